From an optimization exercise on the open Yosys and OpenROAD flow, aimed at small area, a short achievable clock period and few clock cycles per item; shortcuts taken in it are not production practice. RTL that was checked went through simulation tests only; none was proved equivalent to the original. Runs are listed by start time; runs that overlapped did not see each other's results, and the first one shown may already differ from the original design. The series may have gaps, and a smaller design here may also do less where the tests do not look. No functional check of the RTL was part of runs 2 and 4. Power figures rest on the tool's default switching activity, not on a simulated workload.

**run.sh**
```bash
#!/bin/bash
# synth_recipe.tcl (not shown) runs the flow's synth.tcl, then flattens the netlist and writes it again
# the make line also repeats each setting of config.mk as NAME=value (left out here)
make -C /OpenROAD-flow-scripts/flow DESIGN_CONFIG=/design/flow/config.mk WORK_HOME=/design/flow/orfs CLKGATE_MAP_FILE= SYNTH_SCRIPT=/design/flow/synth_recipe.tcl finish
```
**config.mk**
```make
export PLATFORM = sky130hd
export DESIGN_NAME = ordered_list_engine_unit
export DESIGN_NICKNAME = ordered_list_engine_unit
export VERILOG_FILES = /design/flow/design.v
export SDC_FILE = /design/flow/constraint.sdc
export NUM_CORES = 4
export LEC_CHECK = 0
export CAP_MARGIN = 20
export CORE_MARGIN = 2
export CORE_UTILIZATION = 50
export SLEW_MARGIN = 20
```
**constraint.sdc**
```tcl
create_clock -name core_clock -period 4.5 [get_ports {clk}]
set_input_delay 0.9000 -clock core_clock [delete_from_list [all_inputs] [get_ports {clk}]]
set_output_delay 0.9000 -clock core_clock [all_outputs]
set_load 0.01 [all_outputs]
```
**design.v**
```verilog
package olist_pkg;
  localparam int unsigned ValueW = 32;
  typedef enum logic [1:0] {
    OP_PUSH_FRONT = 2'd0,
    OP_PUSH_BACK  = 2'd1,
    OP_DELETE     = 2'd2,
    OP_READ_OUT   = 2'd3
  } op_t;
  typedef enum logic [1:0] {
    ST_OK        = 2'd0,
    ST_EMPTY     = 2'd1,
    ST_NOT_FOUND = 2'd2,
    ST_FULL      = 2'd3
  } status_t;
endpackage
module ordered_list_engine_unit (
  input  logic         clk,
  input  logic         rst_n,
  input  logic         in_valid,
  output logic         in_ready,
  input  logic [1:0]   in_operation,
  input  logic signed [31:0] in_value,
  output logic         out_valid,
  input  logic         out_ready,
  output logic signed [31:0] out_item_value,
  output logic [1:0]   out_status,
  output logic         out_last
);
  localparam int N = 16;
  localparam int W = olist_pkg::ValueW;
  logic         va;
  logic [1:0]   opa;
  logic [W-1:0] vala;
  logic         vb;
  logic [1:0]   opb;
  logic [W-1:0] valb;
  logic [N-1:0] mb;      
  logic [N-1:0] rr;      
  logic [W-1:0] cells [N];
  logic [N-1:0] occ;
  logic         ov, sv;
  logic [W+2:0] od, sd;
  logic         ir;
  logic go, empty, full, found, rd_last, b_done, b_free, xfer;
  logic pf_go, pb_go, del_go, rd_go;
  logic [N-1:0] m, ah, first_free, last_pos;
  logic [N-1:0] sl, sr, st;
  logic [W-1:0] tdata;
  assign go      = vb && !sv;
  assign empty   = !occ[0];
  assign full    = occ[N-1];
  assign m       = mb & occ;
  assign found   = |m;
  assign rd_last = !rr[1];
  always_comb begin
    ah[0] = m[0];
    for (int i = 1; i < N; i++) ah[i] = ah[i-1] | m[i];
    for (int i = 0; i < N; i++) begin
      first_free[i] = ((i == 0) ? 1'b1 : occ[(i == 0) ? 0 : i-1]) & !occ[i];
      last_pos[i]   = occ[i] & ((i == N-1) ? 1'b1 : !occ[(i == N-1) ? i : i+1]);
    end
  end
  assign pf_go  = go && opb == olist_pkg::OP_PUSH_FRONT && !full;
  assign pb_go  = go && opb == olist_pkg::OP_PUSH_BACK  && !full;
  assign del_go = go && opb == olist_pkg::OP_DELETE     && found;
  assign rd_go  = go && opb == olist_pkg::OP_READ_OUT   && !empty;
  assign b_done = go && (opb != olist_pkg::OP_READ_OUT || empty || rd_last);
  assign b_free = !vb || b_done;
  assign xfer   = va && b_free;
  always_comb begin
    for (int i = 0; i < N; i++) begin
      sl[i] = pf_go;
      sr[i] = (del_go && ah[i]) || (rd_go && !last_pos[i]);
      st[i] = (pb_go && first_free[i]) || (rd_go && last_pos[i]);
    end
  end
  assign tdata = opb[1] ? cells[0] : valb;
  always_ff @(posedge clk) begin
    for (int i = 0; i < N; i++) begin
      if (sl[i])      cells[i] <= (i == 0) ? valb : cells[(i == 0) ? 0 : i-1];
      else if (sr[i]) cells[i] <= cells[(i == N-1) ? i : i+1];
      else if (st[i]) cells[i] <= tdata;
    end
  end
  logic [N-1:0] occ_nxt;
  always_comb begin
    occ_nxt = occ;
    if (pf_go || pb_go) occ_nxt = {occ[N-2:0], 1'b1};
    else if (del_go)    occ_nxt = {1'b0, occ[N-1:1]};
  end
  logic [N-1:0] raw, corr;
  logic         eqv;
  always_comb begin
    for (int i = 0; i < N; i++) raw[i] = (cells[i] == vala);
    eqv = (valb == vala);
    for (int i = 0; i < N; i++) begin
      corr[i] = raw[i];
      if (sl[i])      corr[i] = (i == 0) ? eqv : raw[(i == 0) ? 0 : i-1];
      else if (sr[i]) corr[i] = (i == N-1) ? raw[i] : raw[(i == N-1) ? i : i+1];
      else if (st[i]) corr[i] = opb[1] ? raw[0] : eqv;
    end
  end
  logic acc;
  assign acc = in_valid && ir;
  logic [1:0]   opb_nxt;
  logic [N-1:0] rr_nxt;
  logic         va_nxt, vb_nxt;
  assign va_nxt  = acc || (va && !xfer);
  assign vb_nxt  = xfer || (vb && !b_done);
  assign opb_nxt = xfer ? opa : opb;
  always_comb begin
    rr_nxt = rr;
    if (xfer)       rr_nxt = occ_nxt;
    else if (rd_go) rr_nxt = {1'b0, rr[N-1:1]};
  end
  always_ff @(posedge clk) begin
    if (acc) begin
      opa  <= in_operation;
      vala <= in_value;
    end
    if (xfer) begin
      opb  <= opa;
      valb <= vala;
      mb   <= corr;
    end
    rr <= rr_nxt;
  end
  logic [W+2:0] res;
  logic [1:0]   rstat;
  always_comb begin
    unique case (opb)
      olist_pkg::OP_PUSH_FRONT,
      olist_pkg::OP_PUSH_BACK: rstat = full ? olist_pkg::ST_FULL : olist_pkg::ST_OK;
      olist_pkg::OP_DELETE:    rstat = empty ? olist_pkg::ST_EMPTY :
                                       found ? olist_pkg::ST_OK : olist_pkg::ST_NOT_FOUND;
      default:                 rstat = empty ? olist_pkg::ST_EMPTY : olist_pkg::ST_OK;
    endcase
    res = {(opb == olist_pkg::OP_READ_OUT && !empty) ? cells[0] : '0,
           rstat,
           (opb == olist_pkg::OP_READ_OUT && !empty) ? rd_last : 1'b1};
  end
  logic ofree, sv_nxt;
  assign ofree  = !ov || out_ready;
  assign sv_nxt = ofree ? 1'b0 : (sv || go);
  always_ff @(posedge clk) begin
    if (ofree) od <= sv ? sd : res;
    if (!ofree && go) sd <= res;
  end
  logic ir_nxt;
  assign ir_nxt = !va_nxt || !vb_nxt ||
                  (!sv_nxt && (opb_nxt != olist_pkg::OP_READ_OUT || !occ_nxt[0] || !rr_nxt[1]));
  always_ff @(posedge clk) begin
    if (!rst_n) begin
      va  <= 1'b0;
      vb  <= 1'b0;
      occ <= '0;
      ov  <= 1'b0;
      sv  <= 1'b0;
      ir  <= 1'b1;
    end else begin
      va  <= va_nxt;
      vb  <= vb_nxt;
      occ <= occ_nxt;
      ov  <= ofree ? (sv || go) : 1'b1;
      sv  <= sv_nxt;
      ir  <= ir_nxt;
    end
  end
  assign in_ready       = ir;
  assign out_valid      = ov;
  assign out_item_value = od[W+2:3];
  assign out_status     = od[2:1];
  assign out_last       = od[0];
endmodule
```
==> results of run 1 <==
==> worst max-delay path by stage <==
stage                         endpoint  startpoint  cells past startpoint  slack [ps]
after floorplan                  sd[0]   out_ready                      3         980
after global placement    cells[1][18]       mb[1]                      8         820
after detailed placement  cells[1][10]       mb[1]                      8         700
after CTS                 cells[1][17]       mb[1]                      8         700
after global routing      cells[1][31]      occ[1]                      8         430
final                     cells[1][25]       mb[1]                      8         690
==> power by group <==
part | total, uW | internal, uW | switching, uW | leakage, uW
registers | 7830 | 7520 | 310 | 0.00644
logic | 2310 | 733 | 1570 | 0.00956
clock network | 6940 | 4050 | 2890 | 0.00132
total | 17100 | 12300 | 4770 | 0.0173
==> Yosys cell counts, drive strengths merged (2+ instances only) <==
| cell | count |
|---|---|
| a21boi | 4 |
| nor2 | 91 |
| o22a | 6 |
| mux2 | 84 |
| dfxtp | 24 |
| buf | 86 |
| nand3 | 25 |
| o21a | 2 |
| or3 | 3 |
| a2bb2oi | 6 |
| mux2i | 398 |
| a31oi | 12 |
| and2 | 37 |
| o21bai | 5 |
| o21ai | 574 |
| o211ai | 2 |
| nor2b | 21 |
| o22ai | 19 |
| nand4 | 45 |
| a21oi | 72 |
| xor2 | 512 |
| nor4 | 131 |
| and3 | 4 |
| o31a | 2 |
| xnor2 | 32 |
| nand2 | 578 |
| edfxtp | 678 |
| o2bb2ai | 3 |
| inv | 10 |
| a41oi | 4 |
| nand2b | 17 |
| a22oi | 11 |
| a222oi | 2 |
| nor3 | 11 |
| clkbuf | 227 |
==> per-stage QoR <==
stage	cell area, um2	util, %	total power [uW]	setup slack (ps)
after detailed placement	42500	53.1	10200	704
after CTS	45200	56.5	17000	696
after global routing	45300	56.5	17400	426
after floorplan	40200	-	9010	983
after global placement	42400	53.0	10100	819
final	45300	56.6	17100	693
==> routing by layer <==
layer	wire length, um	up-vias	GRT usage [%]	part of all wire [%]
li1	-	13400	-	-
met1	61800	15500	52.6	38
met2	66100	2396	53.6	40
met3	22800	464	13.1	14
met4	13300	4	26.5	8.1
met5	22	-	0	0.013
==> flip-flops by register name, summed over array words and instances (netlist names) <==
signal / count
cells: 512
od: 35
sd: 35
vala: 32
valb: 32
mb: 16
occ: 16
rr: 15
opa: 2
opb: 2
ir: 1
ov: 1
sv: 1
va: 1
vb: 1
==> placed cells by master, fill, tap and decap left out, drive strengths merged, types with 45 or more instances in the layout <==
cell | synthesis | layout
edfxtp | 678 | 678
nand2 | 578 | 578
o21ai | 574 | 574
xor2 | 512 | 512
mux2i | 398 | 398
buf | 86 | 139
nor4 | 131 | 131
clkbuf | 227 | 101
nor2 | 91 | 91
mux2 | 84 | 84
clkdlybuf4s50 | 0 | 74
a21oi | 72 | 72
nand4 | 45 | 45
==> cell families (layout without fill, tap and decap cells) <==
kind of cell / Yosys count / count (layout) / synth area share [%]
flops: 702 / 702 / 51.8
simple gates: 967 / 967 / 10.8
mux: 482 / 482 / 12.3
other cells: 0 / 7 / 0
fa+ha+maj: 1 / 1 / 0.0249
xor+xnor: 544 / 544 / 11.8
compound gates: 732 / 732 / 9.73
buf+inv: 323 / 371 / 3.53
==> layout make-up <==
type	count	share of cell area [%]
Antenna cell	7	0.0387
Clock buffer	101	4.78
Clock inverter	47	1.19
Inverter	10	0.0857
Multi-Input combinational cell	2726	40.5
Sequential cell	702	46.0
Tap cell	1060	2.93
Timing Repair Buffer	213	4.42
==> impl_results.md, run 1 <==
- Top FF cell, synth: edfxtp_1
- Status: complete, no violations
- Post-Synthesis Cells: roughly 3,800
- CP peak stage delay: around 800 ps
- DRT antenna net count: 0
- Hold crit path type: reg -> reg
- I/O Buffers: 74
- Seq/Total Area, Yosys: about half
- Fill cells: slightly below 7,000
- Number of gates resized after CTS: 0
- Worst Reg-to-Reg Cells: 8
- Initial cell density of the core: between 50% and 60%
- Root buf cell: clkbuf_16
- Critical R2R Launch: mb[1]
- Reg area: around 21,000 um2
- CP top delay family: compound AO/OA/AOI/OAI gates
- Pin count of the biggest net entering global routing: between 200 and 250
- Hold_sp: opa[0]
- Leak pwr: between 0.015 and 0.02 uW
- Peak supply drop: approximately 0.27 mV
- Share of cells above drive strength 1: approximately a tenth
- Worst-skew pair later-pin latency: approximately 660 ps
- Synth Net Count: around 3,800
- Non-filler cells in the finished layout: 4,866
- WHS: roughly 530 ps
- Pwr Density: 377 nW/um2
- First-pass DRT Iterations: 5
- Die H: about 290 um
- Worst slew pin tran: between 1000 and 1500 ps
- Syn avg cell area: around 11 um2
- Synthesized cell area: between 40,000 and 50,000 um2
- Initial DRC Count: just over 5,000
- Total grt overflow: 0
- Worst Path Buf+Inv: 3
- Slowest CP cell: a222oi_1
- Placed Cells: 4,710
- CTS Hold Buffers Added: 0
- Crit path top cell by count: buf_4
- # clock sinks: around 700
- CORE AREA: 80,000 um2
- CTS tree: built
- Hold depth: 1
- Final setup vio count: 0
- Relative slew slack: roughly 17%
- Area grow syn2layout: 12.5%
- Yosys warning count: 2
- Total die area: roughly 83,000 um2
- Ordered list of cells on the worst path: a222oi_1 -> nand4_1 -> o21ai_2 -> buf_4 -> a2bb2oi_4 -> buf_4 -> nand3_2 -> buf_4
- Cell taking the most area after synthesis: edfxtp_1
- Number of H-tree levels: 3
- Register bit count reported by yosys: ~700
- Hpwl dp: 114 mm
- Cell row count: 104
- Worst EP required: between 4000 and 5000 ps
- WL final: roughly 160 mm
- Startpoint Class: flop
- Fin. max-slew vios: 0
- RSZ-0062 raised after global routing: false
- All-Layer GR Usage: approximately 40%
- CP Max Fanout: 35
- Fmax: between 200 and 300 MHz
- Avg WL per Cell: ~34 um
- Initial antenna violation count: 5
- Post-CTS Repair Setup Buffers: 0
- Vias per cell: ~6.5
- # Max-Cap Violations: 0
- Top Ports: 75
- Clock skew: ~22 ps
- Min-Delay Endpoint: opb[0]
- Post-synth ARST share: 0%
- RePlAce Congestion: 0.994
- Area contributors post-synth: edfxtp_1, xor2_1, mux2i_1
- EDFF count, synth: about 680
- Clock-pin slew on the worst setup and hold paths: 60 ps
- Kind of critical path: reg -> reg
- Multi-input logic area: around 18,000 um2
- Reg2reg end: cells[1][25]
- Count of cell types in the netlist: 60
- Crit path DAT: 4160 ps
- CTS Buf Count: 81
- Global-route wire length before repair: about 230 mm
- CP Capture Type: flop
- Clock Path Buffers: 3
- Vias in the first global route: slightly above 30,000
- DRC: 0
- Final Hold Violating Endpoints: 0
- Reg2reg setup slack: 690 ps
- Die X: approximately 290 um
- Final Cycle Share: around 85%
- Final min period: roughly 3800 ps
- Total negative setup slack: 0 ps
- # nets final: ~3,800
- Via count: approximately 32,000
- Top-area cell type share of the netlist area: about half
Testbench counts, summed over its fixed seeds: cycles 14,669, items 4,800.
==> run 2, diff against run 1 <==
==> design.v (replaced) <==
package olist_pkg;
  localparam int unsigned ValueW = 32;
  typedef enum logic [1:0] {
    OP_PUSH_FRONT = 2'd0,
    OP_PUSH_BACK  = 2'd1,
    OP_DELETE     = 2'd2,
    OP_READ_OUT   = 2'd3
  } op_t;
  typedef enum logic [1:0] {
    ST_OK        = 2'd0,
    ST_EMPTY     = 2'd1,
    ST_NOT_FOUND = 2'd2,
    ST_FULL      = 2'd3
  } status_t;
endpackage
module ordered_list_engine_unit (
  input  logic         clk,
  input  logic         rst_n,
  input  logic         in_valid,
  output logic         in_ready,
  input  logic [1:0]   in_operation,
  input  logic signed [31:0] in_value,
  output logic         out_valid,
  input  logic         out_ready,
  output logic signed [31:0] out_item_value,
  output logic [1:0]   out_status,
  output logic         out_last
);
  localparam int N = 16;
  localparam int W = olist_pkg::ValueW;
  logic         va;
  logic [1:0]   opa;
  logic [W-1:0] vala;
  logic         vb;
  logic [1:0]   opb;
  logic [W-1:0] valb;
  logic [N-1:0] ah;      
  logic [3:0]   rk;      
  logic         rl;      
  logic         pd;      
  logic [W-1:0] cells [N];
  logic [N-1:0] occ;
  logic         ov;
  logic [W+2:0] od;
  logic ofree, go, empty, full, found, b_done, b_free, xfer;
  logic pf_go, pb_go, del_go, del_op, rd_go;
  logic [N-1:0] first_free, last_pos;
  logic [N-1:0] sl, sr, st, sh;
  logic [W-1:0] tdata;
  assign ofree = !ov || out_ready;
  assign go    = vb && ofree;
  assign empty = !occ[0];
  assign full  = occ[N-1];
  assign found = ah[N-1];
  always_comb begin
    for (int i = 0; i < N; i++) begin
      first_free[i] = ((i == 0) ? 1'b1 : occ[(i == 0) ? 0 : i-1]) & !occ[i];
      last_pos[i]   = occ[i] & ((i == N-1) ? 1'b1 : !occ[(i == N-1) ? i : i+1]);
    end
  end
  assign pf_go  = go && opb == olist_pkg::OP_PUSH_FRONT && !full;
  assign pb_go  = go && opb == olist_pkg::OP_PUSH_BACK  && !full;
  assign del_op = go && opb == olist_pkg::OP_DELETE;
  assign del_go = del_op && found;
  assign rd_go  = go && opb == olist_pkg::OP_READ_OUT   && !empty;
  assign b_done = go && pd;
  assign b_free = !vb || b_done;
  assign xfer   = va && b_free;
  always_comb begin
    for (int i = 0; i < N; i++) begin
      sl[i] = pf_go;
      sr[i] = (del_op && ah[i]) || (rd_go && !last_pos[i]);
      st[i] = (pb_go && first_free[i]) || (rd_go && last_pos[i]);
      sh[i] = !(sl[i] || sr[i] || st[i]);
    end
  end
  assign tdata = opb[1] ? cells[0] : valb;
  logic [W-1:0] cells_nxt [N];
  always_comb begin
    for (int i = 0; i < N; i++) begin
      cells_nxt[i] = ({W{sh[i]}} & cells[i])
                   | ({W{sl[i]}} & ((i == 0) ? valb : cells[(i == 0) ? 0 : i-1]))
                   | ({W{sr[i]}} & cells[(i == N-1) ? i : i+1])
                   | ({W{st[i]}} & tdata);
    end
  end
  always_ff @(posedge clk) begin
    for (int i = 0; i < N; i++) cells[i] <= cells_nxt[i];
  end
  logic [N-1:0] occ_nxt;
  always_comb begin
    occ_nxt = occ;
    if (pf_go || pb_go) occ_nxt = {occ[N-2:0], 1'b1};
    else if (del_go)    occ_nxt = {1'b0, occ[N-1:1]};
  end
  logic [N-1:0] raw, corr;
  logic         eqv;
  always_comb begin
    for (int i = 0; i < N; i++) raw[i] = (cells[i] == vala);
    eqv = (valb == vala);
    for (int i = 0; i < N; i++) begin
      corr[i] = raw[i];
      if (sl[i])      corr[i] = (i == 0) ? eqv : raw[(i == 0) ? 0 : i-1];
      else if (sr[i]) corr[i] = (i == N-1) ? raw[i] : raw[(i == N-1) ? i : i+1];
      else if (st[i]) corr[i] = opb[1] ? raw[0] : eqv;
    end
  end
  logic [N-1:0] mc, ah_nxt;
  always_comb begin
    mc = corr & occ_nxt;
    ah_nxt[0] = mc[0];
    for (int i = 1; i < N; i++) ah_nxt[i] = ah_nxt[i-1] | mc[i];
  end
  logic acc;
  assign in_ready = !va || b_free;
  assign acc      = in_valid && in_ready;
  logic [1:0] opb_nxt;
  logic       va_nxt, vb_nxt, rl_nxt;
  logic [3:0] rk1;
  assign va_nxt  = acc || (va && !xfer);
  assign vb_nxt  = xfer || (vb && !b_done);
  assign opb_nxt = xfer ? opa : opb;
  assign rk1     = rk + 4'd1;
  always_comb begin
    rl_nxt = rl;
    if (xfer)       rl_nxt = !occ_nxt[1];
    else if (rd_go) rl_nxt = (rk1 == 4'(N-1)) ? 1'b1 : !occ[rk1 + 4'd1];
  end
  always_ff @(posedge clk) begin
    if (acc) begin
      opa  <= in_operation;
      vala <= in_value;
    end
    if (xfer) begin
      opb  <= opa;
      valb <= vala;
      rk   <= '0;
    end else if (rd_go) begin
      rk   <= rk1;
    end
    rl <= rl_nxt;
    ah <= xfer ? ah_nxt : ah;
    pd <= opb_nxt != olist_pkg::OP_READ_OUT || !occ_nxt[0] || rl_nxt;
  end
  logic [W+2:0] res;
  logic [1:0]   rstat;
  always_comb begin
    unique case (opb)
      olist_pkg::OP_PUSH_FRONT,
      olist_pkg::OP_PUSH_BACK: rstat = full ? olist_pkg::ST_FULL : olist_pkg::ST_OK;
      olist_pkg::OP_DELETE:    rstat = empty ? olist_pkg::ST_EMPTY :
                                       found ? olist_pkg::ST_OK : olist_pkg::ST_NOT_FOUND;
      default:                 rstat = empty ? olist_pkg::ST_EMPTY : olist_pkg::ST_OK;
    endcase
    res = {(opb == olist_pkg::OP_READ_OUT && !empty) ? cells[0] : '0,
           rstat,
           (opb == olist_pkg::OP_READ_OUT && !empty) ? rl : 1'b1};
  end
  always_ff @(posedge clk) begin
    if (go) od <= res;
  end
  always_ff @(posedge clk) begin
    if (!rst_n) begin
      va  <= 1'b0;
      vb  <= 1'b0;
      occ <= '0;
      ov  <= 1'b0;
    end else begin
      va  <= va_nxt;
      vb  <= vb_nxt;
      occ <= occ_nxt;
      if (ofree) ov <= go;
    end
  end
  assign out_valid      = ov;
  assign out_item_value = od[W+2:3];
  assign out_status     = od[2:1];
  assign out_last       = od[0];
endmodule
--- a/config.mk
+++ b/config.mk
@@ -5,7 +5,9 @@
 export SDC_FILE = /design/flow/constraint.sdc
 export NUM_CORES = 4
 export LEC_CHECK = 0
+export ABC_CLOCK_PERIOD_IN_PS = 2200
 export CAP_MARGIN = 20
 export CORE_MARGIN = 2
-export CORE_UTILIZATION = 50
+export CORE_UTILIZATION = 40
+export SETUP_SLACK_MARGIN = 2.3
 export SLEW_MARGIN = 20
==> impl_results.md, run 2 <==
- Status: complete, no violations
- Pre-CTS WS: 469 ps (-235 ps)
- Post-Synthesis Cells: 3,591 (-4.3%)
- Kind of critical path: reg -> reg
- Hold crit path type: reg -> reg
- Post-layout util: 51.4% (-5.2 points)
- Initial DRC Count: 8,108 (+57%)
- Critical R2R Launch: vala[20]
- Simple-Gate Fraction of Synth Area: 16.6% (+5.8 points)
- Die X: 293 um (+2.0%)
- EDFF count, synth: 117 (-83%)
- Hold_sp: cells[10][20]
- Routing usage on met2: 48.7% (-4.9 points)
- Die H: 293 um (+2.0%)
- RSZ-0062 raised after global routing: true
- RePlAce Congestion: 1.08 (+8.5%)
- All-Layer GR Usage: 33.5% (-5.8 points)
- WHS: 492 ps (-42.2 ps)
- Top Ports: 75 (unchanged)
- Yosys warning count: 3 (+1)
- Count leader, synth: nand2_1
- Hpwl dp: 95.9 mm (-16%)
- CP Capture Type: flop
- Cell taking the most area after synthesis: dfxtp_1
- XOR/XNOR Fraction of Synth Area: 14.4% (+2.5 points)
- Final min period: 3100 ps (-705 ps)
- Adder-cell area share of the yosys netlist: 0.0748% (+0.050 points)
- CTS Buf Count: 75 (-7.4%)
- Most common cell after layout, fill and taps aside: nand2_1
- CP Max Fanout: 16 (-54%)
- Max FFs per register: 512 (unchanged)
- Avg WL per Cell: 32.7 um (-3.0%)
- Hold depth: 2 (+1)
- Commonest cells after routing, fill and taps aside: nand2_1, dfxtp_1, a222oi_1
- # clock sinks: 656 (-6.6%)
- Initial antenna violation count: 2 (-3)
- Area grow syn2layout: 27.8%
- Total negative setup slack: 0 ps (unchanged)
- First-pass DRT Iterations: 11 (+6)
- Top cells by count, synth: nand2_1, dfxtp_1, xnor2_1
- Cell row count: 106 (+1.9%)
- Total die area: 86,000 um2 (+4.0%)
- Total grt overflow: 0 (unchanged)
- Via count: 33,200 (+4.4%)
- Peak supply drop: 0.264 mV (-3.2%)
- Seq/Total Area, Yosys: 42.7% (-9.1 points)
- Reg2reg setup slack: 1400 ps (+700 ps)
- Relative slew slack: 45.4% (+29 points)
- WL final: 159 mm (-2.8%)
- DRT antenna net count: 0 (unchanged)
- CTS tree: built
- Met1 Use GR: 43.6% (-9.0 points)
- I/O Buffers: 74 (unchanged)
- Crit path DAT: 3450 ps (-710 ps)
- Leak pwr: 0.0163 uW (-5.8%)
- CTS Hold Buffers Added: 0 (unchanged)
- Area after DPL: 35,300 um2 (-17%)
- Final Cycle Share: 68.9% (-16 points)
- Worst-skew pair later-pin latency: 670 ps (about the same)
- Largest regs: cells x512, od x35
- Register bit count reported by yosys: 656 (-6.6%)
- Final setup vio count: 0 (unchanged)
- Fmax: 322 MHz (+23%)
- Vias in the first global route: 29,500 (-2.4%)
- Initial cell density of the core: 40.2% (-10 points)
- Most flops, register: cells
- Global-route wire length before repair: 214 mm (-6.1%)
- Reg2reg end: ah[15]
- # nets final: 3,777 (+0.13%)
- Clock-pin slew on the worst setup and hold paths: 60 ps (about the same)
- Final instance area: 42,800 um2 (-5.5%)
- Vias per cell: 6.80 (+4.1%)
- Number of H-tree levels: 3 (unchanged)
- Top-area cell type share of the netlist area: 32.2% (-18 points)
- Mux cell area share after synthesis: 2.67% (-9.6 points)
- Fin. max-slew vios: 0 (unchanged)
- Compound-cell area share of the yosys netlist: 18.9% (+9.2 points)
- Synthesized cell area: 33,500 um2 (-17%)
- Top FF cell, synth: dfxtp_1
- Final Hold Violating Endpoints: 0 (unchanged)
- Count of cell types in the netlist: 74 (+23%)
- Min-Delay Endpoint: cells[10][20]
- Worst slew pin tran: 813 ps (-434 ps)
- Share of cells above drive strength 1: 19.9% (+9.4 points)
- Startpoint Class: flop
- DRC: 0 (unchanged)
- Clock Path Buffers: 3 (unchanged)
- # Max-Cap Violations: 0 (unchanged)
- Syn avg cell area: 9.32 um2 (-13%)
- Post-synth ARST share: 0% (unchanged)
- Final worst slack: 1400 ps (+705 ps)
- Clock skew: 43.3 ps (+21.5 ps)
- Pwr Density: 429 nW/um2 (+14%)
- Global routing met3 resource utilization: 7.76% (-5.3 points)
- Root buf cell: clkbuf_16
- Area contributors post-synth: dfxtp_1, a222oi_1, xnor2_1
- Worst Reg-to-Reg Cells: 11 (+3)
- Worst EP required: 4850 ps (about the same)
- CORE AREA: 83,300 um2 (+4.1%)
- Pin count of the biggest net entering global routing: 87 (-57%)
- Synth Net Count: 3,631 (-4.2%)
- Largest family of logic cells by synthesized area: compound AO/OA/AOI/OAI gates
- GR peak layer: met2
-- run 2: how the worst max path moves through the flow --
stage / startpoint / to / slack (ps) / cells past startpoint
6_report: vala[20] / ah[15] / 1400 / 11
5_1_grt: vala[20] / ah[13] / 1300 / 12
2_1_floorplan: out_ready / ah[15] / 1040 / 12
3_3_place_gp: out_ready / ah[15] / 510 / 9
4_1_cts: vala[27] / ah[13] / 1590 / 11
3_5_place_dp: out_ready / ah[15] / 470 / 11
-- run 2: layout make-up --
class	count	area, um2
fillers	7414	40500
multi-input cells	2594	19300
flip-flops and latches	656	14300
repair buffers	400	5120
clock buffers	116	2320
well taps	1080	1350
clock inverters	20	293
inverters	10	46.3
diodes	3	7.51
-- run 2: logic make-up after synthesis --
logic type               after synthesis
AND/OR/NAND/NOR                     1257
multiplexers                          80
XOR/XNOR                             550
AO/OA/AOI/OAI                        694
flip-flops                           656
adder cells (fa/ha/maj)                2
buffers and inverters                352
-- run 2: stage by stage --
stage / power (uW) / cells
CTS: 17800 / 4787
global route: 18800 / 4877
finish: 18400 / 4879
floorplan: 9650 / 3591
global placement: 10900 / 4506
detailed placement: 11000 / 4507
-- run 2: where the power goes --
part / internal (uW) / switching (uW) / leakage, uW
Combinational: 1580 / 2280 / 0.00953
Sequential: 6710 / 1180 / 0.00549
Clock: 3910 / 2710 / 0.00128
-- run 2: layer usage --
metal,routed length [um],vias to the layer above,share of wire (%)
met5,0,-,0
met4,16200,0,10
met3,20500,701,13
met2,65400,2785,41
met1,57300,15800,36
li1,-,13900,-
-- run 2: critical path: stages (launching register included) --
cell and delay (ps):
edfxtp_1 510, buf_8 240, xnor2_1 160, nand4_1 310, nor4_2 110, buf_4 170
nand3_1 90, nand4_1 180, a32oi_2 330, nand4_4 220, nor4b_4 330, o2111ai_1 140
-- run 2: timing repair --
| item | 4_1_cts | 5_1_grt |
|---|---|---|
| setup buffers | 114 | 48 |
| endpoints found under the setup margin | 620 | 576 |
| pin swaps | 62 | 133 |
| hold endpoints to repair | 0 | 0 |
| gates resized for setup | 321 | 260 |
| cloned | 30 | 41 |
==> run 3, diff against run 2 <==
--- a/design.v
+++ b/design.v
@@ -34,7 +34,7 @@
   logic         vb;
   logic [1:0]   opb;
   logic [W-1:0] valb;
-  logic [N-1:0] ah;      
+  logic [N-1:0] mb;      
   logic [3:0]   rk;      
   logic         rl;      
   logic         pd;      
@@ -44,15 +44,17 @@
   logic [W+2:0] od;
   logic ofree, go, empty, full, found, b_done, b_free, xfer;
   logic pf_go, pb_go, del_go, del_op, rd_go;
-  logic [N-1:0] first_free, last_pos;
+  logic [N-1:0] ah, first_free, last_pos;
   logic [N-1:0] sl, sr, st, sh;
   logic [W-1:0] tdata;
   assign ofree = !ov || out_ready;
   assign go    = vb && ofree;
   assign empty = !occ[0];
   assign full  = occ[N-1];
-  assign found = ah[N-1];
+  assign found = |mb;
   always_comb begin
+    ah[0] = mb[0];
+    for (int i = 1; i < N; i++) ah[i] = ah[i-1] | mb[i];
     for (int i = 0; i < N; i++) begin
       first_free[i] = ((i == 0) ? 1'b1 : occ[(i == 0) ? 0 : i-1]) & !occ[i];
       last_pos[i]   = occ[i] & ((i == N-1) ? 1'b1 : !occ[(i == N-1) ? i : i+1]);
@@ -105,12 +107,6 @@
       else if (st[i]) corr[i] = opb[1] ? raw[0] : eqv;
     end
   end
-  logic [N-1:0] mc, ah_nxt;
-  always_comb begin
-    mc = corr & occ_nxt;
-    ah_nxt[0] = mc[0];
-    for (int i = 1; i < N; i++) ah_nxt[i] = ah_nxt[i-1] | mc[i];
-  end
   logic acc;
   assign in_ready = !va || b_free;
   assign acc      = in_valid && in_ready;
@@ -134,12 +130,12 @@
     if (xfer) begin
       opb  <= opa;
       valb <= vala;
+      mb   <= corr & occ_nxt;
       rk   <= '0;
     end else if (rd_go) begin
       rk   <= rk1;
     end
     rl <= rl_nxt;
-    ah <= xfer ? ah_nxt : ah;
     pd <= opb_nxt != olist_pkg::OP_READ_OUT || !occ_nxt[0] || rl_nxt;
   end
   logic [W+2:0] res;
--- a/config.mk
+++ b/config.mk
@@ -9,5 +9,5 @@
 export CAP_MARGIN = 20
 export CORE_MARGIN = 2
 export CORE_UTILIZATION = 40
-export SETUP_SLACK_MARGIN = 2.3
+export SETUP_SLACK_MARGIN = 2.1
 export SLEW_MARGIN = 20
==> impl_results.md, run 3 <==
- WL final: 129 mm (-19%)
- Area contributors post-synth: dfxtp_1, a222oi_1, nand2_1
- Fmax: 357 MHz (+11%)
- Vias per cell: 6.34 (-6.8%)
- Final Cycle Share: 62.3% (-6.6 points)
- Top cells by count, synth: nand2_1, dfxtp_1, a222oi_1
- DRT antenna net count: 0 (unchanged)
- CP Max Fanout: 6 (-10)
- Area grow syn2layout: 22.0%
- Cell row count: 105 (-0.94%)
- Yosys warning count: 3 (unchanged)
- Initial antenna violation count: 0 (-2)
- Critical R2R Launch: mb[9]
- Count leader, synth: nand2_1
- Pwr Density: 428 nW/um2 (-0.25%)
- Global-route wire length before repair: 184 mm (-14%)
- CP peak stage delay: 570 ps (+60 ps)
- Commonest cells after routing, fill and taps aside: nand2_1, dfxtp_1, a222oi_1
- I/O Buffers: 74 (unchanged)
- Clock-pin slew on the worst setup and hold paths: 60 ps (about the same)
- Largest family of logic cells by synthesized area: simple AND/OR/NAND/NOR gates
- Relative slew slack: 40.1% (-5.3 points)
- # Max-Cap Violations: 0 (unchanged)
- Top FF cell, synth: dfxtp_1
- CORE AREA: 81,700 um2 (-1.9%)
- EDFF count, synth: 117 (unchanged)
- Post-synth ARST share: 0% (unchanged)
- Die H: 291 um (-0.85%)
- Worst slew pin tran: 899 ps (+85.2 ps)
- Final setup vio count: 0 (unchanged)
- Synthesized cell area: 32,900 um2 (-1.7%)
- Root buf cell: clkbuf_16
- Placed Cells: 4,527 (+0.44%)
- Share of cells above drive strength 1: 15.8% (-4.1 points)
- Syn avg cell area: 9.15 um2 (-1.8%)
- Final Hold Violating Endpoints: 0 (unchanged)
- Number of H-tree levels: 3 (unchanged)
- Hold crit path type: reg -> reg
- Pin count of the biggest net entering global routing: 113 (+30%)
- Clock Path Buffers: 3 (unchanged)
- Pre-CTS WS: 621 ps (+152 ps)
- Worst Reg-to-Reg Cells: 9 (-2)
- Mux cell area share after synthesis: 1.89% (-0.78 points)
- Leak pwr: 0.0159 uW (-2.4%)
- Slowest CP cell: or4_4
- Via count: 30,400 (-8.4%)
- CTS Buf Count: 77 (+2.7%)
- All-Layer GR Usage: 28.3% (-5.2 points)
- Crit path DAT: 3180 ps (-270 ps)
- # clock sinks: 656 (unchanged)
- Synth Net Count: 3,635 (+0.11%)
- Post-Synthesis Cells: 3,595 (+0.11%)
- Non-filler cells in the finished layout: 4,793 (-1.8%)
- Register bit count reported by yosys: 656 (unchanged)
- Adder-cell area share of the yosys netlist: 0.0761% (+0.0013 points)
- Final worst slack: 1700 ps (+297 ps)
- Count of cell types in the netlist: 55 (-26%)
- Cell taking the most area after synthesis: dfxtp_1
- Compound-cell area share of the yosys netlist: 17.9% (-1.1 points)
- Kind of critical path: reg -> reg
- Simple-Gate Fraction of Synth Area: 18.3% (+1.7 points)
- Status: complete, no violations
- Top Ports: 75 (unchanged)
- Seq/Total Area, Yosys: 43.5% (+0.74 points)
- Antenna Cells: 0 (-3)
- Vias in the first global route: 26,900 (-8.6%)
- Reg2reg setup slack: 1700 ps (+300 ps)
- Total negative setup slack: 0 ps (unchanged)
- Initial DRC Count: 5,618 (-31%)
- Hpwl dp: 90.1 mm (-6.1%)
- Peak supply drop: 0.275 mV (+4.0%)
- Die X: 291 um (-0.85%)
- Top-area cell type share of the netlist area: 32.8% (+0.56 points)
- RePlAce Congestion: 0.977 (-9.4%)
- CTS Hold Buffers Added: 0 (unchanged)
- # nets final: 3,706 (-1.9%)
- Largest regs: cells x512, od x35
- Crit path top cell by count: nor3_4
- Reg2reg end: mb[14]
- CTS tree: built
- Startpoint Class: flop
- Fin. max-slew vios: 0 (unchanged)
- RSZ-0062 raised after global routing: true
- First-pass DRT Iterations: 13 (+2)
- CP endpoint: mb[14]
- Final min period: 2800 ps (-297 ps)
- Most flops, register: cells
- XOR/XNOR Fraction of Synth Area: 14.6% (+0.22 points)
- Tot Pwr: 17,200 uW (-6.4%)
- Initial cell density of the core: 40.3% (+0.074 points)
- Avg WL per Cell: 26.9 um (-18%)
- Clock skew: 24.0 ps (-19.3 ps)
- Hold depth: 2 (unchanged)
- DRC: 0 (unchanged)
- Total die area: 84,600 um2 (-1.7%)
- Worst EP required: 4880 ps (+30 ps)
- Total grt overflow: 0 (unchanged)
- CP Capture Type: flop
- Worst-skew pair later-pin latency: 630 ps (-40 ps)
- Setup crit start: mb[9]
- Ordered list of cells on the worst path: or4_4 -> or3_4 -> buf_4 -> nor3_4 -> o22ai_4 -> nor3_4 -> buf_12 -> a21boi_2 -> and3_1
- Most common cell after layout, fill and taps aside: nand2_1
- Max FFs per register: 512 (unchanged)
==> run 3: routing by layer <==
| metal | vias up | GRT usage, % | share of wire, % |
|---|---|---|---|
| li1 | 13700 | - | - |
| met1 | 14500 | 40.0 | 41 |
| met2 | 1851 | 41.7 | 43 |
| met3 | 328 | 3.34 | 9.3 |
| met4 | 0 | 16.2 | 6.6 |
| met5 | - | 0 | 0 |
==> run 3: final cells by class <==
| type | count | area (um2) |
|---|---|---|
| Sequential cell | 656 | 14300 |
| Inverter | 7 | 33.8 |
| Tap cell | 1070 | 1340 |
| Clock buffer | 108 | 2270 |
| Timing Repair Buffer | 316 | 3410 |
| Fill cell | 7573 | 41600 |
| Clock inverter | 28 | 221 |
| Multi-Input combinational cell | 2608 | 18500 |
==> run 3: stage by stage <==
stage / hold WS [ps] / instance area (um2) / utilization [%]
after global routing: 507 / 40100 / 49.1
after CTS: 490 / 38900 / 47.6
final: 492 / 40100 / 49.1
after detailed placement: 482 / 35200 / 43.1
after floorplan: 424 / 33500 / -
after global placement: 478 / 35100 / 42.9
==> run 3: where the power goes <==
group,total (uW),switching (uW),internal (uW)
clock network,6320,2640,3690
logic,3110,1910,1210
registers,7760,1090,6670
total,17200,5630,11600
==> run 3: logic make-up after synthesis <==
kind of cell,after synthesis
and+or+nand+nor,1381
muxes,53
buffers and inverters,332
adders and majority gates,2
DFF,656
xor gates and xnor gates,549
AOI/OAI and AO/OA,622
==> run 3: critical path, delay by kind of cell (launching register included) <==
family                 cells  cell delay, ps
AOI/OAI and AO/OA          2             290
DFF                        1             420
buffers and inverters      2             340
and+or+nand+nor            5            1520
==> run 3: what timing repair did <==
item | 4_1_cts | 5_1_grt
setup buffers | 55 | 57
endpoints found under the setup margin | 648 | 495
resized for setup | 160 | 135
gates cloned | 6 | 12
pin swaps | 32 | 79
==> run 3: how the worst min path moves through the flow <==
stage / startpoint / to / slack [ps]
after floorplan: vala[0] / valb[0] / 420
after global placement: cells[14][25] / cells[14][25] / 480
after detailed placement: cells[1][29] / cells[1][29] / 480
after CTS: cells[1][29] / cells[1][29] / 490
after global routing: cells[14][25] / cells[14][25] / 510
final: cells[14][18] / cells[14][18] / 490
Testbench counts for the RTL of run 3, summed over its fixed seeds: cycles 14,669, items 4,800.
==> run 4, diff against run 3 <==
--- a/design.v
+++ b/design.v
@@ -34,7 +34,10 @@
   logic         vb;
   logic [1:0]   opb;
   logic [W-1:0] valb;
-  logic [N-1:0] mb;      
+  localparam int G = 4;   
+  logic [N-1:0]   lp;    
+  logic [N/G-1:0] gm;    
+  logic [N-1:0]   ah;    
   logic [3:0]   rk;      
   logic         rl;      
   logic         pd;      
@@ -44,17 +47,21 @@
   logic [W+2:0] od;
   logic ofree, go, empty, full, found, b_done, b_free, xfer;
   logic pf_go, pb_go, del_go, del_op, rd_go;
-  logic [N-1:0] ah, first_free, last_pos;
+  logic [N-1:0] first_free, last_pos;
   logic [N-1:0] sl, sr, st, sh;
   logic [W-1:0] tdata;
   assign ofree = !ov || out_ready;
   assign go    = vb && ofree;
   assign empty = !occ[0];
   assign full  = occ[N-1];
-  assign found = |mb;
+  assign found = |(ah & last_pos);
   always_comb begin
-    ah[0] = mb[0];
-    for (int i = 1; i < N; i++) ah[i] = ah[i-1] | mb[i];
+    for (int i = 0; i < N; i++) begin
+      ah[i] = lp[i];
+      for (int k = 0; k < i / G; k++) ah[i] = ah[i] | gm[k];
+    end
+  end
+  always_comb begin
     for (int i = 0; i < N; i++) begin
       first_free[i] = ((i == 0) ? 1'b1 : occ[(i == 0) ? 0 : i-1]) & !occ[i];
       last_pos[i]   = occ[i] & ((i == N-1) ? 1'b1 : !occ[(i == N-1) ? i : i+1]);
@@ -103,16 +110,26 @@
     for (int i = 0; i < N; i++) begin
       corr[i] = raw[i];
       if (sl[i])      corr[i] = (i == 0) ? eqv : raw[(i == 0) ? 0 : i-1];
-      else if (sr[i]) corr[i] = (i == N-1) ? raw[i] : raw[(i == N-1) ? i : i+1];
+      else if (sr[i]) corr[i] = (i == N-1) ? 1'b0 : raw[(i == N-1) ? i : i+1];
       else if (st[i]) corr[i] = opb[1] ? raw[0] : eqv;
     end
   end
-  logic acc;
-  assign in_ready = !va || b_free;
+  logic [N-1:0]   lp_nxt;
+  logic [N/G-1:0] gm_nxt;
+  always_comb begin
+    for (int i = 0; i < N; i++)
+      lp_nxt[i] = (i % G == 0) ? corr[i] : (lp_nxt[(i % G == 0) ? i : i-1] | corr[i]);
+    for (int k = 0; k < N/G; k++) gm_nxt[k] = lp_nxt[k*G + G-1];
+  end
+  logic acc, irx, iry;
+  assign in_ready = irx || (iry && out_ready);
   assign acc      = in_valid && in_ready;
   logic [1:0] opb_nxt;
   logic       va_nxt, vb_nxt, rl_nxt;
   logic [3:0] rk1;
+  logic       pd_nxt, ov_nxt;
+  assign pd_nxt  = opb_nxt != olist_pkg::OP_READ_OUT || !occ_nxt[0] || rl_nxt;
+  assign ov_nxt  = ofree ? go : ov;
   assign va_nxt  = acc || (va && !xfer);
   assign vb_nxt  = xfer || (vb && !b_done);
   assign opb_nxt = xfer ? opa : opb;
@@ -130,13 +147,15 @@
     if (xfer) begin
       opb  <= opa;
       valb <= vala;
-      mb   <= corr & occ_nxt;
+      lp   <= lp_nxt;
+      gm   <= gm_nxt;
       rk   <= '0;
     end else if (rd_go) begin
       rk   <= rk1;
     end
     rl <= rl_nxt;
-    pd <= opb_nxt != olist_pkg::OP_READ_OUT || !occ_nxt[0] || rl_nxt;
+    pd  <= pd_nxt;
+    iry <= pd_nxt;
   end
   logic [W+2:0] res;
   logic [1:0]   rstat;
@@ -161,11 +180,13 @@
       vb  <= 1'b0;
       occ <= '0;
       ov  <= 1'b0;
+      irx <= 1'b1;
     end else begin
       va  <= va_nxt;
       vb  <= vb_nxt;
       occ <= occ_nxt;
-      if (ofree) ov <= go;
+      ov  <= ov_nxt;
+      irx <= !va_nxt || !vb_nxt || (pd_nxt && !ov_nxt);
     end
   end
   assign out_valid      = ov;
--- a/config.mk
+++ b/config.mk
@@ -5,9 +5,12 @@
 export SDC_FILE = /design/flow/constraint.sdc
 export NUM_CORES = 4
 export LEC_CHECK = 0
-export ABC_CLOCK_PERIOD_IN_PS = 2200
+export ABC_CLOCK_PERIOD_IN_PS = 2000
 export CAP_MARGIN = 20
 export CORE_MARGIN = 2
-export CORE_UTILIZATION = 40
-export SETUP_SLACK_MARGIN = 2.1
+export CORE_UTILIZATION = 50
+export CTS_BUF_LIST = sky130_fd_sc_hd__clkbuf_8
+export CTS_CLUSTER_SIZE = 30
+export SETUP_SLACK_MARGIN = 2.0
 export SLEW_MARGIN = 20
+export TNS_END_PERCENT = 10
==> impl_results.md, run 4 <==
- Commonest cells after routing, fill and taps aside: nand2_1, dfxtp_1, a222oi_1
- Total grt overflow: 0 (unchanged)
- CTS Buf Count: 112 (+45%)
- Hpwl dp: 89.2 mm (-1.1%)
- Hold_sp: cells[15][19]
- Status: complete, no violations
- Clock skew: 41.1 ps (+17.0 ps)
- Reg2reg setup slack: 1590 ps (-100 ps)
- Clock-pin slew on the worst setup and hold paths: 60 ps (about the same)
- Reg2reg end: irx
- Largest regs: cells x512, od x35
- Initial DRC Count: 5,356 (-4.7%)
- Hold crit path type: reg -> reg
- # clock sinks: 657 (+0.15%)
- Die H: 261 um (-10%)
- Hold depth: 2 (unchanged)
- Worst Reg-to-Reg Cells: 10 (+1)
- Reg area: 14,300 um2 (+0.12%)
- Yosys warning count: 3 (unchanged)
- Leak pwr: 0.0161 uW (+1.0%)
- Via count: 30,400 (+0.13%)
- I/O Buffers: 74 (unchanged)
- Area grow syn2layout: 18.7%
- Fmax: 344 MHz (-3.6%)
- Most common cell after layout, fill and taps aside: nand2_1
- Synth Net Count: 3,684 (+1.3%)
- Global-route wire length before repair: 184 mm (-0.28%)
- Seq/Total Area, Yosys: 43.3% (-0.16 points)
- Vias per cell: 6.55 (+3.3%)
- RSZ-0062 raised after global routing: true
- XOR/XNOR Fraction of Synth Area: 14.6% (-0.049 points)
- WL final: 123 mm (-4.7%)
- Most flops, register: cells
- Final min period: 2910 ps (+104 ps)
- Worst EP required: 5100 ps (+220 ps)
- DRT antenna net count: 0 (unchanged)
- All-Layer GR Usage: 35.1% (+6.8 points)
- CP Max Fanout: 7 (+1)
- Pin count of the biggest net entering global routing: 93 (-18%)
- Total die area: 68,200 um2 (-19%)
- CP Capture Type: flop
- # nets final: 3,730 (+0.65%)
- Top Ports: 75 (unchanged)
- Count leader, synth: nand2_1
- Count of cell types in the netlist: 67 (+22%)
- Fill cells: 5,614 (-26%)
- Peak supply drop: 0.312 mV (+14%)
- First-pass DRT Iterations: 12 (-1)
- Final Cycle Share: 64.6% (+2.3 points)
- Vias in the first global route: 28,800 (+6.9%)
- CTS tree: built
- Mux cell area share after synthesis: 1.91% (+0.024 points)
- Critical R2R Launch: lp[3]
- Cell row count: 94 (-10%)
- Area contributors post-synth: dfxtp_1, a222oi_1, nand2_1
- Top FF cell, synth: dfxtp_1
- Adder-cell area share of the yosys netlist: 0.106% (+0.030 points)
- Top cells by count, synth: nand2_1, dfxtp_1, a222oi_1
- Min-Delay Endpoint: cells[15][19]
- Compound-cell area share of the yosys netlist: 18.0% (+0.15 points)
- Register bit count reported by yosys: 657 (+0.15%)
- Simple-Gate Fraction of Synth Area: 18.0% (-0.31 points)
- Initial cell density of the core: 50.4% (+10 points)
- WHS: 469 ps (-22.5 ps)
- Max FFs per register: 512 (unchanged)
- Worst-skew pair later-pin latency: 760 ps (+130 ps)
- Crit path DAT: 3510 ps (+330 ps)
- Avg WL per Cell: 26.4 um (-1.7%)
- CORE AREA: 65,600 um2 (-20%)
- Final Hold Violating Endpoints: 0 (unchanged)
- Die X: 261 um (-10%)
- EDFF count, synth: 117 (unchanged)
- Cell taking the most area after synthesis: dfxtp_1
- Share of cells above drive strength 1: 15.1% (-0.72 points)
- Post-layout util: 59.8% (+11 points)
- Number of H-tree levels: 3 (unchanged)
- Fin. max-slew vios: 0 (unchanged)
- Clock Path Buffers: 3 (unchanged)
- Worst slew pin tran: 917 ps (+18.5 ps)
- Pwr Density: 461 nW/um2 (+7.6%)
- Synthesized cell area: 33,100 um2 (+0.52%)
- DRC: 0 (unchanged)
- Relative slew slack: 38.9% (-1.2 points)
- Post-synth ARST share: 0% (unchanged)
- Top-area cell type share of the netlist area: 32.7% (-0.11 points)
- Final setup vio count: 0 (unchanged)
- Syn avg cell area: 9.08 um2 (-0.83%)
- Largest family of logic cells by synthesized area: compound AO/OA/AOI/OAI gates
- # Max-Cap Violations: 0 (unchanged)
- Root buf cell: clkbuf_8
- Total negative setup slack: 0 ps (unchanged)
- Multi-input logic area: 18,800 um2 (+1.3%)
- Kind of critical path: reg -> reg
- Post-Synthesis Cells: 3,644 (+1.4%)
- Startpoint Class: flop
- RePlAce Congestion: 0.984 (+0.73%)
- Initial antenna violation count: 1 (+1)
[run 4: cell types whose count changed after synthesis, moves of 7 or more]
cell,before,now
a221o_1,33,2
a22oi_1,9,34
buf_1,2,17
buf_2,2,40
clkbuf_1,320,274
inv_1,7,14
nand2_1,1010,1069
nor2b_1,58,5
o211a_1,1,13
o21ai_0,16,9
o22ai_1,11,20
xnor2_1,387,379
xor2_1,162,171
[run 4: repair_timing]
| item | 4_1_cts | 5_1_grt |
|---|---|---|
| cloned | 2 | 2 |
| resized for setup | 208 | 59 |
| endpoints found under the setup margin | 585 | 580 |
| hold buffers | 0 | 0 |
| setup buffers | 47 | 26 |
| pin swaps | 39 | 12 |
[run 4: per-layer routing]
| layer | global-route usage, % | routed length, um |
|---|---|---|
| met5 | 0 | 0 |
| met4 | 24.1 | 9270 |
| met3 | 4.52 | 10100 |
| met2 | 54.6 | 55300 |
| met1 | 45.5 | 48200 |
[run 4: how the worst max path moves through the flow]
stage | slack (ps) | from | depth (start not counted) | endpoint
6_report | 1590 | lp[3] | 10 | irx
3_5_place_dp | 590 | out_ready | 8 | lp[7]
4_1_cts | 1660 | lp[3] | 10 | irx
3_3_place_gp | 730 | out_ready | 8 | lp[7]
2_1_floorplan | 1620 | out_ready | 9 | lp[11]
5_1_grt | 1520 | lp[3] | 10 | irx
[run 4: stage by stage]
step	instances	setup WS [ps]	cell area (um2)	power, uW
after global routing	4644	1520	39300	18800
final	4644	1590	39300	18100
after CTS	4611	1660	38700	17900
after global placement	4363	730	34800	12200
after detailed placement	4363	590	34800	12300
after floorplan	3644	1620	33200	10600
[run 4: power by group]
| part | leakage (uW) | internal (uW) | switching [uW] |
|---|---|---|---|
| registers | 0.00551 | 7060 | 1590 |
| clock network | 0.00131 | 2840 | 2560 |
| logic | 0.00926 | 1570 | 2490 |
| total | 0.0161 | 11500 | 6630 |
[run 4: area by class of cell]
| type | instances | share of cell area (%) |
|---|---|---|
| flip-flops and latches | 657 | 36.5 |
| repair buffers | 265 | 6.95 |
| diodes | 5 | 0.0319 |
| well taps | 864 | 2.75 |
| clock inverters | 56 | 0.679 |
| clock buffers | 143 | 5.01 |
| multi-input cells | 2639 | 47.9 |
| inverters | 15 | 0.175 |
[run 4: worst max-delay path, stage by stage (launching register included)]
cell and delay, ps:
edfxtp_1 480, buf_8 210, nor3_4 190, o22ai_2 110
or4_4 540, o31a_1 350, buf_12 140, nand2_4 50
or4b_4 460, nor2_4 110, o311ai_2 90
[run 4: kinds of logic after synthesis]
| family | count (synthesis) |
|---|---|
| xor gates and xnor gates | 550 |
| adders and majority gates | 3 |
| buffers and inverters | 348 |
| AOI/OAI and AO/OA | 638 |
| muxes | 54 |
| DFF | 657 |
| and+or+nand+nor | 1394 |
==> run 5, diff against run 4 <==
==> design.v: back to that of run 3 <==
--- a/config.mk
+++ b/config.mk
@@ -5,7 +5,7 @@
 export SDC_FILE = /design/flow/constraint.sdc
 export NUM_CORES = 4
 export LEC_CHECK = 0
-export ABC_CLOCK_PERIOD_IN_PS = 2000
+export ABC_CLOCK_PERIOD_IN_PS = 2200
 export CAP_MARGIN = 20
 export CORE_MARGIN = 2
 export CORE_UTILIZATION = 50
==> impl_results.md, run 5 <==
- Avg WL per Cell: 28.2 um (+6.5%)
- Vias in the first global route: 28,300 (-1.7%)
- Fin. max-slew vios: 0 (unchanged)
- CP Max Fanout: 17 (+10)
- Hold depth: 2 (unchanged)
- Most flops, register: cells
- Total die area: 67,900 um2 (-0.51%)
- Non-filler cells in the finished layout: 4,569 (-1.6%)
- Count of cell types in the netlist: 55 (-18%)
- Largest regs: cells x512, od x35
- Placed Cells: 4,302 (-1.4%)
- CORE AREA: 65,400 um2 (-0.36%)
- Final setup vio count: 0 (unchanged)
- Seq/Total Area, Yosys: 43.5% (+0.16 points)
- WL final: 129 mm (+4.8%)
- Total grt overflow: 0 (unchanged)
- Tot Pwr: 16,200 uW (-11%)
- Clock-pin slew on the worst setup and hold paths: 60 ps (about the same)
- Crit path DAT: 3430 ps (-80 ps)
- Count leader, synth: nand2_1
- EDFF count, synth: 117 (unchanged)
- Clock Path Buffers: 3 (unchanged)
- Top FF cell, synth: dfxtp_1
- Max FFs per register: 512 (unchanged)
- Pwr Density: 419 nW/um2 (-9.1%)
- Area contributors post-synth: dfxtp_1, a222oi_1, nand2_1
- Synthesized cell area: 32,900 um2 (-0.52%)
- Post-layout util: 59.1% (-0.75 points)
- Pin count of the biggest net entering global routing: 100 (+7.5%)
- Via count: 30,500 (+0.35%)
- Number of H-tree levels: 3 (unchanged)
- Cell taking the most area after synthesis: dfxtp_1
- Top Ports: 75 (unchanged)
- Area grow syn2layout: 17.4%
- Relative slew slack: 42.3% (+3.4 points)
- # Max-Cap Violations: 0 (unchanged)
- Syn avg cell area: 9.15 um2 (+0.84%)
- CP Capture Type: flop
- Fmax: 351 MHz (+2.1%)
- RePlAce Congestion: 0.955 (-2.9%)
- CTS Buf Count: 114 (+1.8%)
- Worst slew pin tran: 866 ps (-50.8 ps)
- Total negative setup slack: 0 ps (unchanged)
- Most common cell after layout, fill and taps aside: nand2_1
- Die H: 261 um (-0.26%)
- First-pass DRT Iterations: 11 (-1)
- Worst Reg-to-Reg Cells: 7 (-3)
- Clock skew: 26.7 ps (-14.3 ps)
- Final Cycle Share: 63.3% (-1.3 points)
- Worst-skew pair later-pin latency: 760 ps (about the same)
- Leak pwr: 0.0154 uW (-4.0%)
- Peak supply drop: 0.263 mV (-16%)
- Global-route wire length before repair: 188 mm (+2.4%)
- Register bit count reported by yosys: 656 (-0.15%)
- Top-area cell type share of the netlist area: 32.8% (+0.11 points)
- DRT antenna net count: 0 (unchanged)
- Initial antenna violation count: 1 (unchanged)
- I/O Buffers: 74 (unchanged)
- # nets final: 3,658 (-1.9%)
- Root buf cell: clkbuf_8
- Hold_sp: opa[1]
- Vias per cell: 6.68 (+2.0%)
- Area after DPL: 34,600 um2 (-0.60%)
- Cell row count: 94 (unchanged)
- Reg2reg end: mb[8]
- Initial cell density of the core: 50.3% (-0.081 points)
- All-Layer GR Usage: 36.8% (+1.7 points)
- Post-synth ARST share: 0% (unchanged)
- Min-Delay Endpoint: opb[1]
- Final Hold Violating Endpoints: 0 (unchanged)
- CTS tree: built
- Top cells by count, synth: nand2_1, dfxtp_1, a222oi_1
- RSZ-0062 raised after global routing: true
- Worst EP required: 5080 ps (-20 ps)
- Final instance area: 38,600 um2 (-1.6%)
- Yosys warning count: 3 (unchanged)
- Die X: 261 um (-0.26%)
- Kind of critical path: reg -> reg
- Critical R2R Launch: vala[20]
- # clock sinks: 656 (-0.15%)
- Hold crit path type: reg -> reg
- Startpoint Class: flop
- CP peak stage delay: 460 ps (-80 ps)
- Hpwl dp: 88.7 mm (-0.57%)
- Synth Net Count: 3,635 (-1.3%)
- Share of cells above drive strength 1: 12.9% (-2.2 points)
- Initial DRC Count: 5,045 (-5.8%)
- Status: complete, no violations
- Post-Synthesis Cells: 3,595 (-1.3%)
- DRC: 0 (unchanged)
- Reg2reg setup slack: 1650 ps (+60 ps)
- Slowest CP cell: nor4_4
- Final min period: 2850 ps (-59.2 ps)
- Ordered list of cells on the worst path: buf_4 -> xnor2_2 -> nand4_1 -> nor4_4 -> nand2_1 -> a22o_1 -> nor3_2
- Commonest cells after routing, fill and taps aside: nand2_1, dfxtp_1, a222oi_1
==> run 5: worst max path at each step <==
| stage | from | end | slack, ps | cells after the start |
|---|---|---|---|---|
| 6_report | vala[20] | mb[8] | 1650 | 7 |
| 3_3_place_gp | out_ready | cells[1][16] | 720 | 9 |
| 2_1_floorplan | out_ready | mb[6] | 1560 | 8 |
| 5_1_grt | mb[9] | mb[4] | 1680 | 9 |
| 4_1_cts | vala[26] | mb[13] | 1770 | 8 |
| 3_5_place_dp | out_ready | cells[10][17] | 660 | 9 |
==> run 5: timing repair <==
action,in CTS,in global routing
hold endpoints to repair,0,0
hold buffers,0,0
endpoints found under the setup margin,590,535
cloned,18,4
pin swaps,56,18
gates resized for setup,116,75
setup buffers,20,22
==> run 5: routing by layer <==
| layer | up-vias | wire length, um | GRT usage [%] |
|---|---|---|---|
| met5 | - | 0 | 0 |
| met4 | 0 | 12500 | 30.8 |
| met1 | 14700 | 48500 | 45.7 |
| met2 | 1866 | 57100 | 56.5 |
| li1 | 13500 | - | - |
| met3 | 425 | 10400 | 5.39 |
==> run 5: metrics by stage <==
stage	hold slack (ps)	worst slack, ps
finish	468	1650
global route	497	1680
CTS	476	1770
detailed placement	464	663
global placement	447	719
floorplan	424	1560
==> run 5: area by class of cell <==
type                       instances  area, um2
clock inverter                    58        250
tap                              864       1080
clock buffer                     144       1980
antenna                            1       2.50
inverter                           7       30.0
sequential                       656      14300
timing repair buffer             226       2640
fill                            5614      26800
multi-input combinational       2613      18300
==> run 5: logic make-up after synthesis <==
logic type	Yosys count	synth area share (%)
AND/OR/NAND/NOR	1381	18.3
flip-flops	656	43.5
AO/OA/AOI/OAI	622	17.9
XOR/XNOR	549	14.6
buffers and inverters	332	3.82
multiplexers	53	1.89
adder cells (fa/ha/maj)	2	0.0760
==> run 5: worst max-delay path, delay by kind of cell, from the launching register on <==
family,cells,cell delay (ps)
and+or+nand+nor,4,1290
DFF,1,430
xor gates and xnor gates,1,410
buffers and inverters,1,270
AOI/OAI and AO/OA,1,250
==> run 5: where the power goes <==
part           internal [uW]  switching (uW)  leakage, uW  total (uW)
Sequential              6670            1030      0.00550        7700
Combinational           1150            1910      0.00861        3050
Clock                   2850            2580      0.00132        5430
Testbench counts for the RTL of run 5, summed over its fixed seeds: cycles 14,669, items 4,800.
==> run 6, diff against run 5 <==
--- a/design.v
+++ b/design.v
@@ -28,13 +28,13 @@
 );
   localparam int N = 16;
   localparam int W = olist_pkg::ValueW;
-  logic         va;
-  logic [1:0]   opa;
-  logic [W-1:0] vala;
   logic         vb;
   logic [1:0]   opb;
   logic [W-1:0] valb;
-  logic [N-1:0] mb;      
+  localparam int G = 4;   
+  logic [N-1:0]   lp;    
+  logic [N/G-1:0] gm;    
+  logic [N-1:0]   ah;    
   logic [3:0]   rk;      
   logic         rl;      
   logic         pd;      
@@ -42,19 +42,21 @@
   logic [N-1:0] occ;
   logic         ov;
   logic [W+2:0] od;
-  logic ofree, go, empty, full, found, b_done, b_free, xfer;
+  logic ofree, go, empty, full, found, b_done, acc;
   logic pf_go, pb_go, del_go, del_op, rd_go;
-  logic [N-1:0] ah, first_free, last_pos;
+  logic [N-1:0] first_free, last_pos;
   logic [N-1:0] sl, sr, st, sh;
   logic [W-1:0] tdata;
   assign ofree = !ov || out_ready;
   assign go    = vb && ofree;
   assign empty = !occ[0];
   assign full  = occ[N-1];
-  assign found = |mb;
+  assign found = |(ah & last_pos);
   always_comb begin
-    ah[0] = mb[0];
-    for (int i = 1; i < N; i++) ah[i] = ah[i-1] | mb[i];
+    for (int i = 0; i < N; i++) begin
+      ah[i] = lp[i];
+      for (int k = 0; k < i / G; k++) ah[i] = ah[i] | gm[k];
+    end
     for (int i = 0; i < N; i++) begin
       first_free[i] = ((i == 0) ? 1'b1 : occ[(i == 0) ? 0 : i-1]) & !occ[i];
       last_pos[i]   = occ[i] & ((i == N-1) ? 1'b1 : !occ[(i == N-1) ? i : i+1]);
@@ -65,9 +67,10 @@
   assign del_op = go && opb == olist_pkg::OP_DELETE;
   assign del_go = del_op && found;
   assign rd_go  = go && opb == olist_pkg::OP_READ_OUT   && !empty;
-  assign b_done = go && pd;
-  assign b_free = !vb || b_done;
-  assign xfer   = va && b_free;
+  assign b_done   = go && pd;
+  logic irx, iry;
+  assign in_ready = irx || (iry && out_ready);
+  assign acc      = in_valid && in_ready;
   always_comb begin
     for (int i = 0; i < N; i++) begin
       sl[i] = pf_go;
@@ -98,45 +101,49 @@
   logic [N-1:0] raw, corr;
   logic         eqv;
   always_comb begin
-    for (int i = 0; i < N; i++) raw[i] = (cells[i] == vala);
-    eqv = (valb == vala);
+    for (int i = 0; i < N; i++) raw[i] = (cells[i] == in_value);
+    eqv = (valb == in_value);
     for (int i = 0; i < N; i++) begin
       corr[i] = raw[i];
       if (sl[i])      corr[i] = (i == 0) ? eqv : raw[(i == 0) ? 0 : i-1];
-      else if (sr[i]) corr[i] = (i == N-1) ? raw[i] : raw[(i == N-1) ? i : i+1];
+      else if (sr[i]) corr[i] = (i == N-1) ? 1'b0 : raw[(i == N-1) ? i : i+1];
       else if (st[i]) corr[i] = opb[1] ? raw[0] : eqv;
     end
   end
-  logic acc;
-  assign in_ready = !va || b_free;
-  assign acc      = in_valid && in_ready;
+  logic [N-1:0]   lp_nxt;
+  logic [N/G-1:0] gm_nxt;
+  always_comb begin
+    for (int i = 0; i < N; i++)
+      lp_nxt[i] = (i % G == 0) ? corr[i] : (lp_nxt[(i % G == 0) ? i : i-1] | corr[i]);
+    for (int k = 0; k < N/G; k++) gm_nxt[k] = lp_nxt[k*G + G-1];
+  end
   logic [1:0] opb_nxt;
-  logic       va_nxt, vb_nxt, rl_nxt;
+  logic       vb_nxt, rl_nxt;
   logic [3:0] rk1;
-  assign va_nxt  = acc || (va && !xfer);
-  assign vb_nxt  = xfer || (vb && !b_done);
-  assign opb_nxt = xfer ? opa : opb;
+  logic       pd_nxt, ov_nxt;
+  assign pd_nxt = opb_nxt != olist_pkg::OP_READ_OUT || !occ_nxt[0] || rl_nxt;
+  assign ov_nxt = ofree ? go : ov;
+  assign vb_nxt  = acc || (vb && !b_done);
+  assign opb_nxt = acc ? in_operation : opb;
   assign rk1     = rk + 4'd1;
   always_comb begin
     rl_nxt = rl;
-    if (xfer)       rl_nxt = !occ_nxt[1];
+    if (acc)        rl_nxt = !occ_nxt[1];
     else if (rd_go) rl_nxt = (rk1 == 4'(N-1)) ? 1'b1 : !occ[rk1 + 4'd1];
   end
   always_ff @(posedge clk) begin
     if (acc) begin
-      opa  <= in_operation;
-      vala <= in_value;
-    end
-    if (xfer) begin
-      opb  <= opa;
-      valb <= vala;
-      mb   <= corr & occ_nxt;
+      opb  <= in_operation;
+      valb <= in_value;
+      lp   <= lp_nxt;
+      gm   <= gm_nxt;
       rk   <= '0;
     end else if (rd_go) begin
       rk   <= rk1;
     end
     rl <= rl_nxt;
-    pd <= opb_nxt != olist_pkg::OP_READ_OUT || !occ_nxt[0] || rl_nxt;
+    pd  <= pd_nxt;
+    iry <= pd_nxt;
   end
   logic [W+2:0] res;
   logic [1:0]   rstat;
@@ -157,15 +164,15 @@
   end
   always_ff @(posedge clk) begin
     if (!rst_n) begin
-      va  <= 1'b0;
       vb  <= 1'b0;
       occ <= '0;
       ov  <= 1'b0;
+      irx <= 1'b1;
     end else begin
-      va  <= va_nxt;
       vb  <= vb_nxt;
       occ <= occ_nxt;
-      if (ofree) ov <= go;
+      ov  <= ov_nxt;
+      irx <= !vb_nxt || (pd_nxt && !ov_nxt);
     end
   end
   assign out_valid      = ov;
--- a/config.mk
+++ b/config.mk
@@ -8,9 +8,6 @@
 export ABC_CLOCK_PERIOD_IN_PS = 2200
 export CAP_MARGIN = 20
 export CORE_MARGIN = 2
-export CORE_UTILIZATION = 50
-export CTS_BUF_LIST = sky130_fd_sc_hd__clkbuf_8
-export CTS_CLUSTER_SIZE = 30
-export SETUP_SLACK_MARGIN = 2.0
+export CORE_UTILIZATION = 40
+export SETUP_SLACK_MARGIN = 2.1
 export SLEW_MARGIN = 20
-export TNS_END_PERCENT = 10
==> impl_results.md, run 6 <==
- Slowest CP cell: edfxtp_1
- # nets final: 3,756 (+2.7%)
- Fmax: 360 MHz (+2.5%)
- Clock-pin slew on the worst setup and hold paths: 60 ps (about the same)
- CTS Buf Count: 69 (-39%)
- Status: complete, no violations
- WL final: 131 mm (+1.7%)
- Startpoint Class: flop
- Yosys warning count: 3 (unchanged)
- Via count: 30,900 (+1.3%)
- Largest family of logic cells by synthesized area: compound AO/OA/AOI/OAI gates
- RSZ-0062 raised after global routing: true
- Root buf cell: clkbuf_16
- Total die area: 82,700 um2 (+22%)
- Initial antenna violation count: 1 (unchanged)
- Share of cells above drive strength 1: 20.7% (+7.8 points)
- Area contributors post-synth: dfxtp_1, a222oi_1, nand2_1
- CTS Hold Buffers Added: 0 (unchanged)
- Total negative setup slack: 0 ps (unchanged)
- Reg2reg setup slack: 1720 ps (+70 ps)
- RePlAce Congestion: 1.07 (+12%)
- DRT antenna net count: 0 (unchanged)
- Vias in the first global route: 27,300 (-3.5%)
- Global-route wire length before repair: 189 mm (+0.27%)
- EDFF count, synth: 83 (-29%)
- Pwr Density: 587 nW/um2 (+40%)
- Register bit count reported by yosys: 622 (-5.2%)
- Cell taking the most area after synthesis: dfxtp_1
- Ordered list of cells on the worst path: nor4_2 -> nor2_1 -> nor4b_4 -> a31oi_4 -> buf_12 -> nand2b_4 -> o2bb2ai_4 -> a21o_1 -> nand4b_4
- I/O Buffers: 74 (unchanged)
- Seq/Total Area, Yosys: 41.3% (-2.2 points)
- Synthesized cell area: 32,200 um2 (-2.3%)
- Routed met1 length: 53.0 mm (+9.2%)
- # clock sinks: 622 (-5.2%)
- Peak supply drop: 0.302 mV (+15%)
- Die H: 288 um (+10%)
- Crit path DAT: 3280 ps (-150 ps)
- Simple-Gate Fraction of Synth Area: 18.5% (+0.27 points)
- Number of H-tree levels: 3 (unchanged)
- Max FFs per register: 512 (unchanged)
- Top-area cell type share of the netlist area: 33.6% (+0.76 points)
- First-pass DRT Iterations: 15 (+4)
- Top FF cell, synth: dfxtp_1
- Final Cycle Share: 61.8% (-1.5 points)
- Avg WL per Cell: 27.1 um (-3.7%)
- # Max-Cap Violations: 0 (unchanged)
- Fin. max-slew vios: 0 (unchanged)
- Commonest cells after routing, fill and taps aside: nand2_1, dfxtp_1, a222oi_1
- Syn avg cell area: 9.00 um2 (-1.6%)
- Critical R2R Launch: lp[7]
- Worst slew pin tran: 775 ps (-91.5 ps)
- Max layer used: met4
- Hold crit path type: reg -> reg
- Count of cell types in the netlist: 69 (+25%)
- Pin count of the biggest net entering global routing: 89 (-11%)
- CORE AREA: 79,300 um2 (+21%)
- CP Capture Type: flop
- Worst Reg-to-Reg Cells: 9 (+2)
- Final setup vio count: 0 (unchanged)
- CTS tree: built
- Worst-skew pair later-pin latency: 640 ps (-120 ps)
- Area after DPL: 34,200 um2 (-1.1%)
- Leak pwr: 0.0168 uW (+8.6%)
- CP peak stage delay: 600 ps (+140 ps)
- Post-Synthesis Cells: 3,572 (-0.64%)
- Metal3 WL: 13.2 mm (+27%)
- Most common cell after layout, fill and taps aside: nand2_1
- Initial DRC Count: 6,279 (+24%)
- Final Hold Violating Endpoints: 0 (unchanged)
- Adder-cell area share of the yosys netlist: 0.0778% (+0.0018 points)
- Clock skew: 31.1 ps (+4.40 ps)
- Compound-cell area share of the yosys netlist: 18.7% (+0.83 points)
- Reg2reg end: iry
- Vias per cell: 6.41 (-4.0%)
- Cell row count: 103 (+9.6%)
- XOR/XNOR Fraction of Synth Area: 15.0% (+0.37 points)
- Mux cell area share after synthesis: 1.91% (+0.017 points)
- Setup crit start: lp[7]
- Hold depth: 2 (unchanged)
- Die X: 288 um (+10%)
- Most flops, register: cells
- Final instance area: 40,600 um2 (+5.2%)
- Top Ports: 75 (unchanged)
- Min-Delay Endpoint: cells[0][17]
- Kind of critical path: reg -> reg
- Final min period: 2780 ps (-68.2 ps)
- Post-synth ARST share: 0% (unchanged)
- Synth Net Count: 3,612 (-0.63%)
- CP Max Fanout: 9 (-8)
- Initial cell density of the core: 40.6% (-9.7 points)
- Fill cells: 7,104 (+27%)
- Count leader, synth: nand2_1
- Routed met2 length: 55.3 mm (-3.2%)
- Hpwl dp: 89.7 mm (+1.1%)
- Top cells by count, synth: nand2_1, dfxtp_1, a222oi_1
- All-Layer GR Usage: 29.9% (-6.8 points)
- Clock Path Buffers: 3 (unchanged)
- Relative slew slack: 48.4% (+6.1 points)
- Hold_sp: cells[0][17]
- Area grow syn2layout: 26.4%
- Largest regs: cells x512, od x35, valb x32
- DRC: 0 (unchanged)
- Worst EP required: 5000 ps (-80 ps)
- Total grt overflow: 0 (unchanged)
-- run 6: changes by cell type after synthesis, sizes merged, moves of 10 or more --
cell,before,now
xor2,162,218
buf,5,105
nor2b,58,37
xnor2,387,332
clkbuf,320,226
edfxtp,117,83
nor3,31,20
nor2,37,50
nand2,1010,1000
nand4,106,96
a211oi,3,14
nor4,69,80
-- run 6: per-layer routing --
| metal | track usage, % | vias up |
|---|---|---|
| met2 | 43.3 | 2091 |
| li1 | - | 13700 |
| met3 | 4.31 | 365 |
| met5 | 0 | - |
| met1 | 41.7 | 14800 |
| met4 | 18.8 | 0 |
-- run 6: how the worst max path moves through the flow --
stage | end | cells after the start
3_5_place_dp | lp[3] | 10
6_report | iry | 9
2_1_floorplan | lp[3] | 11
4_1_cts | iry | 10
3_3_place_gp | lp[3] | 10
5_1_grt | iry | 9
-- run 6: worst max-delay path, delay by kind of cell (launching register included) --
family | cells | cell delay, ps
AND/OR/NAND/NOR | 5 | 1400
flip-flops | 1 | 600
AO/OA/AOI/OAI | 3 | 480
buffers and inverters | 1 | 160
-- run 6: what timing repair did --
action | CTS | global route
gates resized for setup | 460 | 186
pin swaps | 71 | 73
setup buffers | 64 | 123
gates cloned | 7 | 6
setup endpoints to repair | 576 | 549
-- run 6: report_power, final --
part	total [uW]	internal (uW)	switching, uW
logic	6690	2940	3750
clock network	6110	3590	2520
registers	11000	7750	3300
total	23800	14300	9570
-- run 6: layout make-up --
type,instances,area (um2),share of cell area (%)
Clock buffer,102,2140,5.26
Sequential cell,622,13300,32.8
Inverter,16,60.1,0.148
Clock inverter,24,282,0.693
Multi-Input combinational cell,2607,19400,47.8
Antenna cell,1,2.50,0.00616
Tap cell,1050,1310,3.23
Timing Repair Buffer,400,4110,10.1
-- run 6: kinds of logic (layout without fill, tap and decap cells) --
family                     count (synthesis)  count (layout)
AOI/OAI and AO/OA                        636             636
xor gates and xnor gates                 550             550
adders and majority gates                  2               2
buffers and inverters                    347             542
DFF                                      622             622
muxes                                     51              51
other                                      0               1
and+or+nand+nor                         1364            1368
-- run 6: through the flow --
step                      util, %  hold WS, ps  setup WS (ps)  power (uW)  instances
after global placement       43.2          477            465       16500       4495
after detailed placement     43.2          477            373       16600       4495
final                        51.3          479           1720       23800       4822
after CTS                    48.8          487           1760       23100       4692
after global routing         51.3          489           1660       24700       4822
after floorplan                 -          454           1630       13800       3572
Testbench counts for the RTL of run 6, summed over its fixed seeds: cycles 14,661, items 4,800.
==> run 7, diff against run 6 <==
--- a/config.mk
+++ b/config.mk
@@ -8,6 +8,9 @@
 export ABC_CLOCK_PERIOD_IN_PS = 2200
 export CAP_MARGIN = 20
 export CORE_MARGIN = 2
-export CORE_UTILIZATION = 40
-export SETUP_SLACK_MARGIN = 2.1
+export CORE_UTILIZATION = 50
+export CTS_BUF_LIST = sky130_fd_sc_hd__clkbuf_8
+export CTS_CLUSTER_SIZE = 30
+export SETUP_SLACK_MARGIN = 2.0
 export SLEW_MARGIN = 20
+export TNS_END_PERCENT = 10
==> impl_results.md, run 7 <==
- Non-filler cells in the finished layout: 4,590 (-4.8%)
- Synthesized cell area: 32,200 um2 (unchanged)
- WL final: 131 mm (+0.34%)
- Pin count of the biggest net entering global routing: 94 (+5.6%)
- Vias in the first global route: 28,300 (+3.7%)
- Leak pwr: 0.0160 uW (-4.3%)
- Clock Path Buffers: 3 (unchanged)
- Global-route wire length before repair: 192 mm (+1.8%)
- Most common cell after layout, fill and taps aside: nand2_1
- Hpwl dp: 93.4 mm (+4.2%)
- Crit path DAT: 3270 ps (about the same)
- # clock sinks: 622 (unchanged)
- CTS tree: built
- CP Capture Type: flop
- Worst-skew pair later-pin latency: 740 ps (+100 ps)
- Worst slew pin tran: 711 ps (-63.4 ps)
- Final min period: 2680 ps (-104 ps)
- Synth Net Count: 3,612 (unchanged)
- Pwr Density: 595 nW/um2 (+1.3%)
- # nets final: 3,692 (-1.7%)
- Avg WL per Cell: 28.6 um (+5.4%)
- Final setup vio count: 0 (unchanged)
- Count of cell types in the netlist: 69 (unchanged)
- Hold depth: 2 (unchanged)
- Placed Cells: 4,271 (-5.0%)
- DRT antenna net count: 0 (unchanged)
- CORE AREA: 63,300 um2 (-20%)
- RSZ-0062 raised after global routing: true
- Switching share of power: 41.5% (+1.4 points)
- Startpoint Class: flop
- Clock group share of total power: 23.6% (-2.0 points)
- Commonest cells after routing, fill and taps aside: nand2_1, dfxtp_1, a222oi_1
- Setup crit start: lp[7]
- # Max-Cap Violations: 0 (unchanged)
- Area after DPL: 33,700 um2 (-1.5%)
- Via count: 30,400 (-1.6%)
- Number of H-tree levels: 3 (unchanged)
- Fmax: 374 MHz (+3.9%)
- RePlAce Congestion: 0.967 (-9.3%)
- Top Ports: 75 (unchanged)
- Combinational power share: 29.0% (+1.0 points)
- CTS Hold Buffers Added: 0 (unchanged)
- Share of cells above drive strength 1: 17.7% (-3.0 points)
- Total die area: 66,400 um2 (-20%)
- Register bit count reported by yosys: 622 (unchanged)
- Top FF cell, synth: dfxtp_1
- Hold crit path type: reg -> reg
- Int Pwr: 13,500 uW (-5.5%)
- Area contributors post-synth: dfxtp_1, a222oi_1, nand2_1
- Largest regs: cells x512, od x35, valb x32
- Final Hold Violating Endpoints: 0 (unchanged)
- Routed met2 length: 60.1 mm (+8.7%)
- Worst Reg-to-Reg Cells: 9 (unchanged)
- I/O Buffers: 74 (unchanged)
- Reg2reg setup slack: 1820 ps (+100 ps)
- EDFF count, synth: 83 (unchanged)
- Vias per cell: 6.63 (+3.3%)
- Switching pwr: 9590 uW (+0.18%)
- Max layer used: met4
- Final worst slack: 1820 ps (+104 ps)
- Clock skew: 25.4 ps (-5.69 ps)
- Yosys warning count: 3 (unchanged)
- Post-Synthesis Cells: 3,572 (unchanged)
- Sequential power share: 47.5% (+1.2 points)
- Clock-pin slew on the worst setup and hold paths: 60 ps (about the same)
- Post-layout util: 61.3% (+10 points)
- Top-area cell type share of the netlist area: 33.6% (unchanged)
- All-Layer GR Usage: 38.0% (+8.1 points)
- Final Cycle Share: 59.5% (-2.3 points)
- Initial antenna violation count: 1 (unchanged)
- Seq/Total Area, Yosys: 41.3% (unchanged)
- First-pass DRT Iterations: 11 (-4)
- Initial cell density of the core: 50.8% (+10 points)
- Total grt overflow: 0 (unchanged)
- Count leader, synth: nand2_1
- Die H: 258 um (-10%)
- Routed met1 length: 49.8 mm (-6.0%)
- Status: complete, no violations
- Die X: 258 um (-10%)
- CTS Buf Count: 109 (+58%)
- Top cells by count, synth: nand2_1, dfxtp_1, a222oi_1
- Root buf cell: clkbuf_8
- Metal3 WL: 10.9 mm (-18%)
- Area grow syn2layout: 20.7%
- Kind of critical path: reg -> reg
- Relative slew slack: 52.4% (+4.1 points)
- Most flops, register: cells
- CP Max Fanout: 5 (-4)
- CP endpoint: iry
- DRC: 0 (unchanged)
- Syn avg cell area: 9.00 um2 (unchanged)
- Peak supply drop: 0.321 mV (+6.4%)
- Reg2reg end: iry
- Pre-CTS WS: -16.4 ps (-390 ps)
- Final instance area: 38,800 um2 (-4.5%)
- Post-synth ARST share: 0% (unchanged)
- Tot Pwr: 23,100 uW (-3.2%)
- Critical R2R Launch: lp[7]
- Max FFs per register: 512 (unchanged)
- Cell taking the most area after synthesis: dfxtp_1
- Cell row count: 92 (-11%)
- Worst EP required: 5090 ps (+90 ps)
- Fin. max-slew vios: 0 (unchanged)
- Initial DRC Count: 5,665 (-9.8%)
run 7: routing by layer:
metal / vias up / GRT usage (%)
li1: 13500 / -
met1: 14700 / 47.7
met2: 1860 / 60.4
met3: 343 / 5.28
met4: 0 / 26.8
met5: - / 0
run 7: cell type report:
cell class	count	area [um2]
Sequential cell	622	13300
Inverter	16	60.1
Tap cell	846	1060
Clock buffer	131	1800
Antenna cell	1	2.50
Fill cell	5396	24500
Clock inverter	71	450
Timing Repair Buffer	299	3190
Multi-Input combinational cell	2604	18900
run 7: how the worst min path moves through the flow:
stage                  startpoint             to  slack, ps
finish               cells[14][4]   cells[14][4]        490
detailed placement   cells[12][5]   cells[12][5]        480
floorplan           cells[12][31]  cells[12][31]        450
global placement     cells[14][2]   cells[14][2]        470
CTS                  cells[1][14]   cells[1][14]        490
global route         cells[14][7]   cells[14][7]        500
run 7: timing repair:
| action | in CTS | in global routing |
|---|---|---|
| setup endpoints to repair | 578 | 194 |
| resized for setup | 304 | 138 |
| setup buffers | 56 | 52 |
| pin swaps | 35 | 42 |
| gates cloned | 7 | 1 |
run 7: power by group through the flow:
stage               Clock (uW)  Sequential (uW)  Combinational, uW
CTS                       5460            10800               6330
global route              5720            11200               7090
finish                    5440            11000               6680
floorplan                    0             9670               4100
global placement             0            10700               5840
detailed placement           0            10800               5990
run 7: kinds of logic (layout without fill, tap and decap cells):
logic type                 after synthesis  in the layout  synth area share, %
AOI/OAI and AO/OA                      636            636                 18.7
DFF                                    622            622                 41.3
muxes                                   51             51                 1.91
xor gates and xnor gates               550            550                 15.0
and+or+nand+nor                       1364           1365                 18.5
other                                    0              1                    0
adders and majority gates                2              2               0.0778
buffers and inverters                  347            517                 4.50
run 7: metrics by stage:
stage,hold WS [ps],setup TNS (ps)
floorplan,454,0
global placement,471,0
detailed placement,478,-16.4
CTS,488,0
global route,505,0
finish,490,0
run 7: critical path, cell delays in order, from the launching register on:
cell and delay (ps):
edfxtp_1 400, buf_6 160, or4_4 530, o2bb2ai_4 140, nor4b_4 420, a31oi_4 210
nand2b_4 190, o2bb2ai_4 120, a21o_1 200, nand4b_4 160
==> run 8, diff against run 7 <==
==> design.v: back to that of run 3 <==
--- a/config.mk
+++ b/config.mk
@@ -8,8 +8,9 @@
 export ABC_CLOCK_PERIOD_IN_PS = 2200
 export CAP_MARGIN = 20
 export CORE_MARGIN = 2
-export CORE_UTILIZATION = 50
-export CTS_BUF_LIST = sky130_fd_sc_hd__clkbuf_8
+export CORE_UTILIZATION = 55
+export CTS_BUF_LIST = sky130_fd_sc_hd__clkbuf_16
+export CTS_CLUSTER_DIAMETER = 90
 export CTS_CLUSTER_SIZE = 30
 export SETUP_SLACK_MARGIN = 2.0
 export SLEW_MARGIN = 20
==> impl_results.md, run 8 <==
- Die X: 249 um (-3.5%)
- CTS Hold Buffers Added: 0 (unchanged)
- CTS Buf Count: 37 (-66%)
- Worst slew pin tran: 854 ps (+143 ps)
- Top Ports: 75 (unchanged)
- Total grt overflow: 0 (unchanged)
- Crit path DAT: 3290 ps (+20 ps)
- Area grow syn2layout: 17.8%
- CTS tree: built
- Worst Reg-to-Reg Cells: 9 (unchanged)
- Register bit count reported by yosys: 656 (+5.5%)
- Yosys warning count: 3 (unchanged)
- I/O Buffers: 74 (unchanged)
- Top cells by count, synth: nand2_1, dfxtp_1, a222oi_1
- Avg WL per Cell: 29.2 um (+2.2%)
- Hpwl dp: 87.5 mm (-6.3%)
- Max FFs per register: 512 (unchanged)
- # clock sinks: 656 (+5.5%)
- Area contributors post-synth: dfxtp_1, a222oi_1, nand2_1
- Worst-skew pair later-pin latency: 610 ps (-130 ps)
- Synth Net Count: 3,635 (+0.64%)
- Count leader, synth: nand2_1
- Most common cell after layout, fill and taps aside: nand2_1
- Placed Cells: 4,209 (-1.5%)
- Hold_sp: cells[14][16]
- Worst EP required: 4930 ps (-160 ps)
- Antenna Cells: 0 (-1)
- Top FF cell, synth: dfxtp_1
- Cell row count: 89 (-3.3%)
- Top-area cell type share of the netlist area: 32.8% (-0.76 points)
- Hold depth: 2 (unchanged)
- Final instance area: 38,700 um2 (-0.17%)
- DRC: 0 (unchanged)
- # Max-Cap Violations: 0 (unchanged)
- Pwr Density: 386 nW/um2 (-35%)
- # nets final: 3,689 (-0.081%)
- Clock skew: 25.7 ps (+0.301 ps)
- DRT antenna net count: 0 (unchanged)
- Largest regs: cells x512, od x35
- Final min period: 2860 ps (+181 ps)
- Pre-CTS WS: 779 ps (+795 ps)
- Share of cells above drive strength 1: 14.0% (-3.7 points)
- Root buf cell: clkbuf_16
- Vias in the first global route: 28,000 (-1.3%)
- Reg2reg setup slack: 1640 ps (-180 ps)
- Peak supply drop: 0.323 mV (+0.71%)
- Post-layout util: 65.5% (+4.2 points)
- Startpoint Class: flop
- Clock-pin slew on the worst setup and hold paths: 90 ps (+30 ps)
- Most flops, register: cells
- Min-Delay Endpoint: cells[14][16]
- Hold crit path type: reg -> reg
- Reg2reg end: mb[13]
- Post-synth ARST share: 0% (unchanged)
- Critical R2R Launch: vala[23]
- CP Max Fanout: 8 (+3)
- Area after DPL: 34,500 um2 (+2.2%)
- Post-Synthesis Cells: 3,595 (+0.64%)
- Fin. max-slew vios: 0 (unchanged)
- Vias per cell: 6.94 (+4.8%)
- Global-route wire length before repair: 186 mm (-2.9%)
- Initial cell density of the core: 55.6% (+4.9 points)
- Final Hold Violating Endpoints: 0 (unchanged)
- Status: complete, no violations
- Via count: 30,900 (+1.5%)
- Total negative setup slack: 0 ps (unchanged)
- Synthesized cell area: 32,900 um2 (+2.3%)
- Final Cycle Share: 63.5% (+4.0 points)
- Pin count of the biggest net entering global routing: 161 (+71%)
- First-pass DRT Iterations: 26 (+15)
- Seq/Total Area, Yosys: 43.5% (+2.2 points)
- Non-filler cells in the finished layout: 4,448 (-3.1%)
- Fmax: 350 MHz (-6.3%)
- Leak pwr: 0.0154 uW (-3.9%)
- Clock Path Buffers: 3 (unchanged)
- WL final: 130 mm (-0.98%)
- EDFF count, synth: 117 (+41%)
- CP Capture Type: flop
- RePlAce Congestion: 1.03 (+6.5%)
- Count of cell types in the netlist: 55 (-20%)
- Cell taking the most area after synthesis: dfxtp_1
- Commonest cells after routing, fill and taps aside: nand2_1, dfxtp_1, a222oi_1
- Kind of critical path: reg -> reg
- RSZ-0062 raised after global routing: true
- Total die area: 61,800 um2 (-6.9%)
- Final worst slack: 1640 ps (-181 ps)
- Final setup vio count: 0 (unchanged)
- All-Layer GR Usage: 39.5% (+1.5 points)
- Initial DRC Count: 5,602 (-1.1%)
- Initial antenna violation count: 0 (-1)
- Syn avg cell area: 9.15 um2 (+1.7%)
- Die H: 249 um (-3.5%)
- CORE AREA: 59,100 um2 (-6.6%)
- Relative slew slack: 43.1% (-9.4 points)
- Fill cells: 4,699 (-13%)
- Number of H-tree levels: 2 (-1)
==> run 8: how the worst max path moves through the flow <==
stage                    from       endpoint  slack (ps)  cells after the start
global placement    out_ready  cells[13][30]         830                     10
finish               vala[23]         mb[13]        1640                      9
detailed placement  out_ready  cells[13][31]         780                     10
CTS                     mb[9]         mb[14]        1750                      8
global route            mb[9]         mb[14]        1640                      9
floorplan           out_ready          mb[6]        1560                      8
==> run 8: routing by layer <==
metal	routed length, um	vias to the layer above	global-route usage, %	part of all wire [%]
li1	-	13600	-	-
met1	47400	14800	49.0	36
met2	57100	2125	60.5	44
met3	12300	433	4.64	9.5
met4	13200	0	35.7	10
met5	0	-	0	0
==> run 8: power breakdown <==
group          internal [uW]  switching (uW)
logic                   1230            1950
registers               6660            1030
clock network           1830            2260
==> run 8: cell families after synthesis <==
logic type	count (synthesis)	share of synthesized area, %
flops	656	43.5
buf+inv	332	3.82
fa+ha+maj	2	0.0760
simple gates	1381	18.3
xor+xnor	549	14.6
compound gates	622	17.9
mux	53	1.89
==> run 8: layout make-up <==
| cell class | instances | area, um2 | area share (%) |
|---|---|---|---|
| multi-input combinational | 2616 | 18400 | 47.6 |
| sequential | 656 | 14300 | 36.9 |
| timing repair buffer | 331 | 3720 | 9.60 |
| tap | 773 | 967 | 2.50 |
| clock buffer | 37 | 926 | 2.39 |
| clock inverter | 28 | 347 | 0.895 |
| inverter | 7 | 30.0 | 0.0775 |
==> run 8: stage by stage <==
stage | hold WS [ps] | power (uW)
floorplan | 424 | 9280
global placement | 469 | 10400
detailed placement | 476 | 10500
CTS | 494 | 14600
global route | 507 | 15400
finish | 496 | 15000
==> run 8: critical path, stage by stage (launching register included) <==
cell and delay, ps:
edfxtp_1 470, buf_4 200, clkbuf_16 170, buf_4 130, xor2_1 170, nor4_2 510
nand4_1 420, nor2_1 290, nand2_1 100, a211oi_1 210
==> run 8: timing repair <==
action	CTS	global route
setup buffers	28	113
cloned	22	10
resized for setup	117	123
endpoints found under the setup margin	547	482
pin swaps	62	15
Testbench counts for the RTL of run 8, summed over its fixed seeds: cycles 14,669, items 4,800.
==> run 9, diff against run 8 <==
==> design.v: back to that of run 6 <==
==> impl_results.md, run 9 <==
- Cell taking the most area after synthesis: dfxtp_1
- Fmax: 390 MHz (+11%)
- Most common cell after layout, fill and taps aside: nand2_1
- Antenna Cells: 0 (unchanged)
- Routing usage on met2: 62.1% (+1.5 points)
- CTS Buf Count: 34 (-8.1%)
- Peak supply drop: 0.394 mV (+22%)
- DRC: 0 (unchanged)
- Die H: 246 um (-1.1%)
- Top cells by count, synth: nand2_1, dfxtp_1, a222oi_1
- CORE AREA: 57,700 um2 (-2.4%)
- Initial antenna violation count: 0 (unchanged)
- Slowest CP cell: or4_4
- Clock Path Buffers: 3 (unchanged)
- Via count: 30,900 (+0.084%)
- Vias in the first global route: 27,900 (-0.21%)
- Global-route wire length before repair: 190 mm (+2.1%)
- Final instance area: 38,400 um2 (-0.80%)
- Syn avg cell area: 9.00 um2 (-1.6%)
- Total grt overflow: 0 (unchanged)
- Crit path top cell by count: o2bb2ai_2
- Total die area: 60,400 um2 (-2.2%)
- Kind of critical path: reg -> reg
- Worst EP required: 4990 ps (+60 ps)
- GR peak layer: met2
- WL final: 132 mm (+1.5%)
- RePlAce Congestion: 1.03 (+0.31%)
- Yosys warning count: 3 (unchanged)
- Leak pwr: 0.0157 uW (+2.2%)
- First-pass DRT Iterations: 13 (-50%)
- Final Cycle Share: 57.0% (-6.5 points)
- Fill cells: 4,666 (-0.70%)
- Max FFs per register: 512 (unchanged)
- Worst-skew pair later-pin latency: 620 ps (about the same)
- Count leader, synth: nand2_1
- Combinational power share: 31.8% (+11 points)
- Fin. max-slew vios: 0 (unchanged)
- Total negative setup slack: 0 ps (unchanged)
- Worst slew pin tran: 653 ps (-201 ps)
- Post-synth ARST share: 0% (unchanged)
- Share of cells above drive strength 1: 17.6% (+3.6 points)
- Ordered list of cells on the worst path: buf_6 -> or4_4 -> o2bb2ai_2 -> nor4b_4 -> buf_4 -> a31oi_4 -> nand2b_4 -> o2bb2ai_2 -> a21o_1 -> nand4b_4
- Synth Net Count: 3,612 (-0.63%)
- Initial DRC Count: 6,637 (+18%)
- Area contributors post-synth: dfxtp_1, a222oi_1, nand2_1
- CP Max Fanout: 8 (unchanged)
- Hpwl dp: 91.2 mm (+4.3%)
- Clock-pin slew on the worst setup and hold paths: 110 ps (+20 ps)
- Relative slew slack: 56.4% (+13 points)
- Top FF cell, synth: dfxtp_1
- Sequential power share: 50.7% (-0.7 points)
- Clock group share of total power: 17.5% (-9.9 points)
- Count of cell types in the netlist: 69 (+25%)
- Switching pwr: 9380 uW (+79%)
- Crit path DAT: 3050 ps (-240 ps)
- I/O Buffers: 74 (unchanged)
- Root buf cell: clkbuf_16
- Number of H-tree levels: 2 (unchanged)
- Post-Synthesis Cells: 3,572 (-0.64%)
- Top Ports: 75 (unchanged)
- Largest regs: cells x512, od x35, valb x32
- Die X: 246 um (-1.1%)
- Int Pwr: 12,200 uW (+26%)
- CP peak stage delay: 550 ps (+40 ps)
- Most flops, register: cells
- Final Hold Violating Endpoints: 0 (unchanged)
- Global routing met3 resource utilization: 5.58% (+0.94 points)
- Seq/Total Area, Yosys: 41.3% (-2.2 points)
- Top-area cell type share of the netlist area: 33.6% (+0.76 points)
- # nets final: 3,661 (-0.76%)
- Synthesized cell area: 32,200 um2 (-2.3%)
- Cell row count: 88 (-1.1%)
- Area grow syn2layout: 19.5%
- CTS tree: built
- Clock skew: 39.4 ps (+13.7 ps)
- Switching share of power: 43.4% (+8.3 points)
- Register bit count reported by yosys: 622 (-5.2%)
- Initial cell density of the core: 55.7% (+0.089 points)
- All-Layer GR Usage: 41.9% (+2.4 points)
- Final min period: 2570 ps (-292 ps)
- Worst Path Buf+Inv: 2 (-1)
- EDFF count, synth: 83 (-29%)
- DRT antenna net count: 0 (unchanged)
- # clock sinks: 622 (-5.2%)
- Met1 Use GR: 55.1% (+6.1 points)
- Hold crit path type: reg -> reg
- CP Capture Type: flop
- Commonest cells after routing, fill and taps aside: nand2_1, dfxtp_1, a222oi_1
- RSZ-0062 raised after global routing: true
- Avg WL per Cell: 29.9 um (+2.3%)
- Final setup vio count: 0 (unchanged)
- CP top delay family: simple AND/OR/NAND/NOR gates
- Startpoint Class: flop
- Pin count of the biggest net entering global routing: 75 (-53%)
- # Max-Cap Violations: 0 (unchanged)
- Area after DPL: 33,700 um2 (-2.1%)
- WHS: 497 ps (+0.218 ps)
- Vias per cell: 7.01 (+0.95%)
- Pwr Density: 563 nW/um2 (+46%)
- Status: complete, no violations
run 9: path summary, 6_finish.rpt:
path                              startpoint            to  slack, ps  depth (start not counted)
worst max-delay path                   lp[3]           iry       1930                         10
worst min-delay path            cells[14][6]  cells[14][6]        500                          2
worst max register to register         lp[3]           iry       1930                         10
worst min register to register  cells[14][6]  cells[14][6]        500                          2
run 9: layout make-up:
class,instances,area [um2],share of cell area (%)
multi-input cells,2605,19200,50.1
repair buffers,342,3690,9.60
well taps,765,957,2.49
inverters,16,60.1,0.156
clock buffers,35,876,2.28
clock inverters,25,303,0.788
flip-flops and latches,622,13300,34.6
run 9: tightest hold or removal path, stage by stage, from the launching register on:
cell and delay (ps):
dfxtp_1 340, nand2_1 60, nand2_1 50
run 9: kinds of logic (layout without fill, tap and decap cells):
kind of cell,count (synthesis),after routing,share of synthesized area [%]
xor+xnor,550,550,15.0
buf+inv,347,418,4.50
simple gates,1364,1366,18.5
flops,622,622,41.3
compound gates,636,636,18.7
mux,51,51,1.91
fa+ha+maj,2,2,0.0778
run 9: metal layers:
layer	part of all wire, %	vias to the layer above	routed length, um
li1	-	13400	-
met1	37	14700	48400
met2	43	2379	56500
met3	11	414	14800
met4	9.2	0	12100
met5	0	-	0
run 9: timing repair:
| action | 4_1_cts | 5_1_grt |
|---|---|---|
| hold endpoints to repair | 0 | 0 |
| setup buffers | 70 | 53 |
| pin swaps | 67 | 64 |
| endpoints found under the setup margin | 546 | 350 |
| gates cloned | 16 | 5 |
| gates resized for setup | 394 | 143 |
| hold buffers | 0 | 0 |
run 9: power groups by stage:
stage                     Sequential [uW]  Clock (uW)  Combinational, uW
after floorplan                      9670           0               4100
after global placement              10700           0               5810
after detailed placement            10800           0               5960
after CTS                           10700        3770               6450
after global routing                11200        3960               7240
final                               11000        3790               6880
run 9: stage by stage:
stage	total power, uW	std cells	setup WS [ps]	utilization [%]
3_5_place_dp	16700	4206	183	58.5
2_1_floorplan	13800	3572	1630	-
3_3_place_gp	16500	4205	216	58.5
6_report	21600	4410	1930	66.6
5_1_grt	22400	4410	1880	66.6
4_1_cts	21000	4352	1960	64.9
Testbench counts for the RTL of run 9, summed over its fixed seeds: cycles 14,661, items 4,800.

-- port drivers added, routing unchanged --
How much do the figures lean on ideal ports? The routed layouts below were timed once more, with nothing changed but the port constraints. Step 1: set_driving_cell puts a clkbuf_16 on clk and a buf_2 on each other input, an assumption about the parent block. Step 2 adds t to the input delays and takes it off the output delays; t is the mean of the earliest and latest rising clock arrival at the registers after step 1. Input paths then give back, and output paths get back, about the clock's delay inside the block. Three values: no drivers, after step 1, after step 2; two values: the first two.
| run | shift t [ns] | setup WS [ns] | hold slack, ns | worst setup path after step 2 | slew at the worst register clock pin (ns) |
|---|---|---|---|---|---|
| run 1 | 0.712 | 0.693 / 0.693 / 0.693 | 0.535 / 0.535 / 0.535 | register to register | 0.07 / 0.07 |
| run 2 | 0.722 | 1.398 / 1.398 / 1.057 | 0.492 / 0.492 / 0.492 | input to register | 0.07 / 0.07 |
| run 3 | 0.684 | 1.695 / 1.695 / 1.488 | 0.492 / 0.492 / 0.492 | input to register | 0.07 / 0.07 |
| run 4 | 0.804 | 1.592 / 1.592 / 1.233 | 0.469 / 0.469 / 0.469 | input to register | 0.07 / 0.07 |
| run 5 | 0.802 | 1.651 / 1.651 / 1.184 | 0.468 / 0.468 / 0.468 | input to register | 0.07 / 0.07 |
| run 6 | 0.688 | 1.719 / 1.719 / 1.326 | 0.479 / 0.473 / 0.479 | input to register | 0.07 / 0.07 |
| run 7 | 0.784 | 1.823 / 1.823 / 1.204 | 0.490 / 0.490 / 0.490 | input to register | 0.07 / 0.07 |
| run 8 | 0.660 | 1.643 / 1.643 / 1.414 | 0.496 / 0.496 / 0.496 | input to register | 0.11 / 0.11 |
| run 9 | 0.668 | 1.935 / 1.902 / 1.303 | 0.497 / 0.497 / 0.497 | input to register | 0.12 / 0.12 |
After both steps every run listed still meets setup and hold. For run 9, which loses most, drivers alone change the setup slack by -0.033 ns; drivers and shift together by -0.632 ns.
